From an optimization exercise on the open Yosys and OpenROAD flow, aimed at small area and a short achievable clock period; shortcuts taken in it are not production practice. Only simulation tests tie the RTL to the original design; equivalence was not proved. The runs stand in the order in which they began. Some may have run side by side, so a run need not build on the results above it, and the first need not be the original design. The series may have gaps, and a smaller design here may also do less where the tests do not look. The flow treats the clock pin as an ideal source, which a real chip does not have.

[run.sh]
#!/bin/bash
# synth_recipe.tcl (not shown) runs the flow's synth.tcl, then flattens the netlist and writes it again
# the make line also repeats each setting of config.mk as NAME=value (left out here)
make -C /OpenROAD-flow-scripts/flow DESIGN_CONFIG=/design/flow/config.mk WORK_HOME=/design/flow/orfs CLKGATE_MAP_FILE= SYNTH_SCRIPT=/design/flow/synth_recipe.tcl finish
[config.mk]
export PLATFORM = sky130hd
export DESIGN_NAME = punc_mem_responder
export DESIGN_NICKNAME = punc_mem_responder
export VERILOG_FILES = /design/flow/design.v
export SDC_FILE = /design/flow/constraint.sdc
export NUM_CORES = 4
export LEC_CHECK = 0
export CAP_MARGIN = 20
export CELL_PAD_IN_SITES_DETAIL_PLACEMENT = 2
export CELL_PAD_IN_SITES_GLOBAL_PLACEMENT = 2
export CORE_MARGIN = 2
export CORE_UTILIZATION = 25
export PLACE_DENSITY = 0.3
export SLEW_MARGIN = 20
[constraint.sdc]
create_clock -name core_clock -period 6.0 [get_ports {clk}]
set_input_delay 1.2000 -clock core_clock [delete_from_list [all_inputs] [get_ports {clk}]]
set_output_delay 1.2000 -clock core_clock [all_outputs]
set_load 0.01 [all_outputs]
[design.v]
package punc_mem_responder_pkg;
    localparam int WORD_W = 16;
    localparam int CTR_W  = 4;
    localparam logic [WORD_W-1:0] DSR_ADDR_DEF = 16'hFE04;
    localparam logic [WORD_W-1:0] DDR_ADDR_DEF = 16'hFE06;
    localparam int DSR_READY_BIT = 15;
    typedef enum logic [1:0] {
        ST_IDLE    = 2'd0,
        ST_WAIT    = 2'd1,
        ST_IO_HOLD = 2'd2,
        ST_RESP    = 2'd3
    } state_e;
endpackage
import punc_mem_responder_pkg::*;
module punc_mem_array
#(
    parameter int DEPTH_LOG2 = 8
) (
    input  logic                  clk,
    input  logic                  wr_en,
    input  logic [DEPTH_LOG2-1:0] wr_addr,
    input  logic [WORD_W-1:0]     wr_data,
    input  logic [DEPTH_LOG2-1:0] rd_addr,
    output logic [WORD_W-1:0]     rd_data
);
    logic [WORD_W-1:0] mem [0:(1 << DEPTH_LOG2) - 1];
    always_ff @(posedge clk) begin
        if (wr_en) begin
            mem[wr_addr] <= wr_data;
        end
    end
    assign rd_data = mem[rd_addr];
endmodule
import punc_mem_responder_pkg::*;
module punc_mem_responder
#(
    parameter int                DEPTH_LOG2  = 8,
    parameter int                WAIT_CYCLES = 1,
    parameter logic [WORD_W-1:0] DSR_ADDR    = DSR_ADDR_DEF,
    parameter logic [WORD_W-1:0] DDR_ADDR    = DDR_ADDR_DEF
) (
    input  logic              clk,
    input  logic              rst,
    input  logic              req_valid,
    output logic              req_ready,
    input  logic              req_we,
    input  logic [WORD_W-1:0] req_addr,
    input  logic [WORD_W-1:0] req_wdata,
    output logic              rsp_valid,
    output logic [WORD_W-1:0] rsp_rdata,
    output logic              rsp_err,
    input  logic              load_en,
    input  logic [WORD_W-1:0] load_addr,
    input  logic [WORD_W-1:0] load_data,
    output logic              io_tx_valid,
    output logic [WORD_W-1:0] io_tx_data,
    input  logic              io_tx_ready
);
    localparam logic [CTR_W-1:0] CTR_INIT = CTR_W'(WAIT_CYCLES - 1);
    punc_mem_responder_pkg::state_e state_q, state_d;
    logic [CTR_W-1:0]   ctr_q, ctr_d;
    logic               we_q, we_d;
    logic [WORD_W-1:0]  addr_q, addr_d;
    logic [WORD_W-1:0]  wdata_q, wdata_d;
    logic [WORD_W-1:0]  rsp_rdata_q, rsp_rdata_d;
    logic               rsp_err_q, rsp_err_d;
    logic               io_tx_valid_q, io_tx_valid_d;
    logic [WORD_W-1:0]  io_tx_data_q, io_tx_data_d;
    logic               acc_we;
    logic [WORD_W-1:0]  acc_addr;
    logic [WORD_W-1:0]  acc_wdata;
    logic               do_access;
    logic [WORD_W-1:0]  dsr_word;
    logic               load_in_ram;
    logic               acc_in_ram;
    logic                  ram_wr_en;
    logic [DEPTH_LOG2-1:0] ram_wr_addr;
    logic [WORD_W-1:0]     ram_wr_data;
    logic [WORD_W-1:0]     ram_rd_data;
    punc_mem_array #(
        .DEPTH_LOG2 (DEPTH_LOG2)
    ) u_array (
        .clk     (clk),
        .wr_en   (ram_wr_en & ~rst),
        .wr_addr (ram_wr_addr),
        .wr_data (ram_wr_data),
        .rd_addr (acc_addr[DEPTH_LOG2-1:0]),
        .rd_data (ram_rd_data)
    );
    assign load_in_ram = (load_addr >> DEPTH_LOG2) == '0;
    assign acc_in_ram  = (acc_addr >> DEPTH_LOG2) == '0;
    always_comb begin
        if (state_q == ST_IDLE) begin
            acc_we    = req_we;
            acc_addr  = req_addr;
            acc_wdata = req_wdata;
        end else begin
            acc_we    = we_q;
            acc_addr  = addr_q;
            acc_wdata = wdata_q;
        end
        dsr_word                = '0;
        dsr_word[DSR_READY_BIT] = ~io_tx_valid_q;
    end
    always_comb begin
        state_d       = state_q;
        ctr_d         = ctr_q;
        we_d          = we_q;
        addr_d        = addr_q;
        wdata_d       = wdata_q;
        rsp_rdata_d   = rsp_rdata_q;
        rsp_err_d     = rsp_err_q;
        io_tx_valid_d = io_tx_valid_q & ~io_tx_ready;
        io_tx_data_d  = io_tx_data_q;
        ram_wr_en     = 1'b0;
        ram_wr_addr   = acc_addr[DEPTH_LOG2-1:0];
        ram_wr_data   = acc_wdata;
        do_access     = 1'b0;
        case (state_q)
            ST_IDLE: begin
                if (req_valid) begin
                    we_d    = req_we;
                    addr_d  = req_addr;
                    wdata_d = req_wdata;
                    if (WAIT_CYCLES == 0) begin
                        do_access = 1'b1;
                    end else begin
                        state_d = ST_WAIT;
                        ctr_d   = CTR_INIT;
                    end
                end else if (load_en && load_in_ram) begin
                    ram_wr_en   = 1'b1;
                    ram_wr_addr = load_addr[DEPTH_LOG2-1:0];
                    ram_wr_data = load_data;
                end
            end
            ST_WAIT: begin
                if (ctr_q == '0) begin
                    do_access = 1'b1;
                end else begin
                    ctr_d = ctr_q - 1'b1;
                end
            end
            ST_IO_HOLD: begin
                if (!io_tx_valid_q || io_tx_ready) begin
                    io_tx_valid_d = 1'b1;
                    io_tx_data_d  = wdata_q;
                    state_d       = ST_RESP;
                end
            end
            ST_RESP: begin
                state_d = ST_IDLE;
            end
            default: begin
                state_d = ST_IDLE;
            end
        endcase
        if (do_access) begin
            state_d   = ST_RESP;
            rsp_err_d = 1'b0;
            if (acc_in_ram) begin
                if (acc_we) begin
                    ram_wr_en = 1'b1;
                end else begin
                    rsp_rdata_d = ram_rd_data;
                end
            end else if (acc_addr == DSR_ADDR && !acc_we) begin
                rsp_rdata_d = dsr_word;
            end else if (acc_addr == DDR_ADDR && acc_we) begin
                if (io_tx_valid_q) begin
                    state_d = ST_IO_HOLD;
                end else begin
                    io_tx_valid_d = 1'b1;
                    io_tx_data_d  = acc_wdata;
                end
            end else begin
                rsp_err_d = 1'b1;
                if (!acc_we) begin
                    rsp_rdata_d = '0;
                end
            end
        end
    end
    always_ff @(posedge clk) begin
        if (rst) begin
            state_q       <= ST_IDLE;
            ctr_q         <= '0;
            we_q          <= 1'b0;
            addr_q        <= '0;
            wdata_q       <= '0;
            rsp_rdata_q   <= '0;
            rsp_err_q     <= 1'b0;
            io_tx_valid_q <= 1'b0;
            io_tx_data_q  <= '0;
        end else begin
            state_q       <= state_d;
            ctr_q         <= ctr_d;
            we_q          <= we_d;
            addr_q        <= addr_d;
            wdata_q       <= wdata_d;
            rsp_rdata_q   <= rsp_rdata_d;
            rsp_err_q     <= rsp_err_d;
            io_tx_valid_q <= io_tx_valid_d;
            io_tx_data_q  <= io_tx_data_d;
        end
    end
    assign req_ready   = (state_q == ST_IDLE);
    assign rsp_valid   = (state_q == ST_RESP);
    assign rsp_rdata   = rsp_rdata_q;
    assign rsp_err     = rsp_err_q;
    assign io_tx_valid = io_tx_valid_q;
    assign io_tx_data  = io_tx_data_q;
endmodule
==> impl_metrics.ini, run 1 <==
[min_path]
hp-class = reg2reg
hold_depth = 2

[finish]
fin_nets = 12300
fin_util_pct = 31.2
drive_above_1_share_pct = 20.0
areaGrowthSynthToFinish_pct = 24.4

[worst_setup_path]
critPathMaxStageDelay_ps = 960
required_ps = 7030
cp_slowest_cell = a2111oi_1
end_kind = register
cp_max_fo = 47
critPathArrivalTime_ps = 6670
startpoint_type = primary input
path_class = in2reg
path_cells = clkdlybuf4s50_1 > buf_4 > or3b_4 > nand2_8 > buf_12 > buf_4 > buf_4 > nand2_1 > nand3_1 > a21oi_1 > a2111oi_1 > o41ai_2 > a31oi_2 > a221o_1
ff2ff_path_depth = 12
cpMostUsedCell = buf_4

[logic_synthesis]
synth_edf_count = 4096
async_flop_share_pct = 0
synth_cells = 10900
yosys-top-cells-area = edfxtp_1, nand2_1, mux2i_1, nand3_1, a21oi_1
yosys.area.top_type = edfxtp_1
synth_seq_cells = 4169
yosysSeqAreaShare_pct = 76.2
syn-num-nets = 11000
ys_types = 97
synth_ff_type = edfxtp_1
synth_top_area_share_pct = 75.4
synth_area_um2 = 163000
yosys_warnings = 2
syn_area_per_cell_um2 = 14.9

[clock_network]
cts_setup_buffers = 0
cts_buffers = 547
root_buffer = clkbuf_16
htree_levels = 6
cts_buffer_depth = 4
cts_tree = done
cts.sinks = 4169
clk_latency_ps = 1110
clk_pin_slew_ps = 70
cts-hold-fix-buffers = 0
cts_resized = 0

[die]
start_util_pct = 25.1
fp.dieH_um = 812
dieArea_um2 = 659000
ioPinCount = 106
rows = 296
core-area_um2 = 650000
die_w_um = 812

[detailed_routing]
drt_wl_total_um = 839000
dr.pass1.iters = 6
vias_per_cell = 5.02
drt-initial-drc-count = 9084
vias = 107000
ant_nets = 0
drc = 0
wl_per_cell_um = 39.4

[job]
maxCapViolCount = 0

[timing]
fin_skew_ps = 54.6
maxSlewHeadroom_pct = 12.3
final_hold_viol_count = 0
setup_viol = 0
slew_viol_final = 0
min_period_over_period_pct = 93.9
max_freq_ghz = 0.177
worst_pin_slew_ps = 1320
rsz0062_at_grt = no
min_period_ps = 5640

[global_route]
grt_pass1_wl_um = 1110000
antenna_found_initial = 95
grt_max_degree = 113
overflow = 0
grt_use_total_pct = 24.9
grt_pass1_vias = 114000

[placement]
port_buffers = 105
dp_hpwl_um = 555000
globalplace.congestion = 0.803

[run_status]
run_status = complete, no violations
[cells in the final DEF, fill, tap and decap left out, types with 70 or more instances in the layout]
cell,instances
a21oi_1,469
a31oi_1,163
a32oi_1,124
buf_12,279
buf_4,1065
clkbuf_1,178
clkbuf_16,569
clkdlybuf4s50_1,104
clkinv_1,119
dfxtp_1,73
edfxtp_1,4096
mux2i_1,592
mux4_2,89
nand2_1,2320
nand3_1,521
nor2_1,128
nor2_2,257
nor4_1,124
o2111ai_1,70
o21ai_0,137
o22ai_1,250
[metal layers]
layer	routed length, um	track usage, %
met5	0	0
met4	19400	5.24
met3	28200	2.34
met2	404000	42.1
met1	388000	34.8
[registers in the layout, summed over array words and instances, names as in the netlist]
register       cells
ctr_q              4
rsp_rdata_q       16
u_array.mem     4096
wdata_q           16
rsp_err_q          1
we_q               1
io_tx_data_q      16
addr_q            16
state_q            2
io_tx_valid_q      1
[cells in the mapped netlist, types with 29 or more instances]
library cell / count
nor2_1: 387
a31oi_1: 164
nor3_1: 48
a32oi_1: 125
buf_1: 41
nor4_1: 132
or4_1: 29
and3_1: 69
clkbuf_1: 184
edfxtp_1: 4096
a221oi_1: 29
nand2_1: 2342
dfxtp_1: 73
mux2i_1: 595
nand4_1: 61
o21ai_0: 161
buf_2: 331
o22ai_1: 250
o2111ai_1: 70
a2111oi_0: 37
a211oi_1: 57
o221ai_1: 69
nand3_1: 523
buf_4: 114
buf_6: 37
a21oi_1: 471
mux4_2: 89
[worst max-delay path, delay by kind of cell]
family                 cells  cell delay (ps)
AO/OA/AOI/OAI              5             2570
buffers and inverters      5             1770
AND/OR/NAND/NOR            4             1000
[final timing paths]
path                                 end  slack (ps)                startpoint
max          rsp_rdata_q[1]$_SDFFE_PP0P_         360               req_addr[0]
min             wdata_q[15]$_SDFFE_PP0P_         470  wdata_q[15]$_SDFFE_PP0P_
max reg2reg  rsp_rdata_q[1]$_SDFFE_PP0P_         370    addr_q[0]$_SDFFE_PP0P_
min reg2reg     wdata_q[15]$_SDFFE_PP0P_         470  wdata_q[15]$_SDFFE_PP0P_
[metrics by stage]
stage	cells	instance area [um^2]	hold WS, ps	setup WS [ps]	setup TNS, ps
2_1_floorplan	10900	163000	444	-745	-1143930
3_3_place_gp	20300	186000	458	-1710	-7840
3_5_place_dp	20300	186000	471	-775	-2660
4_1_cts	21300	203000	478	366	0
5_1_grt	21300	203000	497	483	0
6_report	21300	203000	474	364	0
[cell families (layout without fill, tap and decap cells)]
kind of cell	Yosys count	in the layout	synth area share, %
flip-flops	4169	4169	76.2
AND/OR/NAND/NOR	3656	3656	9.46
AO/OA/AOI/OAI	1678	1678	6.86
buffers and inverters	724	2434	2.36
multiplexers	707	707	5.04
XOR/XNOR	4	4	0.0215
adder cells (fa/ha/maj)	1	1	0.00766
other	0	35	0
[final cells by class]
cell class                 instances  area, um^2
sequential                      4169      124000
multi-input combinational       6046       36400
clock buffer                     750       14900
tap                             8642       10800
inverter                          15        56.3
clock inverter                   216        1540
fill                           66500      447000
antenna                           35        87.6
timing repair buffer            1453       14700
Power of run 1 is not shown: the default activity estimate is doubtful for this run.
==> inputs of run 2 (changes only) <==
==> design.v (replaced) <==
package punc_mem_responder_pkg;
    localparam int WORD_W = 16;
    localparam logic [WORD_W-1:0] DSR_ADDR_DEF = 16'hFE04;
    localparam logic [WORD_W-1:0] DDR_ADDR_DEF = 16'hFE06;
endpackage
import punc_mem_responder_pkg::*;
module punc_mem_bit_next #(
    parameter int N = 1
) (
    input  logic [N-1:0] q,
    input  logic [N-1:0] keep,
    input  logic [N-1:0] wdata,
    input  logic [N-1:0] wsel,
    output logic [N-1:0] d
);
    assign d = (q & keep) | (wdata & wsel);
endmodule
module punc_mem_read3 #(
    parameter int N = 1
) (
    input  logic [N-1:0] q0,
    input  logic [N-1:0] q1,
    input  logic [N-1:0] q2,
    input  logic [N-1:0] s0,
    input  logic [N-1:0] s1,
    input  logic [N-1:0] s2,
    output logic [N-1:0] y_n
);
    assign y_n = ~((q0 & s0) | (q1 & s1) | (q2 & s2));
endmodule
import punc_mem_responder_pkg::*;
module punc_mem_responder
#(
    parameter int                DEPTH_LOG2  = 8,
    parameter int                WAIT_CYCLES = 1,
    parameter logic [WORD_W-1:0] DSR_ADDR    = DSR_ADDR_DEF,
    parameter logic [WORD_W-1:0] DDR_ADDR    = DDR_ADDR_DEF
) (
    input  logic              clk,
    input  logic              rst,
    input  logic              req_valid,
    output logic              req_ready,
    input  logic              req_we,
    input  logic [WORD_W-1:0] req_addr,
    input  logic [WORD_W-1:0] req_wdata,
    output logic              rsp_valid,
    output logic [WORD_W-1:0] rsp_rdata,
    output logic              rsp_err,
    input  logic              load_en,
    input  logic [WORD_W-1:0] load_addr,
    input  logic [WORD_W-1:0] load_data,
    output logic              io_tx_valid,
    output logic [WORD_W-1:0] io_tx_data,
    input  logic              io_tx_ready
);
    localparam int DEPTH  = 1 << DEPTH_LOG2;
    localparam int N_RD3  = DEPTH / 3;           
    localparam int N_REST = DEPTH - 3 * N_RD3;   
    logic idle_q, wait_q, hold_q, resp_q;
    logic                  in_ram_q;     
    logic                  dsr_rd_q;
    logic                  ddr_wr_q;
    logic                  ram_wr_q;     
    logic                  pre_wr_q;     
    logic [DEPTH-1:0]      sel_q;        
    logic [WORD_W-1:0]     wdata_q;      
    logic                  wr_en;        
    logic [WORD_W-1:0]     rsp_rdata_q;
    logic                  rsp_err_q;
    logic                  io_tx_valid_q;
    logic [WORD_W-1:0]     io_tx_data_q;
    logic                  acc_in_ram, acc_dsr, acc_ddr, acc_err;
    logic                  tx_load, to_hold;
    localparam int BITS  = DEPTH * WORD_W;
    localparam int RD3_W = N_RD3 * WORD_W;
    logic [BITS-1:0]   mem_q, mem_d;
    logic [DEPTH-1:0]  sel, wsel, keep;
    logic [BITS-1:0]   wsel_v, keep_v, wdata_v;
    logic [RD3_W-1:0]  rq0, rq1, rq2, rs0, rs1, rs2, rd3_n;
    logic [WORD_W-1:0] rd3_and;
    logic [WORD_W-1:0] ram_rd_data;
    always_comb begin
        sel  = sel_q;
        wsel = sel & {DEPTH{wr_en}};
        keep = ~wsel;
        for (int w = 0; w < DEPTH; w++) begin
            wsel_v[w*WORD_W +: WORD_W]  = {WORD_W{wsel[w]}};
            keep_v[w*WORD_W +: WORD_W]  = {WORD_W{keep[w]}};
            wdata_v[w*WORD_W +: WORD_W] = wdata_q;
        end
    end
    punc_mem_bit_next #(
        .N (BITS)
    ) u_next (
        .q     (mem_q),
        .keep  (keep_v),
        .wdata (wdata_v),
        .wsel  (wsel_v),
        .d     (mem_d)
    );
    always_ff @(posedge clk) begin
        mem_q <= mem_d;
    end
    always_comb begin
        for (int g = 0; g < N_RD3; g++) begin
            rq0[g*WORD_W +: WORD_W] = mem_q[(3*g)*WORD_W +: WORD_W];
            rq1[g*WORD_W +: WORD_W] = mem_q[(3*g+1)*WORD_W +: WORD_W];
            rq2[g*WORD_W +: WORD_W] = mem_q[(3*g+2)*WORD_W +: WORD_W];
            rs0[g*WORD_W +: WORD_W] = {WORD_W{sel[3*g]}};
            rs1[g*WORD_W +: WORD_W] = {WORD_W{sel[3*g+1]}};
            rs2[g*WORD_W +: WORD_W] = {WORD_W{sel[3*g+2]}};
        end
    end
    punc_mem_read3 #(
        .N (RD3_W)
    ) u_read (
        .q0  (rq0),
        .q1  (rq1),
        .q2  (rq2),
        .s0  (rs0),
        .s1  (rs1),
        .s2  (rs2),
        .y_n (rd3_n)
    );
    always_comb begin
        rd3_and = '1;
        for (int g = 0; g < N_RD3; g++) begin
            rd3_and = rd3_and & rd3_n[g*WORD_W +: WORD_W];
        end
        ram_rd_data = ~rd3_and;
        for (int w = 3 * N_RD3; w < DEPTH; w++) begin
            ram_rd_data = ram_rd_data | (mem_q[w*WORD_W +: WORD_W] & {WORD_W{sel[w]}});
        end
    end
    assign acc_in_ram = in_ram_q;
    assign acc_dsr    = dsr_rd_q;
    assign acc_ddr    = ddr_wr_q;
    assign acc_err    = !(in_ram_q || dsr_rd_q || ddr_wr_q);
    assign to_hold = wait_q && acc_ddr && io_tx_valid_q;
    assign tx_load = (wait_q && acc_ddr && !io_tx_valid_q) ||
                     (hold_q && (!io_tx_valid_q || io_tx_ready));
    always_ff @(posedge clk) begin
        if (rst) begin
            idle_q        <= 1'b1;
            wait_q        <= 1'b0;
            hold_q        <= 1'b0;
            resp_q        <= 1'b0;
            io_tx_valid_q <= 1'b0;
        end else begin
            idle_q        <= (idle_q && !req_valid) || resp_q;
            wait_q        <= idle_q && req_valid;
            hold_q        <= to_hold || (hold_q && !tx_load);
            resp_q        <= (wait_q && !to_hold) || (hold_q && tx_load);
            io_tx_valid_q <= (io_tx_valid_q && !io_tx_ready) || tx_load;
        end
    end
    assign wr_en = pre_wr_q || (wait_q && ram_wr_q && !rst);
    always_ff @(posedge clk) begin
        pre_wr_q <= !rst && idle_q && !req_valid && load_en &&
                    (load_addr[WORD_W-1:DEPTH_LOG2] == '0);
    end
    logic [DEPTH_LOG2-1:0] cap_addr;
    logic                  cap_any;
    assign cap_addr = req_valid ? req_addr[DEPTH_LOG2-1:0] : load_addr[DEPTH_LOG2-1:0];
    assign cap_any  = !req_valid || (req_addr[WORD_W-1:DEPTH_LOG2] == '0);
    always_ff @(posedge clk) begin
        in_ram_q <= (req_addr[WORD_W-1:DEPTH_LOG2] == '0);
        dsr_rd_q <= (req_addr == DSR_ADDR) && !req_we;
        ddr_wr_q <= (req_addr == DDR_ADDR) && req_we;
        ram_wr_q <= (req_addr[WORD_W-1:DEPTH_LOG2] == '0) && req_we;
        for (int w = 0; w < DEPTH; w++) begin
            sel_q[w] <= cap_any && (cap_addr == DEPTH_LOG2'(w));
        end
        if (idle_q) begin
            wdata_q <= req_valid ? req_wdata : load_data;
        end
    end
    always_ff @(posedge clk) begin
        rsp_rdata_q <= ram_rd_data;
        rsp_rdata_q[WORD_W-1] <= ram_rd_data[WORD_W-1] || (acc_dsr && !io_tx_valid_q);
        rsp_err_q <= wait_q && acc_err;
        if (tx_load) begin
            io_tx_data_q <= wdata_q;
        end
    end
    assign req_ready   = idle_q;
    assign rsp_valid   = resp_q;
    assign rsp_rdata   = rsp_rdata_q;
    assign rsp_err     = rsp_err_q;
    assign io_tx_valid = io_tx_valid_q;
    assign io_tx_data  = io_tx_data_q;
endmodule
--- a/config.mk
+++ b/config.mk
@@ -7,2 +7,3 @@
 export LEC_CHECK = 0
+export ABC_CLOCK_PERIOD_IN_PS = 2500
 export CAP_MARGIN = 20
@@ -11,4 +12,8 @@
 export CORE_MARGIN = 2
-export CORE_UTILIZATION = 25
-export PLACE_DENSITY = 0.3
+export CORE_UTILIZATION = 40
+export CTS_CLUSTER_DIAMETER = 60
+export CTS_CLUSTER_SIZE = 30
+export PLACE_DENSITY = 0.5
+export SETUP_SLACK_MARGIN = 3.0
 export SLEW_MARGIN = 20
+export SYNTH_HIERARCHICAL = 1
==> impl_metrics.ini, run 2 <==
[run_status]
run_status = complete, no violations

[die]
core-area_um2 = 362000
dieArea_um2 = 369000
ioPinCount = 106
die_w_um = 607
rows = 221
start_util_pct = 40.2
fp.dieH_um = 607

[logic_synthesis]
syn_area_per_cell_um2 = 12.8
ys_types = 43
netlist_top_cells_count = dfxtp_1, a22o_1, a222oi_1, nand4_1, nand2_1
yosys.area.top_type = dfxtp_1
synth_ff_type = dfxtp_1
yosysSeqAreaShare_pct = 60.9
syn-num-nets = 11400
synth_area_um2 = 145000
synth_top_area_share_pct = 60.3
synth_most_common_cell = dfxtp_1
async_flop_share_pct = 0
synth_cells = 11300
yosys-top-cells-area = dfxtp_1, a22o_1, a222oi_1, nand4_1, nand2_1
synth_edf_count = 32
synth_seq_cells = 4411
yosys_warnings = 7

[worst_setup_path]
critPathArrivalTime_ps = 4380
path_cells = buf_6 > a222oi_1 > nand4_1 > or4_4 > nor4_4 > buf_6 > nand4_1
end_kind = register
startpoint_type = register
r2r_setup_slack_ps = 2360
path_class = reg2reg
cp_max_fo = 17
required_ps = 6740
cp_slowest_cell = a222oi_1
critPathMaxStageDelay_ps = 1040

[timing]
fin_skew_ps = 51.1
setup_viol = 0
max_freq_ghz = 0.275
slew_viol_final = 0
min_period_ps = 3640
maxSlewHeadroom_pct = 16.0
min_period_over_period_pct = 60.7
final_hold_viol_count = 0
worst_pin_slew_ps = 1260
holdWs_ps = 487
setup_tns_ps = 0
rsz0062_at_grt = yes

[detailed_routing]
ant_nets = 0
wl_per_cell_um = 37.5
drt-initial-drc-count = 16100
dr.pass1.iters = 13
vias_per_cell = 6.97
drt_wl_total_um = 652000
drc = 0
vias = 121000
wl_met1_um = 281000
wl_met3_um = 37100
wl_met2_um = 305000
dr.max_layer_used = met5

[global_route]
grt_use_total_pct = 33.9
grt_pass1_vias = 123000
grt_max_degree = 135
overflow = 0
grt_pass1_wl_um = 932000
antenna_found_initial = 31

[finish]
layout_common_cells = dfxtp_1, a22o_1, a222oi_1, buf_4, clkbuf_16
drive_above_1_share_pct = 15.2
largest_register_ffs = 4096
largest_register = mem_q
areaGrowthSynthToFinish_pct = 19.3
fillers = 34600
top_regs = mem_q: 4096 flops, sel_q: 256 flops
stdcell_count = 17400
fin_nets = 12300
final_common_cell = dfxtp_1

[clock_network]
clk_latency_ps = 1020
cts_buffer_depth = 4
cts_buffers = 371
cts_tree = done
clk_pin_slew_ps = 80
root_buffer = clkbuf_16
htree_levels = 5
cts.sinks = 4411

[job]
maxCapViolCount = 0

[placement]
port_buffers = 105
dp.cells = 16400
dp_hpwl_um = 406000
globalplace.congestion = 0.855

[min_path]
hp-class = reg2reg
-- run 2: layer usage --
| layer | global-route usage, % | vias up |
|---|---|---|
| met5 | 0 | - |
| met4 | 13.9 | 10 |
| met3 | 3.72 | 902 |
| met2 | 54.8 | 4333 |
| met1 | 46.3 | 64900 |
| li1 | - | 51100 |
-- run 2: per-stage QoR --
step	util [%]	cell area (um^2)	worst slack, ps
after detailed placement	42.7	155000	664
after global routing	47.9	174000	2540
after floorplan	-	145000	820
final	47.9	174000	2360
after CTS	47.4	172000	2430
after global placement	42.6	154000	638
-- run 2: worst paths after layout --
| check | from | endpoint | cells past startpoint |
|---|---|---|---|
| worst max-delay path | sel_q[4]$_DFF_P_ | rsp_rdata_q[15]$_DFF_P_ | 7 |
| worst min-delay path | mem_q[2615]$_DFF_P_ | mem_q[2615]$_DFF_P_ | 1 |
| worst max register to register | sel_q[4]$_DFF_P_ | rsp_rdata_q[15]$_DFF_P_ | 7 |
| worst min register to register | mem_q[2615]$_DFF_P_ | mem_q[2615]$_DFF_P_ | 1 |
-- run 2: logic make-up after synthesis --
logic type,Yosys count,synth area share (%)
flip-flops,4411,60.9
buffers and inverters,334,0.987
AO/OA/AOI/OAI,5495,34.3
AND/OR/NAND/NOR,1071,3.69
multiplexers,16,0.124
-- run 2: area by class of cell --
type	instances	area [um^2]	share of cell area [%]
multi-input combinational	6582	57400	33.1
sequential	4411	88900	51.2
antenna	47	118	0.0677
clock buffer	401	9610	5.53
inverter	264	1880	1.09
tap	4794	6000	3.45
timing repair buffer	617	5950	3.43
clock inverter	292	3800	2.19
-- run 2: what timing repair did --
item / CTS / global route
cloned: 2 / 1
pin swaps: 176 / 69
hold buffers: 0 / 0
setup buffers: 174 / 104
endpoints found under the setup margin: 3968 / 1760
gates resized for setup: 792 / 109
-- run 2: worst max-delay path: cells and delay by family (launching register included) --
kind                   cells  cell delay [ps]
AOI/OAI and AO/OA          1             1040
buffers and inverters      2              370
DFF                        1              320
and+or+nand+nor            4             1610
Power of run 2 is not shown: the default activity estimate is doubtful for this run.
==> inputs of run 3 (changes only) <==
--- a/design.v
+++ b/design.v
@@ -17,14 +17,51 @@
 endmodule
-module punc_mem_read3 #(
-    parameter int N = 1
-) (
-    input  logic [N-1:0] q0,
-    input  logic [N-1:0] q1,
-    input  logic [N-1:0] q2,
+module punc_mem_aoi22 #(
+    parameter int N = 1
+) (
+    input  logic [N-1:0] a0,
     input  logic [N-1:0] s0,
+    input  logic [N-1:0] a1,
     input  logic [N-1:0] s1,
-    input  logic [N-1:0] s2,
     output logic [N-1:0] y_n
 );
-    assign y_n = ~((q0 & s0) | (q1 & s1) | (q2 & s2));
+    assign y_n = ~((a0 & s0) | (a1 & s1));
+endmodule
+module punc_mem_nand4 #(
+    parameter int N = 1
+) (
+    input  logic [N-1:0] a,
+    input  logic [N-1:0] b,
+    input  logic [N-1:0] c,
+    input  logic [N-1:0] d,
+    output logic [N-1:0] y
+);
+    assign y = ~(a & b & c & d);
+endmodule
+module punc_mem_nor2 #(
+    parameter int N = 1
+) (
+    input  logic [N-1:0] a,
+    input  logic [N-1:0] b,
+    output logic [N-1:0] y
+);
+    assign y = ~(a | b);
+endmodule
+module punc_mem_nand2 #(
+    parameter int N = 1
+) (
+    input  logic [N-1:0] a,
+    input  logic [N-1:0] b,
+    output logic [N-1:0] y
+);
+    assign y = ~(a & b);
+endmodule
+module punc_mem_nand3 #(
+    parameter int N = 1
+) (
+    input  logic [N-1:0] a,
+    input  logic [N-1:0] b,
+    input  logic [N-1:0] c,
+    output logic [N-1:0] y
+);
+    assign y = ~(a & b & c);
 endmodule
@@ -56,4 +93,2 @@
     localparam int DEPTH  = 1 << DEPTH_LOG2;
-    localparam int N_RD3  = DEPTH / 3;           
-    localparam int N_REST = DEPTH - 3 * N_RD3;   
     logic idle_q, wait_q, hold_q, resp_q;
@@ -74,17 +109,15 @@
     localparam int BITS  = DEPTH * WORD_W;
-    localparam int RD3_W = N_RD3 * WORD_W;
     logic [BITS-1:0]   mem_q, mem_d;
-    logic [DEPTH-1:0]  sel, wsel, keep;
+    logic [DEPTH-1:0]  sel, keep;
     logic [BITS-1:0]   wsel_v, keep_v, wdata_v;
-    logic [RD3_W-1:0]  rq0, rq1, rq2, rs0, rs1, rs2, rd3_n;
-    logic [WORD_W-1:0] rd3_and;
+    logic [WORD_W-1:0] wdata_g;
     logic [WORD_W-1:0] ram_rd_data;
     always_comb begin
-        sel  = sel_q;
-        wsel = sel & {DEPTH{wr_en}};
-        keep = ~wsel;
+        sel     = sel_q;
+        keep    = ~(sel & {DEPTH{wr_en}});
+        wdata_g = wdata_q & {WORD_W{wr_en}};
         for (int w = 0; w < DEPTH; w++) begin
-            wsel_v[w*WORD_W +: WORD_W]  = {WORD_W{wsel[w]}};
+            wsel_v[w*WORD_W +: WORD_W]  = {WORD_W{sel[w]}};
             keep_v[w*WORD_W +: WORD_W]  = {WORD_W{keep[w]}};
-            wdata_v[w*WORD_W +: WORD_W] = wdata_q;
+            wdata_v[w*WORD_W +: WORD_W] = wdata_g;
         end
@@ -103,33 +136,44 @@
     end
+    logic [128*WORD_W-1:0] l1_a0, l1_s0, l1_a1, l1_s1, l1_n;
+    logic [32*WORD_W-1:0]  l2;
+    logic [16*WORD_W-1:0]  l3_n;
+    logic [4*WORD_W-1:0]   l4;
+    logic [2*WORD_W-1:0]   l5_n;
+    logic                  dsr_n;
     always_comb begin
-        for (int g = 0; g < N_RD3; g++) begin
-            rq0[g*WORD_W +: WORD_W] = mem_q[(3*g)*WORD_W +: WORD_W];
-            rq1[g*WORD_W +: WORD_W] = mem_q[(3*g+1)*WORD_W +: WORD_W];
-            rq2[g*WORD_W +: WORD_W] = mem_q[(3*g+2)*WORD_W +: WORD_W];
-            rs0[g*WORD_W +: WORD_W] = {WORD_W{sel[3*g]}};
-            rs1[g*WORD_W +: WORD_W] = {WORD_W{sel[3*g+1]}};
-            rs2[g*WORD_W +: WORD_W] = {WORD_W{sel[3*g+2]}};
-        end
-    end
-    punc_mem_read3 #(
-        .N (RD3_W)
-    ) u_read (
-        .q0  (rq0),
-        .q1  (rq1),
-        .q2  (rq2),
-        .s0  (rs0),
-        .s1  (rs1),
-        .s2  (rs2),
-        .y_n (rd3_n)
-    );
-    always_comb begin
-        rd3_and = '1;
-        for (int g = 0; g < N_RD3; g++) begin
-            rd3_and = rd3_and & rd3_n[g*WORD_W +: WORD_W];
-        end
-        ram_rd_data = ~rd3_and;
-        for (int w = 3 * N_RD3; w < DEPTH; w++) begin
-            ram_rd_data = ram_rd_data | (mem_q[w*WORD_W +: WORD_W] & {WORD_W{sel[w]}});
-        end
-    end
+        for (int k = 0; k < 128; k++) begin
+            l1_a0[k*WORD_W +: WORD_W] = mem_q[(2*k)*WORD_W +: WORD_W];
+            l1_a1[k*WORD_W +: WORD_W] = mem_q[(2*k+1)*WORD_W +: WORD_W];
+            l1_s0[k*WORD_W +: WORD_W] = {WORD_W{sel[2*k]}};
+            l1_s1[k*WORD_W +: WORD_W] = {WORD_W{sel[2*k+1]}};
+        end
+    end
+    punc_mem_aoi22 #(.N (128*WORD_W)) u_l1 (
+        .a0 (l1_a0), .s0 (l1_s0), .a1 (l1_a1), .s1 (l1_s1), .y_n (l1_n)
+    );
+    punc_mem_nand4 #(.N (32*WORD_W)) u_l2 (
+        .a (l1_n[0 +: 32*WORD_W]),           .b (l1_n[32*WORD_W +: 32*WORD_W]),
+        .c (l1_n[64*WORD_W +: 32*WORD_W]),   .d (l1_n[96*WORD_W +: 32*WORD_W]),
+        .y (l2)
+    );
+    punc_mem_nor2 #(.N (16*WORD_W)) u_l3 (
+        .a (l2[0 +: 16*WORD_W]), .b (l2[16*WORD_W +: 16*WORD_W]), .y (l3_n)
+    );
+    punc_mem_nand4 #(.N (4*WORD_W)) u_l4 (
+        .a (l3_n[0 +: 4*WORD_W]),            .b (l3_n[4*WORD_W +: 4*WORD_W]),
+        .c (l3_n[8*WORD_W +: 4*WORD_W]),     .d (l3_n[12*WORD_W +: 4*WORD_W]),
+        .y (l4)
+    );
+    punc_mem_nor2 #(.N (2*WORD_W)) u_l5 (
+        .a (l4[0 +: 2*WORD_W]), .b (l4[2*WORD_W +: 2*WORD_W]), .y (l5_n)
+    );
+    punc_mem_nand2 #(.N (WORD_W-1)) u_l6 (
+        .a (l5_n[0 +: WORD_W-1]), .b (l5_n[WORD_W +: WORD_W-1]),
+        .y (ram_rd_data[WORD_W-2:0])
+    );
+    assign dsr_n = !(acc_dsr && !io_tx_valid_q);
+    punc_mem_nand3 #(.N (1)) u_l6_top (
+        .a (l5_n[WORD_W-1]), .b (l5_n[2*WORD_W-1]), .c (dsr_n),
+        .y (ram_rd_data[WORD_W-1])
+    );
     assign acc_in_ram = in_ram_q;
@@ -165,2 +209,19 @@
     assign cap_any  = !req_valid || (req_addr[WORD_W-1:DEPTH_LOG2] == '0);
+    localparam int PD_W = DEPTH_LOG2 / 2;
+    localparam int PD_N = 1 << PD_W;
+    logic [PD_N-1:0]  lo_n, hi_n;
+    logic [DEPTH-1:0] sel_d, dec_lo_n, dec_hi_n;
+    always_comb begin
+        for (int i = 0; i < PD_N; i++) begin
+            lo_n[i] = !(cap_any && (cap_addr[PD_W-1:0] == PD_W'(i)));
+            hi_n[i] = !(cap_addr[DEPTH_LOG2-1:PD_W] == PD_W'(i));
+        end
+        for (int w = 0; w < DEPTH; w++) begin
+            dec_lo_n[w] = lo_n[w % PD_N];
+            dec_hi_n[w] = hi_n[w / PD_N];
+        end
+    end
+    punc_mem_nor2 #(.N (DEPTH)) u_dec (
+        .a (dec_lo_n), .b (dec_hi_n), .y (sel_d)
+    );
     always_ff @(posedge clk) begin
@@ -170,5 +231,3 @@
         ram_wr_q <= (req_addr[WORD_W-1:DEPTH_LOG2] == '0) && req_we;
-        for (int w = 0; w < DEPTH; w++) begin
-            sel_q[w] <= cap_any && (cap_addr == DEPTH_LOG2'(w));
-        end
+        sel_q <= sel_d;
         if (idle_q) begin
@@ -179,3 +238,2 @@
         rsp_rdata_q <= ram_rd_data;
-        rsp_rdata_q[WORD_W-1] <= ram_rd_data[WORD_W-1] || (acc_dsr && !io_tx_valid_q);
         rsp_err_q <= wait_q && acc_err;
==> flow/run.sh (new file) <==
#!/bin/bash
set -euo pipefail
bash standard.sh MATCH_CELL_FOOTPRINT=0 finish > standard_flow.log 2>&1
==> standard.sh (new file) <==
#!/bin/bash
# synth_recipe.tcl (not shown) runs the flow's synth.tcl, then flattens the netlist and writes it again
# the make line also repeats each setting of config.mk as NAME=value (left out here)
make -C /OpenROAD-flow-scripts/flow DESIGN_CONFIG=/design/flow/config.mk WORK_HOME=/design/flow/orfs CLKGATE_MAP_FILE= SYNTH_SCRIPT=/design/flow/synth_recipe.tcl "${@:-finish}"
--- a/config.mk
+++ b/config.mk
@@ -12,7 +12,7 @@
 export CORE_MARGIN = 2
-export CORE_UTILIZATION = 40
+export CORE_UTILIZATION = 45
 export CTS_CLUSTER_DIAMETER = 60
 export CTS_CLUSTER_SIZE = 30
-export PLACE_DENSITY = 0.5
-export SETUP_SLACK_MARGIN = 3.0
+export PLACE_DENSITY = 0.55
+export SETUP_SLACK_MARGIN = 3.3
 export SLEW_MARGIN = 20
removed: run.sh
==> impl_metrics.ini, run 3 <==
[die]
core-area_um2 = 327000
ioPinCount = 106
die_w_um = 577
rows = 210
fp.dieH_um = 577
dieArea_um2 = 333000
start_util_pct = 45.2

[timing]
maxSlewHeadroom_pct = 22.7
slew_viol_final = 0
max_freq_ghz = 0.353
min_period_over_period_pct = 47.2
worst_pin_slew_ps = 1160
setup_viol = 0
min_period_ps = 2830
rsz0062_at_grt = yes
final_hold_viol_count = 0
fin_skew_ps = 32.8
setup_tns_ps = 0

[worst_setup_path]
critical_path_cell_count = 1
end_kind = primary output
cp_max_fo = 1
critPathMaxStageDelay_ps = 480
path_cells = clkbuf_2
cp_top_family = flip-flops
startpoint_type = register
ff2ff_path_depth = 7
path_class = reg2out
critPathArrivalTime_ps = 1630
cp_slowest_cell = edfxtp_1
required_ps = 4800
path_buf_inv = 1

[logic_synthesis]
synth_most_common_cell = dfxtp_1
syn_area_per_cell_um2 = 12.2
yosysSeqAreaShare_pct = 60.0
synth_top_area_share_pct = 59.4
netlist_top_cells_count = dfxtp_1, a22o_1, a22oi_1, nand4_1, nor2_1
syn-num-nets = 12200
ys_types = 34
synth_area_um2 = 148000
synth_cells = 12100
synth_ff_type = dfxtp_1
async_flop_share_pct = 0
yosys-top-cells-area = dfxtp_1, a22o_1, a22oi_1, nand4_1, nor2_1
yosys_warnings = 7
yosys.area.top_type = dfxtp_1
synth_edf_count = 32
synth_seq_cells = 4411

[placement]
dp.cells = 16900
port_buffers = 105
dp_hpwl_um = 349000
globalplace.congestion = 0.809

[min_path]
hold_depth = 1
hp-class = reg2reg

[clock_network]
clk_pin_slew_ps = 80
htree_levels = 5
cts_buffers = 325
clk_latency_ps = 960
cts.sinks = 4411
root_buffer = clkbuf_16
cts_buffer_depth = 4
cts_tree = done

[detailed_routing]
vias_per_cell = 6.89
vias = 122000
drt_wl_total_um = 592000
wl_per_cell_um = 33.6
dr.pass1.iters = 8
drt-initial-drc-count = 10400
drc = 0
ant_nets = 0

[finish]
largest_register = mem_q
top_regs = mem_q: 4096 flops, sel_q: 256 flops
fin_util_pct = 52.8
layout_common_cells = dfxtp_1, a22o_1, a22oi_1, nand4_1, nor2_1
fin_nets = 13100
stdcell_count = 17600
drive_above_1_share_pct = 11.6
fillers = 30900
largest_register_ffs = 4096
areaGrowthSynthToFinish_pct = 16.9
final_common_cell = dfxtp_1

[global_route]
grt_pass1_wl_um = 881000
antenna_found_initial = 35
grt_use_total_pct = 34.5
grt_pass1_vias = 129000
grt_max_degree = 103
overflow = 0

[job]
maxCapViolCount = 0

[run_status]
run_status = complete, no violations
==> run 3: through the flow <==
step,setup WS [ps],hold WS (ps),area [um^2]
2_1_floorplan,2600,376,148000
3_3_place_gp,1470,443,158000
3_5_place_dp,1470,451,158000
4_1_cts,3100,490,172000
5_1_grt,3120,494,172000
6_report,3170,488,173000
==> run 3: repair_timing <==
action,in CTS,in global routing
resized for setup,631,111
setup buffers,60,6
pin swaps,57,35
hold buffers,0,0
setup endpoints to repair,4269,2323
cloned,27,0
==> run 3: final cells by class <==
type / count / area [um^2] / share of cell area (%)
clock buffer: 365 / 8660 / 5.02
antenna: 11 / 27.5 / 0.0160
multi-input combinational: 7692 / 60900 / 35.3
inverter: 10 / 37.5 / 0.0218
clock inverter: 237 / 3090 / 1.79
tap: 4346 / 5440 / 3.15
sequential: 4411 / 88700 / 51.4
timing repair buffer: 563 / 5620 / 3.26
==> run 3: logic make-up (layout without fill, tap and decap cells) <==
| family | count (synthesis) | count (layout) | synth area share [%] |
|---|---|---|---|
| other | 0 | 11 | 0 |
| AO/OA/AOI/OAI | 6168 | 6168 | 34.8 |
| flip-flops | 4411 | 4411 | 60.0 |
| multiplexers | 16 | 16 | 0.122 |
| AND/OR/NAND/NOR | 1485 | 1508 | 4.85 |
| buffers and inverters | 46 | 1175 | 0.143 |
==> run 3: routing by layer <==
layer	share of wire, %	track usage, %	up-vias	routed length [um]
met5	0.0089	0	-	53
li1	-	-	52500	-
met1	43	46.0	64600	256000
met3	4.9	3.42	932	29200
met4	4.5	15.0	8	26500
met2	47	56.9	3487	281000
==> run 3: worst paths after layout <==
check	from	end	slack, ps
hold reg to reg	mem_q[1893]$_DFF_P_	mem_q[1893]$_DFF_P_	490
setup / recovery	io_tx_data_q[3]$_DFFE_PP_	io_tx_data[3]	3170
hold / removal	mem_q[1893]$_DFF_P_	mem_q[1893]$_DFF_P_	490
setup reg to reg	sel_q[204]$_DFF_P_	rsp_rdata_q[15]$_DFF_P_	3180
Power of run 3 is not shown: the default activity estimate is doubtful for this run.
==> inputs of run 4 (changes only) <==
--- a/design.v
+++ b/design.v
@@ -94,2 +94,3 @@
     logic idle_q, wait_q, hold_q, resp_q;
+    logic req_ready_q;   
     logic                  in_ram_q;     
@@ -188,2 +189,3 @@
             idle_q        <= 1'b1;
+            req_ready_q   <= 1'b1;
             wait_q        <= 1'b0;
@@ -194,2 +196,3 @@
             idle_q        <= (idle_q && !req_valid) || resp_q;
+            req_ready_q   <= (req_ready_q && !req_valid) || resp_q;
             wait_q        <= idle_q && req_valid;
@@ -243,3 +246,3 @@
     end
-    assign req_ready   = idle_q;
+    assign req_ready   = req_ready_q;
     assign rsp_valid   = resp_q;
==> flow/run.sh (replaced) <==
#!/bin/bash
# Own layout flow: the standard ORFS flow (standard.sh) with three
# changes to how the layout is made:
#  - the resizer may change a cell's footprint when it repairs timing;
#  - the port buffers are buf_4 rather than the delay cells buffer_ports
#    picks by default;
set -euo pipefail
bash standard.sh MATCH_CELL_FOOTPRINT=0 \
  "BUFFER_PORTS_ARGS=-buffer_cell sky130_fd_sc_hd__buf_4" \
  "CTS_ARGS=-sink_clustering_enable -repair_clock_nets -sink_clustering_size 30 -sink_clustering_max_diameter 60 -dont_use_dummy_load -sink_clustering_buffer sky130_fd_sc_hd__clkbuf_8" \
  finish > standard_flow.log 2>&1
--- a/config.mk
+++ b/config.mk
@@ -12,7 +12,7 @@
 export CORE_MARGIN = 2
-export CORE_UTILIZATION = 45
+export CORE_UTILIZATION = 55
 export CTS_CLUSTER_DIAMETER = 60
 export CTS_CLUSTER_SIZE = 30
-export PLACE_DENSITY = 0.55
-export SETUP_SLACK_MARGIN = 3.3
+export PLACE_DENSITY = 0.65
+export SETUP_SLACK_MARGIN = 3.4
 export SLEW_MARGIN = 20
==> impl_metrics.ini, run 4 <==
[clock_network]
htree_levels = 5
cts_buffers = 268
cts_setup_buffers = 120
cts.sinks = 4412
cts-hold-fix-buffers = 0
cts_buffer_depth = 4
cts_resized = 860
root_buffer = clkbuf_16

[logic_synthesis]
yosysSeqAreaShare_pct = 60.0
netlist_top_cells_count = dfxtp_1, a22o_1, a22oi_1, nand4_1, nor2_1
synth_cells = 12100
synth_top_area_share_pct = 59.4
synth_area_um2 = 148000
syn-num-nets = 12200
async_flop_share_pct = 0
yosys.area.top_type = dfxtp_1
ys_types = 34
synth_most_common_cell = dfxtp_1
syn_area_per_cell_um2 = 12.2
synth_edf_count = 32
yosys_warnings = 7
synth_ff_type = dfxtp_1
yosys-top-cells-area = dfxtp_1, a22o_1, a22oi_1, nand4_1, nor2_1
synth_seq_cells = 4412

[run_status]
run_status = stopped before the end
error_line = [ERROR DPL-0033] detailed placement checks failed during check placement.
haltStage = 4_1_cts

[placement]
preCtsSetupSlack_ps = 1880
port_buffers = 105
globalplace.congestion = 0.852
dp_hpwl_um = 397000

[die]
rows = 190
start_util_pct = 55.2
ioPinCount = 106
die_w_um = 522
fp.dieH_um = 522
run 4: metrics by stage:
| stage | instance area [um^2] | instances |
|---|---|---|
| 3_5_place_dp | 156000 | 16100 |
| 3_3_place_gp | 156000 | 16100 |
| 2_1_floorplan | 148000 | 12100 |
run 4: worst max-delay path by stage:
stage,startpoint,endpoint,depth (start not counted)
2_1_floorplan,rst,mem_q[1000]$_DFF_P_,5
3_3_place_gp,rst,mem_q[2530]$_DFF_P_,6
3_5_place_dp,req_addr[13],sel_q[119]$_DFF_P_,5
run 4: kinds of logic after synthesis:
group,Yosys count,synth area share (%)
AOI/OAI and AO/OA,6169,34.8
muxes,16,0.122
DFF,4412,60.0
buffers and inverters,47,0.145
and+or+nand+nor,1485,4.85
==> inputs of run 5 (changes only) <==
--- a/flow/run.sh
+++ b/flow/run.sh
@@ -9,3 +9,3 @@
   "BUFFER_PORTS_ARGS=-buffer_cell sky130_fd_sc_hd__buf_4" \
-  "CTS_ARGS=-sink_clustering_enable -repair_clock_nets -sink_clustering_size 30 -sink_clustering_max_diameter 60 -dont_use_dummy_load -sink_clustering_buffer sky130_fd_sc_hd__clkbuf_8" \
+  "CTS_ARGS=-sink_clustering_enable -repair_clock_nets -sink_clustering_size 30 -sink_clustering_max_diameter 60 -dont_use_dummy_load" \
   finish > standard_flow.log 2>&1
--- a/config.mk
+++ b/config.mk
@@ -12,6 +12,6 @@
 export CORE_MARGIN = 2
-export CORE_UTILIZATION = 55
+export CORE_UTILIZATION = 45
 export CTS_CLUSTER_DIAMETER = 60
 export CTS_CLUSTER_SIZE = 30
-export PLACE_DENSITY = 0.65
+export PLACE_DENSITY = 0.55
 export SETUP_SLACK_MARGIN = 3.4
==> impl_metrics.ini, run 5 <==
[finish]
top_regs = mem_q: 4096 flops, sel_q: 256 flops
fin_nets = 13100
largest_register_ffs = 4096
fillers = 31200
layout_common_cells = dfxtp_1, a22o_1, a22oi_1, nand4_1, nor2_1
largest_register = mem_q
areaGrowthSynthToFinish_pct = 14.4
drive_above_1_share_pct = 10.6
final_common_cell = dfxtp_1

[global_route]
grt_max_degree = 105
antenna_found_initial = 29
grt_pass1_vias = 126000
overflow = 0
grt_pass1_wl_um = 872000
grt_use_total_pct = 34.3

[placement]
dp_hpwl_um = 351000
port_buffers = 105
globalplace.congestion = 0.835

[worst_setup_path]
startpoint_type = register
cp_max_fo = 21
required_ps = 6750
critPathArrivalTime_ps = 3730
path_class = reg2reg
end_kind = register

[logic_synthesis]
synth_most_common_cell = dfxtp_1
async_flop_share_pct = 0
yosys_warnings = 7
synth_seq_cells = 4412
syn_area_per_cell_um2 = 12.2
synth_area_um2 = 148000
netlist_top_cells_count = dfxtp_1, a22o_1, a22oi_1, nand4_1, nor2_1
yosysSeqAreaShare_pct = 60.0
syn-num-nets = 12200
synth_edf_count = 32
yosys-top-cells-area = dfxtp_1, a22o_1, a22oi_1, nand4_1, nor2_1
synth_ff_type = dfxtp_1
synth_top_area_share_pct = 59.4
yosys.area.top_type = dfxtp_1
synth_cells = 12100
ys_types = 34

[detailed_routing]
ant_nets = 0
drt-initial-drc-count = 10500
dr.pass1.iters = 5
wl_per_cell_um = 34.1
vias_per_cell = 6.95
drt_wl_total_um = 593000
vias = 121000
drc = 0

[clock_network]
clk_latency_ps = 950
htree_levels = 5
cts_tree = done
cts.sinks = 4412
cts_buffer_depth = 4
clk_pin_slew_ps = 80
root_buffer = clkbuf_16
cts_buffers = 330

[timing]
min_period_over_period_pct = 49.8
worst_pin_slew_ps = 1100
fin_skew_ps = 65.9
maxSlewHeadroom_pct = 26.5
min_period_ps = 2990
setup_viol = 0
max_freq_ghz = 0.335
slew_viol_final = 0
final_hold_viol_count = 0
rsz0062_at_grt = yes
setup_tns_ps = 0
holdWs_ps = 464

[die]
die_w_um = 577
fp.dieH_um = 577
ioPinCount = 106
start_util_pct = 45.2
dieArea_um2 = 333000
core-area_um2 = 327000
rows = 210

[min_path]
hp-class = in2reg

[run_status]
run_status = complete, no violations

[job]
maxCapViolCount = 0
==> run 5: cell counts after synthesis <==
No cell type changed its count.
==> run 5: cell type report <==
cell class / count / area, um^2 / area share (%)
clock buffers: 330 / 8260 / 4.89
repair buffers: 561 / 5680 / 3.36
diodes: 5 / 12.5 / 0.00741
multi-input cells: 7697 / 60600 / 35.9
flip-flops and latches: 4412 / 88800 / 52.6
well taps: 4346 / 5440 / 3.22
inverters: 11 / 41.3 / 0.0245
==> run 5: metrics by stage <==
stage          std cells  util, %  setup slack [ps]  area [um^2]
4_1_cts            17300     51.4              2810       168000
3_5_place_dp       16900     48.1              1660       157000
2_1_floorplan      12100        -              2600       148000
3_3_place_gp       16900     48.1              1770       157000
6_report           17400     51.7              3010       169000
5_1_grt            17400     51.7              3030       169000
==> run 5: path summary, 6_finish.rpt <==
path,from,endpoint,slack [ps],cells past startpoint
worst max-delay path,sel_q[169]$_DFF_P_,rsp_rdata_q[11]$_DFF_P_,3010,7
worst min-delay path,req_we,dsr_rd_q$_DFF_P_,460,2
worst max register to register,sel_q[169]$_DFF_P_,rsp_rdata_q[11]$_DFF_P_,3010,7
worst min register to register,sel_q[182]$_DFF_P_,mem_q[2924]$_DFF_P_,480,1
==> run 5: repair_timing <==
| action | 4_1_cts | 5_1_grt |
|---|---|---|
| pin swaps | 119 | 75 |
| hold buffers | 0 | 0 |
| gates cloned | 35 | 3 |
| setup buffers | 47 | 27 |
| setup endpoints to repair | 4175 | 783 |
| resized for setup | 543 | 137 |
==> run 5: logic make-up after synthesis <==
kind of cell | share of synthesized area [%]
AO/OA/AOI/OAI | 34.8
buffers and inverters | 0.145
flip-flops | 60.0
multiplexers | 0.122
AND/OR/NAND/NOR | 4.85
==> run 5: critical path, stage by stage (launching register included) <==
cell,delay [ps]
dfxtp_2,480
buf_4,270
a22oi_1,150
nand4_1,320
nor2_4,370
nand4_1,460
nor2_4,450
nand2_1,270
==> run 5: layer usage <==
layer / track usage [%] / vias up / part of all wire [%]
li1: - / 52100 / -
met1: 47.0 / 64300 / 44
met2: 55.8 / 3352 / 47
met3: 3.40 / 889 / 4.8
met4: 13.0 / 12 / 4.0
met5: 0 / - / 0.015
Power of run 5 is not shown: the default activity estimate is doubtful for this run.
==> inputs of run 6 (changes only) <==
--- a/config.mk
+++ b/config.mk
@@ -9,9 +9,9 @@
 export CAP_MARGIN = 20
-export CELL_PAD_IN_SITES_DETAIL_PLACEMENT = 2
-export CELL_PAD_IN_SITES_GLOBAL_PLACEMENT = 2
+export CELL_PAD_IN_SITES_DETAIL_PLACEMENT = 0
+export CELL_PAD_IN_SITES_GLOBAL_PLACEMENT = 1
 export CORE_MARGIN = 2
-export CORE_UTILIZATION = 45
+export CORE_UTILIZATION = 55
 export CTS_CLUSTER_DIAMETER = 60
 export CTS_CLUSTER_SIZE = 30
-export PLACE_DENSITY = 0.55
+export PLACE_DENSITY = 0.65
 export SETUP_SLACK_MARGIN = 3.4
==> impl_metrics.ini, run 6 <==
[clock_network]
clk_latency_ps = 1000
cts_buffers = 245
cts.sinks = 4412
cts-hold-fix-buffers = 0
clk_pin_slew_ps = 70
cts_tree = done
root_buffer = clkbuf_16
htree_levels = 4
cts_buffer_depth = 4

[finish]
top_regs = mem_q: 4096 flops, sel_q: 256 flops
fin_nets = 12900
areaGrowthSynthToFinish_pct = 10.8
layout_common_cells = dfxtp_1, a22o_1, a22oi_1, nand4_1, nor2_1
largest_register_ffs = 4096
final_common_cell = dfxtp_1
largest_register = mem_q
drive_above_1_share_pct = 8.46

[detailed_routing]
wl_per_cell_um = 29.1
drc = 0
vias = 116000
ant_nets = 0
vias_per_cell = 7.11
drt_wl_total_um = 477000
dr.pass1.iters = 9
drt-initial-drc-count = 13300

[global_route]
grt_use_total_pct = 33.1
grt_pass1_vias = 109000
overflow = 0
antenna_found_initial = 26
grt_pass1_wl_um = 701000
grt_max_degree = 161

[logic_synthesis]
synth_top_area_share_pct = 59.4
synth_ff_type = dfxtp_1
synth_seq_cells = 4412
synth_area_um2 = 148000
yosys_warnings = 7
synth_most_common_cell = dfxtp_1
synth_edf_count = 32
syn-num-nets = 12200
yosysSeqAreaShare_pct = 60.0
netlist_top_cells_count = dfxtp_1, a22o_1, a22oi_1, nand4_1, nor2_1
synth_cells = 12100
yosys.area.top_type = dfxtp_1
async_flop_share_pct = 0
syn_area_per_cell_um2 = 12.2
ys_types = 34
yosys-top-cells-area = dfxtp_1, a22o_1, a22oi_1, nand4_1, nor2_1

[timing]
min_period_ps = 2750
maxSlewHeadroom_pct = 24.6
final_hold_viol_count = 0
min_period_over_period_pct = 45.9
fin_ws_ps = 3250
rsz0062_at_grt = yes
setup_tns_ps = 0
slew_viol_final = 0
fin_skew_ps = 60.6
max_freq_ghz = 0.363
setup_viol = 0
worst_pin_slew_ps = 1130

[worst_setup_path]
reg2reg_from = wait_q$_SDFF_PP0_
critPathMaxStageDelay_ps = 730
cp_slowest_cell = nand3_2
required_ps = 6830
ff2ff_path_depth = 6
path_class = in2reg
rr_endpoint = mem_q[2779]$_DFF_P_
end_kind = register
cp_max_fo = 16
path_cells = buf_4 > or4_4 > o21ai_4 > nand3_2 > nor2_1
startpoint_type = primary input
r2r_setup_slack_ps = 3300
critPathArrivalTime_ps = 3590

[placement]
globalplace.congestion = 0.860
dp_hpwl_um = 281000
port_buffers = 105
preCtsSetupSlack_ps = 2070

[min_path]
hp-start = req_we
min_delay_worst_endpoint = dsr_rd_q$_DFF_P_
hp-class = in2reg
hold_depth = 2

[die]
die_w_um = 522
rows = 190
ioPinCount = 106
start_util_pct = 55.2
fp.dieH_um = 522
dieArea_um2 = 273000
core-area_um2 = 267000

[run_status]
run_status = complete, no violations

[job]
maxCapViolCount = 0
-- run 6: stage by stage --
| stage | instances | hold slack (ps) | util [%] | cell area [um^2] |
|---|---|---|---|---|
| after floorplan | 12100 | 376 | - | 148000 |
| final | 16400 | 429 | 61.2 | 164000 |
| after detailed placement | 16100 | 435 | 58.2 | 156000 |
| after CTS | 16300 | 398 | 60.9 | 163000 |
| after global placement | 16100 | 433 | 58.2 | 156000 |
| after global routing | 16400 | 420 | 61.2 | 164000 |
-- run 6: cell families after synthesis --
family	share of synthesized area, %
AO/OA/AOI/OAI	34.8
flip-flops	60.0
multiplexers	0.122
buffers and inverters	0.145
AND/OR/NAND/NOR	4.85
-- run 6: critical path: cells and delay by family --
kind | cells | cell delay (ps)
AND/OR/NAND/NOR | 3 | 1660
AO/OA/AOI/OAI | 1 | 560
buffers and inverters | 1 | 110
-- run 6: per-layer routing --
| metal | vias to the layer above | GRT usage, % | share of wire (%) |
|---|---|---|---|
| met5 | - | 0 | 0.022 |
| met2 | 4937 | 50.2 | 44 |
| met4 | 16 | 13.1 | 4.0 |
| met1 | 59100 | 47.3 | 44 |
| li1 | 51600 | - | - |
| met3 | 725 | 5.13 | 8.0 |
-- run 6: how the worst max path moves through the flow --
stage                                   start                   to  slack [ps]
floorplan                                 rst  mem_q[1000]$_DFF_P_        2600
global placement                 req_addr[13]   sel_q[108]$_DFF_P_        2000
detailed placement                        rst   mem_q[492]$_DFF_P_        2070
CTS                 io_tx_data_q[5]$_DFFE_PP_        io_tx_data[5]        3250
global route                     req_addr[13]   sel_q[109]$_DFF_P_        3240
finish                           req_addr[13]   sel_q[108]$_DFF_P_        3250
-- run 6: repair_timing --
item / 4_1_cts / 5_1_grt
cloned: 7 / 8
setup buffers: 9 / 7
pin swaps: 53 / 53
resized for setup: 334 / 133
setup endpoints to repair: 3946 / 2304
-- run 6: final cells by class --
type | count | area (um^2)
Fill cell | 21700 | 104000
Sequential cell | 4412 | 88700
Multi-Input combinational cell | 7683 | 60100
Clock buffer | 245 | 6130
Tap cell | 3552 | 4440
Timing Repair Buffer | 455 | 4210
Inverter | 11 | 41.3
Antenna cell | 11 | 27.5
Power of run 6 is not shown: the default activity estimate is doubtful for this run.
==> inputs of run 7 (changes only) <==
--- a/design.v
+++ b/design.v
@@ -142,3 +142,2 @@
     logic [2*WORD_W-1:0]   l5_n;
-    logic                  dsr_n;
     always_comb begin
@@ -170,10 +169,4 @@
     );
-    punc_mem_nand2 #(.N (WORD_W-1)) u_l6 (
-        .a (l5_n[0 +: WORD_W-1]), .b (l5_n[WORD_W +: WORD_W-1]),
-        .y (ram_rd_data[WORD_W-2:0])
-    );
-    assign dsr_n = !(acc_dsr && !io_tx_valid_q);
-    punc_mem_nand3 #(.N (1)) u_l6_top (
-        .a (l5_n[WORD_W-1]), .b (l5_n[2*WORD_W-1]), .c (dsr_n),
-        .y (ram_rd_data[WORD_W-1])
+    punc_mem_nand2 #(.N (WORD_W)) u_l6 (
+        .a (l5_n[0 +: WORD_W]), .b (l5_n[WORD_W +: WORD_W]), .y (ram_rd_data)
     );
@@ -209,5 +202,3 @@
     logic [DEPTH_LOG2-1:0] cap_addr;
-    logic                  cap_any;
     assign cap_addr = req_valid ? req_addr[DEPTH_LOG2-1:0] : load_addr[DEPTH_LOG2-1:0];
-    assign cap_any  = !req_valid || (req_addr[WORD_W-1:DEPTH_LOG2] == '0);
     localparam int PD_W = DEPTH_LOG2 / 2;
@@ -218,3 +209,3 @@
         for (int i = 0; i < PD_N; i++) begin
-            lo_n[i] = !(cap_any && (cap_addr[PD_W-1:0] == PD_W'(i)));
+            lo_n[i] = !(cap_addr[PD_W-1:0] == PD_W'(i));
             hi_n[i] = !(cap_addr[DEPTH_LOG2-1:PD_W] == PD_W'(i));
@@ -240,3 +231,5 @@
     always_ff @(posedge clk) begin
-        rsp_rdata_q <= ram_rd_data;
+        rsp_rdata_q <= ram_rd_data & {WORD_W{in_ram_q}};
+        rsp_rdata_q[WORD_W-1] <= (ram_rd_data[WORD_W-1] && in_ram_q) ||
+                                 (acc_dsr && !io_tx_valid_q);
         rsp_err_q <= wait_q && acc_err;
==> impl_metrics.ini, run 7 <==
[run_status]
run_status = complete, no violations

[clock_network]
cts_buffers = 263
clk_latency_ps = 940
root_buffer = clkbuf_16
htree_levels = 5
clk_pin_slew_ps = 90
cts_buffer_depth = 4
cts.sinks = 4412
cts_tree = done

[placement]
globalplace.congestion = 0.856
dp.cells = 16100
port_buffers = 105
dp_hpwl_um = 286000

[finish]
fillers = 21300
largest_register_ffs = 4096
multiInputGateArea_um2 = 60400
fin_nets = 12900
largest_register = mem_q
layout_common_cells = dfxtp_1, a22o_1, a22oi_1, nand4_1, nor2_1
stdcell_count = 16400
areaGrowthSynthToFinish_pct = 11.7
drive_above_1_share_pct = 9.42
top_regs = mem_q: 4096 flops, sel_q: 256 flops
regArea_um2 = 88800
final_common_cell = dfxtp_1

[timing]
slew_viol_final = 0
setup_tns_ps = 0
max_freq_ghz = 0.353
min_period_ps = 2830
rsz0062_at_grt = yes
min_period_over_period_pct = 47.2
fin_skew_ps = 54.6
setup_viol = 0
final_hold_viol_count = 0
maxSlewHeadroom_pct = 24.3
worst_pin_slew_ps = 1140

[worst_setup_path]
path_buf_inv = 1
startpoint_type = register
path_cells = buf_12 > a22oi_1 > nand4_1 > nor2_1 > nand4_1 > nor2_4 > nand2_1 > and2_1
critPathArrivalTime_ps = 3640
cp_slowest_cell = nand4_1
cp_max_fo = 8
reg2reg_from = sel_q[34]$_DFF_P_
required_ps = 6800
critPathMaxStageDelay_ps = 450
end_kind = register
cpMostUsedCell = nand4_1
critPathLaunch = sel_q[34]$_DFF_P_
path_class = reg2reg
cp_top_family = simple AND/OR/NAND/NOR gates

[die]
core-area_um2 = 267000
start_util_pct = 55.2
dieArea_um2 = 273000
fp.dieH_um = 522
rows = 190
die_w_um = 522
ioPinCount = 106

[logic_synthesis]
synth_compound_area_share_pct = 34.8
yosysSeqAreaShare_pct = 60.0
netlist_top_cells_count = dfxtp_1, a22o_1, a22oi_1, nand4_1, nor2_1
synth_most_common_cell = dfxtp_1
syn_area_per_cell_um2 = 12.2
synthXorXnorAreaFrac_pct = 0
synth_seq_cells = 4412
yosys_warnings = 7
synth_cells = 12100
yosys.area_share.simple_pct = 4.88
synth_ff_type = dfxtp_1
synth_top_area_share_pct = 59.4
async_flop_share_pct = 0
synth_area_um2 = 148000
synth_comb_area_leader = compound AO/OA/AOI/OAI gates
syn-num-nets = 12200
yosys-top-cells-area = dfxtp_1, a22o_1, a22oi_1, nand4_1, nor2_1
synth_edf_count = 32
synth_fa_ha_area_share_pct = 0
yosys.area.top_type = dfxtp_1
muxShareOfSynthArea_pct = 0.122
ys_types = 32

[detailed_routing]
vias_per_cell = 7.08
drc = 0
drt_wl_total_um = 482000
drt-initial-drc-count = 13300
dr.pass1.iters = 9
wl_per_cell_um = 29.4
ant_nets = 0
vias = 116000

[global_route]
overflow = 0
grt_pass1_wl_um = 706000
grt_use_total_pct = 33.4
grtUsageMet3_pct = 5.86
top_usage_layer = met2
grt_pass1_vias = 108000
antenna_found_initial = 15
grt_use_met1_pct = 47.8
grt_max_degree = 124
met2_usage_pct = 50.2

[min_path]
hp-start = dsr_rd_q$_DFF_P_
hp-class = reg2reg

[job]
maxCapViolCount = 0
run 7: cell count changes in the layout (fill, tap and decap cells not counted), sizes merged, moves of 2 or more:
cell,change
o32ai,+2
nand3,-19
and2,+16
nand2,+15
diode,-6
buf,+17
inv,+2
o21ai,-2
clkbuf,+24
run 7: final timing paths:
kind                                  end  slack, ps  cells after the start
setup reg to reg  rsp_rdata_q[14]$_DFF_P_       3170                      8
hold reg to reg         rsp_err_q$_DFF_P_        440                      1
hold / removal          rsp_err_q$_DFF_P_        440                      1
setup / recovery  rsp_rdata_q[14]$_DFF_P_       3170                      8
run 7: final cells by class:
class | instances | share of cell area, %
timing repair buffer | 478 | 2.85
multi-input combinational | 7695 | 36.6
inverter | 13 | 0.0296
clock buffer | 263 | 3.99
antenna | 5 | 0.00758
sequential | 4412 | 53.8
tap | 3552 | 2.69
run 7: worst register-to-register path, delay by kind of cell, from the launching register on:
family / cells / cell delay (ps)
AND/OR/NAND/NOR: 6 / 1820
AO/OA/AOI/OAI: 1 / 390
flip-flops: 1 / 370
buffers and inverters: 1 / 140
run 7: cell families (layout without fill, tap and decap cells):
kind of cell	after synthesis	in the layout
compound gates	6169	6170
buf+inv	49	754
flops	4412	4412
mux	16	16
other cells	0	5
simple gates	1496	1509
run 7: per-stage QoR:
| step | cell area (um^2) | utilization (%) | setup slack [ps] | hold WS, ps |
|---|---|---|---|---|
| 3_3_place_gp | 156000 | 58.3 | 1900 | 421 |
| 2_1_floorplan | 148000 | - | 2600 | 399 |
| 5_1_grt | 165000 | 61.7 | 3160 | 440 |
| 3_5_place_dp | 156000 | 58.3 | 2010 | 427 |
| 6_report | 165000 | 61.7 | 3170 | 441 |
| 4_1_cts | 164000 | 61.3 | 3260 | 433 |
run 7: repair_timing:
action | in CTS | in global routing
setup endpoints to repair | 3979 | 1313
resized for setup | 417 | 200
pin swaps | 89 | 82
hold buffers | 0 | 0
gates cloned | 11 | 12
setup buffers | 11 | 17
run 7: layer usage:
layer	wire, um	vias up
met1	211000	58700
met5	0	-
met4	20100	0
met2	211000	5020
met3	39700	757
li1	-	51700
Power of run 7 is not shown: the default activity estimate is doubtful for this run.
==> inputs of run 8 (changes only) <==
--- a/config.mk
+++ b/config.mk
@@ -10,8 +10,8 @@
 export CELL_PAD_IN_SITES_DETAIL_PLACEMENT = 0
-export CELL_PAD_IN_SITES_GLOBAL_PLACEMENT = 1
+export CELL_PAD_IN_SITES_GLOBAL_PLACEMENT = 0
 export CORE_MARGIN = 2
-export CORE_UTILIZATION = 55
+export CORE_UTILIZATION = 65
 export CTS_CLUSTER_DIAMETER = 60
 export CTS_CLUSTER_SIZE = 30
-export PLACE_DENSITY = 0.65
+export PLACE_DENSITY = 0.75
 export SETUP_SLACK_MARGIN = 3.4
==> impl_metrics.ini, run 8 <==
[run_status]
run_status = complete, no violations

[global_route]
overflow = 0
grt_max_degree = 113
grt_pass1_vias = 110000
antenna_found_initial = 26
grt_pass1_wl_um = 697000
grt_use_total_pct = 38.9

[placement]
globalplace.congestion = 0.902
port_buffers = 105
dp_hpwl_um = 282000
preCtsSetupSlack_ps = 2020

[clock_network]
cts_buffers = 208
clk_latency_ps = 930
htree_levels = 4
root_buffer = clkbuf_16
cts_buffer_depth = 3
clk_pin_slew_ps = 90
cts.sinks = 4412
cts_tree = done

[logic_synthesis]
synth_cells = 12100
syn-num-nets = 12200
synth_edf_count = 32
synth_area_um2 = 148000
ys_types = 32
synth_ff_type = dfxtp_1
async_flop_share_pct = 0
netlist_top_cells_count = dfxtp_1, a22o_1, a22oi_1, nand4_1, nor2_1
synth_top_area_share_pct = 59.4
synth_seq_cells = 4412
yosysSeqAreaShare_pct = 60.0
yosys-top-cells-area = dfxtp_1, a22o_1, a22oi_1, nand4_1, nor2_1
synth_most_common_cell = dfxtp_1
yosys.area.top_type = dfxtp_1
yosys_warnings = 7
syn_area_per_cell_um2 = 12.2

[worst_setup_path]
critPathMaxStageDelay_ps = 530
path_class = reg2out
required_ps = 4800
critPathArrivalTime_ps = 1620
end_kind = primary output
cp_max_fo = 1
r2r_setup_slack_ps = 3320
cp_top_family = flip-flops
cp_slowest_cell = edfxtp_1
path_buf_inv = 1
startpoint_type = register
path_cells = buf_6

[timing]
setup_tns_ps = 0
rsz0062_at_grt = yes
setup_viol = 0
max_freq_ghz = 0.354
maxSlewHeadroom_pct = 13.2
final_hold_viol_count = 0
fin_skew_ps = 66.8
min_period_ps = 2820
fin_ws_ps = 3180
slew_viol_final = 0
min_period_over_period_pct = 47.1
worst_pin_slew_ps = 1300

[finish]
layout_common_cells = dfxtp_1, a22o_1, a22oi_1, nand4_1, nor2_1
fillers = 16000
areaGrowthSynthToFinish_pct = 9.67
top_regs = mem_q: 4096 flops, sel_q: 256 flops
largest_register = mem_q
fin_nets = 12900
multiInputGateArea_um2 = 59700
fin_util_pct = 71.5
largest_register_ffs = 4096
final_common_cell = dfxtp_1
drive_above_1_share_pct = 7.72
regArea_um2 = 88700

[job]
maxCapViolCount = 0

[die]
rows = 175
ioPinCount = 106
fp.dieH_um = 481
dieArea_um2 = 231000
start_util_pct = 65.2
core-area_um2 = 227000
die_w_um = 481

[detailed_routing]
wl_per_cell_um = 29.8
dr.pass1.iters = 10
drc = 0
ant_nets = 0
vias_per_cell = 7.44
drt-initial-drc-count = 15700
drt_wl_total_um = 472000
vias = 118000

[min_path]
hp-class = reg2reg
==> run 8: through the flow <==
| stage | instance area (um^2) | hold WS, ps | std cells |
|---|---|---|---|
| after floorplan | 148000 | 399 | 12100 |
| after global placement | 155000 | 463 | 15600 |
| after detailed placement | 155000 | 444 | 15600 |
| after CTS | 162000 | 472 | 15800 |
| after global routing | 162000 | 495 | 15800 |
| final | 162000 | 472 | 15800 |
==> run 8: cells by family after synthesis <==
logic type	after synthesis	synth area share, %
compound gates	6169	34.8
buf+inv	49	0.174
mux	16	0.122
simple gates	1496	4.88
flops	4412	60.0
==> run 8: worst min-delay path: stages (launching register included) <==
cell     delay, ps
dfxtp_1        320
inv_1           50
o21ai_0         60
==> run 8: what timing repair did <==
| action | in CTS | in global routing |
|---|---|---|
| setup endpoints to repair | 3851 | 694 |
| gates resized for setup | 244 | 94 |
| setup buffers | 23 | 4 |
| hold buffers | 0 | 0 |
| pin swaps | 21 | 21 |
| gates cloned | 27 | 3 |
| endpoints found under the hold margin | 0 | 0 |
==> run 8: final timing paths <==
path | from | end | cells past startpoint
worst max-delay path | io_tx_data_q[9]$_DFFE_PP_ | io_tx_data[9] | 1
worst min-delay path | req_ready_q$_SDFF_PP1_ | req_ready_q$_SDFF_PP1_ | 2
worst max register to register | sel_q[48]$_DFF_P_ | rsp_rdata_q[10]$_DFF_P_ | 8
worst min register to register | req_ready_q$_SDFF_PP1_ | req_ready_q$_SDFF_PP1_ | 2
==> run 8: metal layers <==
metal	up-vias	part of all wire [%]	wire length (um)	global-route usage, %
li1	51700	-	-	-
met1	58900	39	186000	51.4
met2	6177	44	208000	58.9
met3	1166	9.2	43300	6.92
met4	6	7.3	34400	25.1
met5	-	0.0087	41	0
==> run 8: final cells by class <==
type,count,share of cell area (%)
timing repair buffer,470,2.75
tap,3009,2.32
clock buffer,208,3.21
antenna,23,0.0355
inverter,13,0.0301
multi-input combinational,7708,36.9
sequential,4412,54.8
Power of run 8 is not shown: the default activity estimate is doubtful for this run.
==> inputs of run 9 (changes only) <==
--- a/flow/run.sh
+++ b/flow/run.sh
@@ -1,3 +1,3 @@
 #!/bin/bash
-# Own layout flow: the standard ORFS flow (standard.sh) with three
+# Own layout flow: the standard ORFS flow (standard.sh) with these
 # changes to how the layout is made:
@@ -6,2 +6,3 @@
 #    picks by default;
+#  - CTS adds no dummy loads for balancing;
 set -euo pipefail
@@ -10,2 +11,3 @@
   "CTS_ARGS=-sink_clustering_enable -repair_clock_nets -sink_clustering_size 30 -sink_clustering_max_diameter 60 -dont_use_dummy_load" \
+  "POST_CTS_TCL=$PWD/flow/post_cts.tcl" \
   finish > standard_flow.log 2>&1
==> flow/post_cts.tcl (new file) <==
# Extra setup repair after CTS: ORFS's own repair_timing pass gives up
# early; run a few more passes aimed at the same margin.
estimate_parasitics -placement
for {set i 0} {$i < 3} {incr i} {
  repair_timing -setup -setup_margin $::env(SETUP_SLACK_MARGIN) -repair_tns 100 -max_passes 10000 -verbose
}
detailed_placement
check_placement -verbose
estimate_parasitics -placement
report_worst_slack
==> impl_metrics.ini, run 9 <==
[logic_synthesis]
synth_cells = 12100
ys_types = 32
yosys_warnings = 7
synth_area_um2 = 148000
yosysSeqAreaShare_pct = 60.0
netlist_top_cells_count = dfxtp_1, a22o_1, a22oi_1, nand4_1, nor2_1
syn_area_per_cell_um2 = 12.2
syn-num-nets = 12200
yosys-top-cells-area = dfxtp_1, a22o_1, a22oi_1, nand4_1, nor2_1
synth_top_area_share_pct = 59.4
synth_seq_cells = 4412
synth_ff_type = dfxtp_1
async_flop_share_pct = 0
yosys.area.top_type = dfxtp_1
synth_most_common_cell = dfxtp_1
synth_edf_count = 32

[timing]
worst_pin_slew_ps = 1300
min_period_over_period_pct = 47.1
fin_skew_ps = 66.8
slew_viol_final = 0
final_hold_viol_count = 0
rsz0062_at_grt = yes
setup_viol = 0
max_freq_ghz = 0.354
setup_tns_ps = 0
maxSlewHeadroom_pct = 13.2
min_period_ps = 2820

[global_route]
grt_use_total_pct = 38.9
grt_pass1_wl_um = 697000
antenna_found_initial = 26
overflow = 0
grt_pass1_vias = 110000
grt_max_degree = 113

[finish]
stdcell_area_um2 = 162000
final_common_cell = dfxtp_1
drive_above_1_share_pct = 7.72
top_regs = mem_q: 4096 flops, sel_q: 256 flops
fillers = 16000
fin_nets = 12900
layout_common_cells = dfxtp_1, a22o_1, a22oi_1, nand4_1, nor2_1
areaGrowthSynthToFinish_pct = 9.67
largest_register_ffs = 4096
regArea_um2 = 88700
largest_register = mem_q
multiInputGateArea_um2 = 59700

[detailed_routing]
vias = 118000
wl_per_cell_um = 29.8
drc = 0
drt-initial-drc-count = 15700
dr.pass1.iters = 10
ant_nets = 0
drt_wl_total_um = 472000
vias_per_cell = 7.44

[clock_network]
clk_pin_slew_ps = 90
cts_tree = done
clk_latency_ps = 930
cts.sinks = 4412

[placement]
globalplace.congestion = 0.902
port_buffers = 105
place_area_um2 = 155000
dp_hpwl_um = 282000

[die]
ioPinCount = 106
start_util_pct = 65.2
rows = 175
fp.dieH_um = 481
core-area_um2 = 227000
dieArea_um2 = 231000
die_w_um = 481

[worst_setup_path]
path_cells = buf_6
cp_top_family = flip-flops
critPathMaxStageDelay_ps = 530
cp_max_fo = 1
path_class = reg2out
startpoint_type = register
path_buf_inv = 1
critPathArrivalTime_ps = 1620
end_kind = primary output
cp_slowest_cell = edfxtp_1
required_ps = 4800

[run_status]
run_status = complete, no violations

[job]
maxCapViolCount = 0

[min_path]
hp-class = reg2reg
[run 9: logic make-up (layout without fill, tap and decap cells)]
group | Yosys count | after routing | share of synthesized area, %
other | 0 | 23 | 0
and+or+nand+nor | 1496 | 1523 | 4.88
AOI/OAI and AO/OA | 6169 | 6169 | 34.8
DFF | 4412 | 4412 | 60.0
muxes | 16 | 16 | 0.122
buffers and inverters | 49 | 691 | 0.174
[run 9: final cells by class]
type	count	share of cell area, %
Clock buffer	208	3.21
Tap cell	3009	2.32
Antenna cell	23	0.0355
Inverter	13	0.0301
Sequential cell	4412	54.8
Multi-Input combinational cell	7708	36.9
Timing Repair Buffer	470	2.75
[run 9: final timing paths]
check	from	to	slack, ps	cells after the start
hold / removal	req_ready_q$_SDFF_PP1_	req_ready_q$_SDFF_PP1_	470	2
setup / recovery	io_tx_data_q[9]$_DFFE_PP_	io_tx_data[9]	3180	1
setup reg to reg	sel_q[48]$_DFF_P_	rsp_rdata_q[10]$_DFF_P_	3320	8
hold reg to reg	req_ready_q$_SDFF_PP1_	req_ready_q$_SDFF_PP1_	470	2
[run 9: routing by layer]
metal | vias to the layer above | wire length (um) | global-route usage (%)
li1 | 51700 | - | -
met1 | 58900 | 186000 | 51.4
met2 | 6177 | 208000 | 58.9
met3 | 1166 | 43300 | 6.92
met4 | 6 | 34400 | 25.1
met5 | - | 41 | 0
[run 9: worst min-delay path, cell delays in order, from the launching register on]
cell     delay (ps)
dfxtp_1         320
inv_1            50
o21ai_0          60
[run 9: metrics by stage]
| stage | worst slack, ps | hold WS, ps | cells | util [%] |
|---|---|---|---|---|
| global placement | 2110 | 463 | 15600 | 68.5 |
| floorplan | 2600 | 399 | 12100 | - |
| detailed placement | 2020 | 444 | 15600 | 68.5 |
| finish | 3180 | 472 | 15800 | 71.5 |
| global route | 3150 | 495 | 15800 | 71.5 |
Power of run 9 is not shown: the default activity estimate is doubtful for this run.
==> inputs of run 10 (changes only) <==
==> flow/run.sh (replaced) <==
#!/bin/bash
# Own layout flow: the standard ORFS flow (standard.sh) with three
# changes to how the layout is made:
#  - the resizer may change a cell's footprint when it repairs timing;
#  - the port buffers are buf_4 rather than the delay cells buffer_ports
#    picks by default;
set -euo pipefail
bash standard.sh MATCH_CELL_FOOTPRINT=0 \
  "BUFFER_PORTS_ARGS=-buffer_cell sky130_fd_sc_hd__buf_4" \
  "CTS_ARGS=-sink_clustering_enable -repair_clock_nets -sink_clustering_size 30 -sink_clustering_max_diameter 60 -dont_use_dummy_load" \
  finish > standard_flow.log 2>&1
--- a/config.mk
+++ b/config.mk
@@ -12,6 +12,6 @@
 export CORE_MARGIN = 2
-export CORE_UTILIZATION = 65
+export CORE_UTILIZATION = 75
 export CTS_CLUSTER_DIAMETER = 60
 export CTS_CLUSTER_SIZE = 30
-export PLACE_DENSITY = 0.75
+export PLACE_DENSITY = 0.85
 export SETUP_SLACK_MARGIN = 3.4
removed: flow/post_cts.tcl
==> impl_metrics.ini, run 10 <==
[finish]
fin_nets = 12800
final_common_cell = dfxtp_1
layout_common_cells = dfxtp_1, a22o_1, a22oi_1, nand4_1, nor2_1
largest_register = mem_q
largest_register_ffs = 4096
multiInputGateArea_um2 = 60000
areaGrowthSynthToFinish_pct = 8.71
fillers = 11400
regArea_um2 = 88700
drive_above_1_share_pct = 7.65
top_regs = mem_q: 4096 flops, sel_q: 256 flops

[clock_network]
cts_tree = done
cts_buffer_depth = 3
root_buffer = clkbuf_16
clk_latency_ps = 930
htree_levels = 4
cts-hold-fix-buffers = 0
cts_buffers = 195
clk_pin_slew_ps = 110
cts.sinks = 4412

[placement]
globalplace.congestion = 0.893
dp_hpwl_um = 261000
port_buffers = 105

[detailed_routing]
dr.pass1.iters = 7
vias = 120000
ant_nets = 0
vias_per_cell = 7.79
drt-initial-drc-count = 17800
drt_wl_total_um = 457000
drc = 0
wl_per_cell_um = 29.7

[worst_setup_path]
path_cells = buf_4 > a22oi_1 > nand4_1 > nor2_2 > nand4_1 > nor2_4 > nand2_1 > and2_1
startpoint_type = register
cp_max_fo = 33
critPathArrivalTime_ps = 3660
cp_slowest_cell = nor2_4
required_ps = 6790
path_class = reg2reg
cpMostUsedCell = nand4_1
critPathMaxStageDelay_ps = 410
end_kind = register

[logic_synthesis]
synth_most_common_cell = dfxtp_1
synth_cells = 12100
synth_area_um2 = 148000
syn-num-nets = 12200
yosys_warnings = 7
synth_edf_count = 32
yosys.area.top_type = dfxtp_1
yosysSeqAreaShare_pct = 60.0
synth_ff_type = dfxtp_1
syn_area_per_cell_um2 = 12.2
synth_seq_cells = 4412
async_flop_share_pct = 0
synth_top_area_share_pct = 59.4
netlist_top_cells_count = dfxtp_1, a22o_1, a22oi_1, nand4_1, nor2_1
yosys-top-cells-area = dfxtp_1, a22o_1, a22oi_1, nand4_1, nor2_1
ys_types = 32

[die]
dieArea_um2 = 201000
ioPinCount = 106
start_util_pct = 75.6
fp.dieH_um = 448
core-area_um2 = 195000
die_w_um = 448
rows = 162

[timing]
maxSlewHeadroom_pct = 16.8
holdWs_ps = 455
max_freq_ghz = 0.348
fin_skew_ps = 75.5
rsz0062_at_grt = yes
setup_tns_ps = 0
setup_viol = 0
slew_viol_final = 0
min_period_ps = 2870
worst_pin_slew_ps = 1250
final_hold_viol_count = 0
min_period_over_period_pct = 47.8

[global_route]
grt_max_degree = 127
overflow = 0
antenna_found_initial = 18
grt_pass1_wl_um = 673000
grt_pass1_vias = 112000
grt_use_total_pct = 42.8

[run_status]
run_status = complete, no violations

[job]
maxCapViolCount = 0

[min_path]
hp-class = reg2reg
[run 10: repair_timing]
item                       4_1_cts  5_1_grt
setup buffers                    8        5
resized for setup              229      152
setup endpoints to repair     3141     2819
pin swaps                       22       36
hold endpoints to repair         0        0
cloned                          16       13
[run 10: worst paths after layout]
| kind | startpoint | endpoint | slack [ps] | cells past startpoint |
|---|---|---|---|---|
| hold reg to reg | dsr_rd_q$_DFF_P_ | rsp_err_q$_DFF_P_ | 460 | 1 |
| hold / removal | dsr_rd_q$_DFF_P_ | rsp_err_q$_DFF_P_ | 460 | 1 |
| setup reg to reg | sel_q[220]$_DFF_P_ | rsp_rdata_q[1]$_DFF_P_ | 3130 | 8 |
| setup / recovery | sel_q[220]$_DFF_P_ | rsp_rdata_q[1]$_DFF_P_ | 3130 | 8 |
[run 10: through the flow]
stage	worst slack, ps	instance area, um^2	std cells	util [%]
floorplan	2600	148000	12100	-
global placement	2130	154000	15100	78.8
detailed placement	2010	154000	15100	78.8
CTS	3300	160000	15300	81.8
global route	3120	161000	15300	82.2
finish	3130	161000	15400	82.2
[run 10: cells by family (layout without fill, tap and decap cells)]
logic type / after synthesis / after routing / share of synthesized area, %
AO/OA/AOI/OAI: 6169 / 6170 / 34.8
flip-flops: 4412 / 4412 / 60.0
buffers and inverters: 49 / 593 / 0.174
other: 0 / 22 / 0
AND/OR/NAND/NOR: 1496 / 1519 / 4.88
multiplexers: 16 / 16 / 0.122
[run 10: area by class of cell]
class / count / share of cell area [%]
Sequential cell: 4412 / 55.2
Multi-Input combinational cell: 7705 / 37.3
Clock buffer: 195 / 3.04
Timing Repair Buffer: 385 / 2.28
Tap cell: 2624 / 2.04
Antenna cell: 22 / 0.0343
Inverter: 13 / 0.0304
[run 10: critical path: cells and delay by family (launching register included)]
kind / cells / cell delay, ps
and+or+nand+nor: 6 / 1960
buffers and inverters: 1 / 230
DFF: 1 / 300
AOI/OAI and AO/OA: 1 / 270
[run 10: routing by layer]
layer | share of wire [%] | vias to the layer above | GRT usage [%] | wire length [um]
met5 | 0.021 | - | 0 | 96
met4 | 6.9 | 14 | 26.4 | 31600
met3 | 11 | 1450 | 9.47 | 52000
met2 | 44 | 7704 | 64.4 | 201000
met1 | 38 | 59000 | 56.5 | 172000
li1 | - | 51500 | - | -
Power of run 10 is not shown: the default activity estimate is doubtful for this run.
==> inputs of run 11 (changes only) <==
--- a/design.v
+++ b/design.v
@@ -196,3 +196,3 @@
     end
-    assign wr_en = pre_wr_q || (wait_q && ram_wr_q && !rst);
+    assign wr_en = pre_wr_q || (ram_wr_q && !rst);
     always_ff @(posedge clk) begin
@@ -201,4 +201,2 @@
     end
-    logic [DEPTH_LOG2-1:0] cap_addr;
-    assign cap_addr = req_valid ? req_addr[DEPTH_LOG2-1:0] : load_addr[DEPTH_LOG2-1:0];
     localparam int PD_W = DEPTH_LOG2 / 2;
@@ -209,4 +207,6 @@
         for (int i = 0; i < PD_N; i++) begin
-            lo_n[i] = !(cap_addr[PD_W-1:0] == PD_W'(i));
-            hi_n[i] = !(cap_addr[DEPTH_LOG2-1:PD_W] == PD_W'(i));
+            lo_n[i] = req_valid ? !(req_addr[PD_W-1:0] == PD_W'(i))
+                                : !(load_addr[PD_W-1:0] == PD_W'(i));
+            hi_n[i] = req_valid ? !(req_addr[DEPTH_LOG2-1:PD_W] == PD_W'(i))
+                                : !(load_addr[DEPTH_LOG2-1:PD_W] == PD_W'(i));
         end
@@ -224,3 +224,4 @@
         ddr_wr_q <= (req_addr == DDR_ADDR) && req_we;
-        ram_wr_q <= (req_addr[WORD_W-1:DEPTH_LOG2] == '0) && req_we;
+        ram_wr_q <= !rst && idle_q && req_valid && req_we &&
+                    (req_addr[WORD_W-1:DEPTH_LOG2] == '0);
         sel_q <= sel_d;
--- a/config.mk
+++ b/config.mk
@@ -12,6 +12,6 @@
 export CORE_MARGIN = 2
-export CORE_UTILIZATION = 75
+export CORE_UTILIZATION = 65
 export CTS_CLUSTER_DIAMETER = 60
 export CTS_CLUSTER_SIZE = 30
-export PLACE_DENSITY = 0.85
+export PLACE_DENSITY = 0.75
 export SETUP_SLACK_MARGIN = 3.4
==> impl_metrics.ini, run 11 <==
[run_status]
run_status = complete, no violations

[global_route]
grt_pass1_vias = 109000
grt_max_degree = 129
antenna_found_initial = 8
overflow = 0
grt_use_total_pct = 38.0
grt_pass1_wl_um = 685000

[logic_synthesis]
netlist_top_cells_count = dfxtp_1, a22o_1, a22oi_1, nand4_1, nor2_1
synth_most_common_cell = dfxtp_1
ys_types = 30
synth_seq_cells = 4412
synth_cells = 12100
yosys_warnings = 7
syn-num-nets = 12200
synth_area_um2 = 148000
synth_ff_type = dfxtp_1
yosysSeqAreaShare_pct = 60.0
syn_area_per_cell_um2 = 12.2
synth_edf_count = 32
yosys-top-cells-area = dfxtp_1, a22o_1, a22oi_1, nand4_1, nor2_1
async_flop_share_pct = 0
yosys.area.top_type = dfxtp_1
synth_top_area_share_pct = 59.3

[worst_setup_path]
cp_max_fo = 33
cp_top_family = simple AND/OR/NAND/NOR gates
cpMostUsedCell = nand4_1
path_class = reg2reg
path_cells = buf_4 > a22oi_1 > nand4_1 > nor2_2 > nand4_1 > nor2_4 > nand2_1 > a22o_1
end_kind = register
critPathMaxStageDelay_ps = 470
cp_slowest_cell = nor2_4
required_ps = 6760
critPathArrivalTime_ps = 3700
startpoint_type = register
path_buf_inv = 1

[placement]
globalplace.congestion = 0.888
dp_hpwl_um = 276000
preCtsSetupSlack_ps = 2160
port_buffers = 105

[clock_network]
clk_pin_slew_ps = 100
cts_tree = done
root_buffer = clkbuf_16
cts-hold-fix-buffers = 0
htree_levels = 4
cts.sinks = 4412
cts_buffer_depth = 3
clk_latency_ps = 920
cts_buffers = 207

[finish]
drive_above_1_share_pct = 7.37
final_common_cell = dfxtp_1
largest_register_ffs = 4096
layout_common_cells = dfxtp_1, a22o_1, a22oi_1, nand4_1, nor2_1
largest_register = mem_q
top_regs = mem_q: 4096 flops, sel_q: 256 flops
fin_nets = 12800
fillers = 16200
areaGrowthSynthToFinish_pct = 9.16

[die]
ioPinCount = 106
core-area_um2 = 227000
die_w_um = 481
rows = 175
dieArea_um2 = 231000
fp.dieH_um = 481
start_util_pct = 65.2

[job]
maxCapViolCount = 0

[detailed_routing]
drt_wl_total_um = 460000
dr.pass1.iters = 6
ant_nets = 0
drc = 0
drt-initial-drc-count = 15500
vias = 117000
wl_per_cell_um = 29.2
vias_per_cell = 7.44

[timing]
maxSlewHeadroom_pct = 28.9
fin_ws_ps = 3060
min_period_over_period_pct = 49.0
holdWs_ps = 436
min_period_ps = 2940
worst_pin_slew_ps = 1070
setup_viol = 0
rsz0062_at_grt = yes
slew_viol_final = 0
final_hold_viol_count = 0
fin_skew_ps = 69.2
max_freq_ghz = 0.340
setup_tns_ps = 0

[min_path]
hp-class = reg2reg
run 11: changes by cell type after synthesis, moves of 4 or more:
cell | previous run | this run
nand2_1 | 312 | 278
a22oi_1 | 2050 | 2068
a32oi_1 | 0 | 12
buf_4 | 10 | 0
inv_1 | 13 | 4
buf_6 | 1 | 9
nor2b_1 | 0 | 8
o32ai_1 | 8 | 0
and3_1 | 1 | 8
nor3b_1 | 1 | 6
o21ai_0 | 6 | 1
clkbuf_1 | 2 | 6
run 11: routing by layer:
layer  part of all wire, %  GRT usage (%)  routed length, um
met5                0.0030              0                 14
met4                   5.4           17.8              24600
met3                   9.3           6.75              42900
met2                    44           56.7             201000
met1                    42           53.5             191000
run 11: final timing paths:
path | startpoint | end | slack (ps) | cells past startpoint
worst max register to register | sel_q[198]$_DFF_P_ | rsp_rdata_q[15]$_DFF_P_ | 3060 | 8
worst min register to register | wdata_q[7]$_DFFE_PP_ | io_tx_data_q[7]$_DFFE_PP_ | 440 | 0
worst max-delay path | sel_q[198]$_DFF_P_ | rsp_rdata_q[15]$_DFF_P_ | 3060 | 8
worst min-delay path | wdata_q[7]$_DFFE_PP_ | io_tx_data_q[7]$_DFFE_PP_ | 440 | 0
run 11: area by class of cell:
type | count | area (um^2) | area share (%)
Antenna cell | 3 | 7.51 | 0.00465
Clock buffer | 207 | 5180 | 3.21
Inverter | 5 | 31.3 | 0.0194
Multi-Input combinational cell | 7687 | 59900 | 37.1
Sequential cell | 4412 | 88800 | 55.0
Tap cell | 3009 | 3760 | 2.33
Timing Repair Buffer | 419 | 3740 | 2.32
run 11: kinds of logic (layout without fill, tap and decap cells):
| kind of cell | after synthesis | count (layout) | synth area share (%) |
|---|---|---|---|
| AO/OA/AOI/OAI | 6184 | 6185 | 34.9 |
| flip-flops | 4412 | 4412 | 60.0 |
| AND/OR/NAND/NOR | 1483 | 1486 | 4.88 |
| buffers and inverters | 42 | 631 | 0.171 |
| multiplexers | 16 | 16 | 0.122 |
| other | 0 | 3 | 0 |
run 11: worst register-to-register path: stages, from the launching register on:
cell,delay (ps)
dfxtp_1,310
buf_4,250
a22oi_1,300
nand4_1,280
nor2_2,310
nand4_1,390
nor2_4,470
nand2_1,260
a22o_1,250
run 11: metrics by stage:
stage	utilization [%]	std cells	cell area, um^2
4_1_cts	71.0	15700	161000
3_3_place_gp	68.4	15500	155000
2_1_floorplan	-	12100	148000
3_5_place_dp	68.4	15500	155000
5_1_grt	71.1	15700	161000
6_report	71.2	15700	161000
run 11: what timing repair did:
action	in CTS	in global routing
pin swaps	27	39
endpoints found under the setup margin	3553	1798
setup buffers	3	1
hold endpoints to repair	0	0
gates resized for setup	206	109
cloned	5	0
Power of run 11 is not shown: the default activity estimate is doubtful for this run.

port drivers added, routing unchanged:
No port has a modelled driver above. Below, the same layouts with a new extraction and two added sets of constraints.
Step 1 assumes that a clkbuf_16 drives the clock port and a buf_2 every other input.
Step 2 times the ports against the registers' clock, not the clock port: input delays grow and output delays shrink by t, the midpoint of the rising clock arrivals with the driver on.
Three values: ideal, step 1, step 2; two values: the first two.
run | t (ns) | setup WS [ns] | worst register clock-pin slew, ns | worst data-port slew with drivers (ns)
run 1 | 1.211 | 0.364 / 0.372 / -0.752 | 0.07 / 0.07 | 0.09
run 2 | 1.099 | 2.358 / 2.358 / 1.606 | 0.11 / 0.11 | 0.54
run 3 | 1.058 | 3.168 / 3.060 / 2.186 | 0.10 / 0.10 | 0.25
run 5 | 1.038 | 3.014 / 2.950 / 2.320 | 0.10 / 0.10 | 0.21
run 6 | 1.052 | 3.247 / 3.186 / 2.257 | 0.11 / 0.11 | 0.14
run 7 | 1.004 | 3.167 / 3.167 / 2.428 | 0.11 / 0.11 | 0.05
run 8 | 0.979 | 3.176 / 3.091 / 2.233 | 0.12 / 0.12 | 0.19
run 9 | 0.979 | 3.176 / 3.091 / 2.233 | 0.12 / 0.12 | 0.19
run 10 | 0.992 | 3.130 / 3.116 / 2.124 | 0.12 / 0.12 | 0.26
run 11 | 0.982 | 3.060 / 3.060 / 2.195 | 0.12 / 0.12 | 0.06
Met with ideal ports but missed after step 2: setup timing in run 1. For run 1, which loses most, drivers alone change the setup slack by +0.008 ns; drivers and shift together by -1.116 ns.
